This is an optimization exercise on Yosys and OpenROAD, whose aim is small area, not a production implementation. The RTL was checked by simulation tests, not by an equivalence proof against the original design. The runs stand in the order in which they began. Some may have run side by side, so a run need not build on the results above it, and the first need not be the original design. The series may have gaps, and a smaller design here may also do less where the tests do not look. Power figures rest on the tool's default switching activity, not on a simulated workload.

==> flow/design.v <==
`default_nettype none
package noc_if_pkg;
	typedef logic [2-1:0] vc_t;
	typedef logic [$clog2(8+1)-1:0] credit_t;    
	typedef struct packed {
		logic [2:0]                ftype;
		logic [8-1:0]    src;     
		logic [8-1:0]    dst;
		logic [3:0]                seq;     
		logic [8:0]                rsvd;    
		logic [32-1:0] payload;
	} flit_t;
	typedef struct packed {
		logic                        valid;
		logic                        tail;
		logic [5-1:0] rdst;
		vc_t                         vc;
		flit_t                       flit;
	} router_word_t;
endpackage
`default_nettype wire
`timescale 1ns/1ps
`default_nettype none
module sync_fifo #(
	parameter int WIDTH = 64,
	parameter int DEPTH = 16     
) (
	input  wire              clk,
	input  wire              rst_n,
	input  wire              i_wr_en,
	input  wire [WIDTH-1:0]  i_wr_data,
	input  wire              i_rd_en,
	output logic [WIDTH-1:0] o_rd_data,
	output logic             o_full,
	output logic             o_empty
);
	localparam int AW = $clog2(DEPTH);
	logic [WIDTH-1:0] mem [DEPTH];
	logic [AW:0]      wr_ptr;       
	logic [AW:0]      rd_ptr;
	logic             do_wr;
	logic             do_rd;
	assign do_wr   = i_wr_en && !o_full;
	assign do_rd   = i_rd_en && !o_empty;
	assign o_empty = (wr_ptr == rd_ptr);
	assign o_full  = (wr_ptr[AW] != rd_ptr[AW]) && (wr_ptr[AW-1:0] == rd_ptr[AW-1:0]);
	always_ff @(posedge clk or negedge rst_n)
	begin
		if (!rst_n)
		begin
			wr_ptr <= '0;
			rd_ptr <= '0;
		end
		else
		begin
			if (do_wr)
				wr_ptr <= wr_ptr + 1'b1;
			if (do_rd)
				rd_ptr <= rd_ptr + 1'b1;
		end
	end
	always_ff @(posedge clk)
	begin
		if (do_wr)
			mem[wr_ptr[AW-1:0]] <= i_wr_data;
		if (do_rd)
			o_rd_data <= mem[rd_ptr[AW-1:0]];    
	end
endmodule
`default_nettype wire
`timescale 1ns/1ps
`default_nettype none
module credit_tracker (
	input  wire                                    clk,
	input  wire                                    rst_n,
	input  wire                                    i_credit_valid,
	input  wire noc_if_pkg::vc_t                   i_credit_vc,
	input  wire                                    i_spend,
	input  wire noc_if_pkg::vc_t                   i_spend_vc,
	output noc_if_pkg::vc_t                        o_best_vc,
	output logic                                   o_best_ok,
	output noc_if_pkg::credit_t [4-1:0] o_credits
);
	noc_if_pkg::credit_t cnt [4];
	noc_if_pkg::vc_t     vc_01;
	noc_if_pkg::vc_t     vc_23;
	for (genvar v = 0; v < 4; v++)
	begin : g_cnt
		logic inc;
		logic dec;
		assign inc = i_credit_valid && (i_credit_vc == noc_if_pkg::vc_t'(v));
		assign dec = i_spend && (i_spend_vc == noc_if_pkg::vc_t'(v));
		always_ff @(posedge clk or negedge rst_n)
		begin
			if (!rst_n)
				cnt[v] <= 8;
			else if (inc && !dec)
				cnt[v] <= cnt[v] + 1'b1;
			else if (dec && !inc)
				cnt[v] <= cnt[v] - 1'b1;    
		end
		assign o_credits[v] = cnt[v];
	end
	assign vc_01     = (cnt[0] >= cnt[1]) ? 2'd0 : 2'd1;
	assign vc_23     = (cnt[2] >= cnt[3]) ? 2'd2 : 2'd3;
	assign o_best_vc = (cnt[vc_01] >= cnt[vc_23]) ? vc_01 : vc_23;
	assign o_best_ok = cnt[o_best_vc] > 2;
endmodule
`default_nettype wire
`timescale 1ns/1ps
`default_nettype none
module flit_packer (
	input  wire                      clk,
	input  wire                      rst_n,
	input  wire                      i_send_req,
	output logic                     o_send_ack,
	input  wire                      i_data_valid,
	input  wire [32-1:0] i_data,
	input  wire [8-1:0]    i_dst,
	input  wire [5:0]                i_id,
	input  wire [5:0]                i_seq_len,
	input  wire [8-1:0]    i_local_id,
	output logic                     o_wr_valid,    
	output logic                     o_wr_bank,     
	output noc_if_pkg::flit_t        o_wr_flit,
	input  wire [1:0]                i_bank_busy    
);
	typedef enum logic [1:0] {IDLE, RECV, UPDT, CHEK} state_e;
	state_e                    state;
	logic                      valid_r;     
	logic [32-1:0] data_r;
	logic [3:0]                word_cnt;
	logic [3:0]                seq_r;
	logic [8-1:0]    dst_r;
	logic [5:0]                id_r;
	logic [1:0]                offset_r;    
	logic                      sel_bank;
	logic                      first_word;
	logic                      last_flit;
	noc_if_pkg::flit_t         flit;
	assign first_word = i_data_valid && !valid_r;
	assign last_flit  = valid_r && !i_data_valid;    
	always_ff @(posedge clk or negedge rst_n)
	begin
		if (!rst_n)
		begin
			state      <= IDLE;
			o_send_ack <= 1'b0;
			sel_bank   <= 1'b0;
		end
		else
		begin
			case (state)
				IDLE:
				begin
					if (i_send_req)
					begin
						state      <= RECV;
						o_send_ack <= 1'b1;
						sel_bank   <= i_bank_busy[0];    
					end
				end
				RECV:
				begin
					if (last_flit)
						state <= UPDT;
				end
				UPDT:
					state <= CHEK;    
				CHEK:
				begin
					if (i_bank_busy != 2'b11)
					begin
						state      <= IDLE;
						o_send_ack <= 1'b0;
					end
				end
				default:
					state <= IDLE;
			endcase
		end
	end
	always_ff @(posedge clk or negedge rst_n)
	begin
		if (!rst_n)
		begin
			valid_r  <= 1'b0;
			word_cnt <= '0;
		end
		else
		begin
			valid_r  <= i_data_valid;
			word_cnt <= i_data_valid ? word_cnt + 4'd1 : 4'd0;
		end
	end
	always_ff @(posedge clk)
	begin
		if (i_data_valid)
		begin
			data_r <= i_data;
			seq_r  <= word_cnt;
		end
		if (first_word)    
		begin
			dst_r    <= i_dst;
			id_r     <= i_id;
			offset_r <= i_seq_len[1:0];
		end
	end
	always_comb
	begin
		flit.src     = i_local_id;
		flit.dst     = dst_r;
		flit.seq     = seq_r;
		flit.payload = data_r;
		if (seq_r == 4'd0)
		begin
			flit.ftype = 3'd0;    
			flit.rsvd  = {3'b000, id_r};
		end
		else if (last_flit)
		begin
			flit.ftype = 3'd2;
			flit.rsvd  = {1'b0, offset_r, id_r};
		end
		else
		begin
			flit.ftype = 3'd1;
			flit.rsvd  = {3'b000, id_r};
		end
	end
	assign o_wr_valid = valid_r;
	assign o_wr_bank  = sel_bank;
	assign o_wr_flit  = flit;
endmodule
`default_nettype wire
`timescale 1ns/1ps
`default_nettype none
module tx_link_sched (
	input  wire                      clk,
	input  wire                      rst_n,
	input  wire                      i_wr_valid,    
	input  wire                      i_wr_bank,     
	input  wire noc_if_pkg::flit_t   i_wr_flit,
	output logic [1:0]               o_bank_busy,   
	input  wire                      i_credit_valid,
	input  wire noc_if_pkg::vc_t     i_credit_vc,
	output noc_if_pkg::router_word_t o_data,
	output logic                     o_data_valid
);
	typedef enum logic [1:0] {S_IDLE, S_ALOC, S_SEND} state_e;
	state_e                                 state;
	logic [1:0]                             busy;
	logic                                   head_bank;    
	logic                                   cur_bank;     
	logic                                   wr_valid_r;
	logic                                   wr_bank_r;
	logic                                   pkt_done;
	logic                                   sent_last;
	logic [1:0]                             bank_empty;
	logic [2*64-1:0]               bank_data;    
	noc_if_pkg::flit_t                      cur_data;
	logic                                   rd_en;
	logic                                   rd_en_r;
	noc_if_pkg::vc_t                        vc_sel;
	noc_if_pkg::vc_t                        best_vc;
	logic                                   best_ok;
	noc_if_pkg::credit_t [4-1:0] credits;
	for (genvar b = 0; b < 2; b++)
	begin : g_bank
		sync_fifo #(
			.WIDTH (64),
			.DEPTH (16)
		) u_bank (
			.clk       (clk),
			.rst_n     (rst_n),
			.i_wr_en   (i_wr_valid && (i_wr_bank == 1'(b))),
			.i_wr_data (i_wr_flit),
			.i_rd_en   (rd_en && (cur_bank == 1'(b))),
			.o_rd_data (bank_data[b*64 +: 64]),
			.o_full    (),
			.o_empty   (bank_empty[b])
		);
	end
	credit_tracker u_credit (
		.clk            (clk),
		.rst_n          (rst_n),
		.i_credit_valid (i_credit_valid),
		.i_credit_vc    (i_credit_vc),
		.i_spend        (rd_en),
		.i_spend_vc     (vc_sel),
		.o_best_vc      (best_vc),
		.o_best_ok      (best_ok),
		.o_credits      (credits)
	);
	assign pkt_done  = wr_valid_r && !i_wr_valid;       
	assign sent_last = rd_en_r && bank_empty[cur_bank];       
	always_ff @(posedge clk or negedge rst_n)
	begin
		if (!rst_n)
		begin
			busy       <= 2'b00;
			head_bank  <= 1'b0;
			wr_valid_r <= 1'b0;
			wr_bank_r  <= 1'b0;
		end
		else
		begin
			wr_valid_r <= i_wr_valid;
			wr_bank_r  <= i_wr_bank;
			if (pkt_done)
				busy[wr_bank_r] <= 1'b1;
			if (sent_last)
				busy[cur_bank] <= 1'b0;
			if (sent_last)
				head_bank <= !cur_bank;    
			else if (pkt_done && (busy == 2'b00))
				head_bank <= wr_bank_r;
		end
	end
	always_ff @(posedge clk or negedge rst_n)
	begin
		if (!rst_n)
		begin
			state    <= S_IDLE;
			cur_bank <= 1'b0;
			vc_sel   <= '0;
			rd_en_r  <= 1'b0;
		end
		else
		begin
			rd_en_r <= rd_en;
			case (state)
				S_IDLE:
				begin
					if (busy[head_bank])
					begin
						cur_bank <= head_bank;
						state    <= S_ALOC;
					end
				end
				S_ALOC:
				begin
					if (best_ok)    
					begin
						vc_sel <= best_vc;
						state  <= S_SEND;
					end
				end
				S_SEND:
				begin
					if (sent_last)
						state <= S_IDLE;
				end
				default:
					state <= S_IDLE;
			endcase
		end
	end
	assign rd_en = (state == S_SEND) && !bank_empty[cur_bank] && (credits[vc_sel] != '0);
	assign cur_data = bank_data[cur_bank*64 +: 64];
	always_comb
	begin
		o_data.valid = rd_en_r;
		o_data.tail  = sent_last;
		o_data.rdst  = cur_data.dst[5-1:0];
		o_data.vc    = vc_sel;
		o_data.flit  = cur_data;
	end
	assign o_data_valid      = rd_en_r;
	assign o_bank_busy = busy;
endmodule
`default_nettype wire
`timescale 1ns/1ps
`default_nettype none
module rx_vc_drain (
	input  wire                           clk,
	input  wire                           rst_n,
	input  wire noc_if_pkg::router_word_t i_flit,
	output logic                          o_credit_valid,
	output noc_if_pkg::vc_t               o_credit_vc,
	output logic                          o_req_rx,
	input  wire                           i_ack_rx,
	output noc_if_pkg::flit_t             o_data_input,
	output logic                          o_data_input_valid
);
	logic [4-1:0]   vcq_wr;
	logic [4-1:0]   vcq_rd;
	logic [4-1:0]   vcq_full;
	logic [4-1:0]   vcq_empty;
	logic [4*$bits(i_flit)-1:0] vcq_data;    
	noc_if_pkg::vc_t          last_vc;     
	noc_if_pkg::vc_t          pick_vc;
	noc_if_pkg::vc_t          fwd_vc;      
	noc_if_pkg::vc_t          idx;
	logic                     pick_ok;
	logic                     visit;
	logic                     fwd_r;
	logic                     inq_full;
	logic                     inq_empty;
	noc_if_pkg::router_word_t fwd_word;    
	for (genvar v = 0; v < 4; v++)
	begin : g_vcq
		assign vcq_wr[v] = i_flit.valid && (i_flit.vc == noc_if_pkg::vc_t'(v));
		assign vcq_rd[v] = visit && (pick_vc == noc_if_pkg::vc_t'(v));
		sync_fifo #(
			.WIDTH ($bits(i_flit)),
			.DEPTH (8)
		) u_vcq (
			.clk       (clk),
			.rst_n     (rst_n),
			.i_wr_en   (vcq_wr[v]),
			.i_wr_data (i_flit),
			.i_rd_en   (vcq_rd[v]),
			.o_rd_data (vcq_data[v*$bits(i_flit) +: $bits(i_flit)]),
			.o_full    (vcq_full[v]),
			.o_empty   (vcq_empty[v])
		);
	end
	always_comb
	begin
		pick_vc = last_vc;
		pick_ok = 1'b0;
		idx     = last_vc;
		for (int k = 1; k <= 4; k++)
		begin
			idx = last_vc + noc_if_pkg::vc_t'(k);    
			if (!pick_ok && !vcq_empty[idx])
			begin
				pick_vc = idx;
				pick_ok = 1'b1;
			end
		end
	end
	assign visit = pick_ok && !fwd_r && !inq_full;
	always_ff @(posedge clk or negedge rst_n)
	begin
		if (!rst_n)
		begin
			last_vc <= '0;
			fwd_vc  <= '0;
			fwd_r   <= 1'b0;
		end
		else
		begin
			fwd_r <= visit;
			if (visit)
			begin
				last_vc <= pick_vc;
				fwd_vc  <= pick_vc;
			end
		end
	end
	assign fwd_word = vcq_data[fwd_vc*$bits(i_flit) +: $bits(i_flit)];
	sync_fifo #(
		.WIDTH (64),
		.DEPTH (32)
	) u_inq (
		.clk       (clk),
		.rst_n     (rst_n),
		.i_wr_en   (fwd_r),
		.i_wr_data (fwd_word.flit),
		.i_rd_en   (i_ack_rx),
		.o_rd_data (o_data_input),
		.o_full    (inq_full),
		.o_empty   (inq_empty)
	);
	assign o_credit_valid = fwd_r;     
	assign o_credit_vc    = fwd_vc;
	always_ff @(posedge clk or negedge rst_n)
	begin
		if (!rst_n)
		begin
			o_req_rx           <= 1'b0;
			o_data_input_valid <= 1'b0;
		end
		else
		begin
			o_req_rx           <= !inq_empty && !i_ack_rx;
			o_data_input_valid <= i_ack_rx;    
		end
	end
endmodule
`default_nettype wire
`timescale 1ns/1ps
`default_nettype none
module noc_if_top (
	input  wire                           clk,
	input  wire                           rst_n,
	input  wire                           i_send_req,
	output logic                          o_send_ack,
	input  wire                           i_data_valid,
	input  wire [32-1:0]      i_data,
	input  wire [8-1:0]         i_dst,
	input  wire [5:0]                     i_id,
	input  wire [5:0]                     i_seq_len,
	output logic                          o_req_rx,
	input  wire                           i_ack_rx,
	output logic [63:0]                   o_data_input,        
	output logic                          o_data_input_valid,
	output logic [72:0]                   o_data,              
	output logic                          o_data_valid,
	input  wire [72:0]                    i_flit,              
	input  wire                           i_credit_valid,
	input  wire [1:0]                     i_credit_vc,         
	output logic                          o_credit_valid,
	output logic [1:0]                    o_credit_vc,         
	input  wire [8-1:0]         i_local_id
);
	logic                     wr_valid;
	logic                     wr_bank;
	noc_if_pkg::flit_t        wr_flit;
	logic [1:0]               bank_busy;
	noc_if_pkg::router_word_t tx_word;
	noc_if_pkg::flit_t        rx_flit;
	noc_if_pkg::vc_t          credit_vc;
	flit_packer u_packer (
		.clk          (clk),
		.rst_n        (rst_n),
		.i_send_req   (i_send_req),
		.o_send_ack   (o_send_ack),
		.i_data_valid (i_data_valid),
		.i_data       (i_data),
		.i_dst        (i_dst),
		.i_id         (i_id),
		.i_seq_len    (i_seq_len),
		.i_local_id   (i_local_id),
		.o_wr_valid   (wr_valid),
		.o_wr_bank    (wr_bank),
		.o_wr_flit    (wr_flit),
		.i_bank_busy  (bank_busy)
	);
	tx_link_sched u_sched (
		.clk            (clk),
		.rst_n          (rst_n),
		.i_wr_valid     (wr_valid),
		.i_wr_bank      (wr_bank),
		.i_wr_flit      (wr_flit),
		.o_bank_busy    (bank_busy),
		.i_credit_valid (i_credit_valid),
		.i_credit_vc    (noc_if_pkg::vc_t'(i_credit_vc)),
		.o_data         (tx_word),
		.o_data_valid   (o_data_valid)
	);
	rx_vc_drain u_rx (
		.clk                (clk),
		.rst_n              (rst_n),
		.i_flit             (noc_if_pkg::router_word_t'(i_flit)),
		.o_credit_valid     (o_credit_valid),
		.o_credit_vc        (credit_vc),
		.o_req_rx           (o_req_rx),
		.i_ack_rx           (i_ack_rx),
		.o_data_input       (rx_flit),
		.o_data_input_valid (o_data_input_valid)
	);
	assign o_data       = tx_word;
	assign o_data_input = rx_flit;
	assign o_credit_vc  = credit_vc;
endmodule
`default_nettype wire
==> flow/run.sh <==
#!/bin/bash
# synth_recipe.tcl (not shown) runs the flow's synth.tcl, then flattens the netlist and writes it again
# the make line also repeats each setting of config.mk as NAME=value (left out here)
make -C /OpenROAD-flow-scripts/flow DESIGN_CONFIG=/design/flow/config.mk WORK_HOME=/design/flow/orfs CLKGATE_MAP_FILE= SYNTH_SCRIPT=/design/flow/synth_recipe.tcl finish
==> flow/config.mk <==
export PLATFORM = sky130hd
export DESIGN_NAME = noc_if_top
export DESIGN_NICKNAME = noc_if_top
export VERILOG_FILES = /design/flow/design.v
export SDC_FILE = /design/flow/constraint.sdc
export NUM_CORES = 4
export LEC_CHECK = 0
export CAP_MARGIN = 20
export CORE_MARGIN = 2
export CORE_UTILIZATION = 40
export SLEW_MARGIN = 20
==> flow/constraint.sdc <==
create_clock -name core_clock -period 10.0 [get_ports {clk}]
set_input_delay 2.0000 -clock core_clock [delete_from_list [all_inputs] [get_ports {clk}]]
set_output_delay 2.0000 -clock core_clock [all_outputs]
set_load 0.01 [all_outputs]
==> results.sh, run 1 <==
export IMPL_finalSetupTns_ns=0
export IMPL_synth_seq_area_share=0.7949
export IMPL_critPathLaunchType="register"
export IMPL_grt_setup_unrepaired="false"
export IMPL_total_power_w=0.08638
export IMPL_grt_overflow_total=0
export IMPL_grt_pass1_wl_mm=881.1
export IMPL_async_flop_share=0.01572
export IMPL_ys_types=66
export IMPL_cts_buffers=677
export IMPL_worstPathArrival_ns=4.30
export IMPL_rows=291
export IMPL_syn_area_mm2=0.2517
export IMPL_power_leakage_nw=88.40
export IMPL_postSynthAreaPerCell_um2=25.28
export IMPL_irDropWorstVdd_uv=243.7
export IMPL_dr_pass1_iters=9
export IMPL_antenna_found_initial=66
export IMPL_crit_slowest_cell="dfrtp_4"
export IMPL_ys_flop_type="edfxtp_1"
export IMPL_fin_crit_sh=0.6303
export IMPL_nNetsFinal=10885
export IMPL_fmax_mhz=158.6
export IMPL_crit_type="reg -> out"
export IMPL_ys_ff_latch=6681
export IMPL_final_antenna_net_count=0
export IMPL_slew_violations=0
export IMPL_worstHoldPathType="reg -> reg"
export IMPL_drive_gt1_frac=0.3232
export IMPL_timing_final_crit_period_ns=6.303
export IMPL_place_ws_ns=3.952
export IMPL_mostFrequentLayoutCell="edfxtp_1"
export IMPL_required_ns=8.00
export IMPL_crit_path_end_kind="primary output"
export IMPL_outcome="finished clean"
export IMPL_place_area_mm2=0.2658
export IMPL_syn_inst=9957
export IMPL_clk_pin_slew_worst_paths_ns=0.06
export IMPL_cts_sinks=6681
export IMPL_cts_resized=0
export IMPL_hold_buffers=0
export IMPL_core_mm2=0.6273
export IMPL_num_vias=112341
export IMPL_drtIter0Drc=13755
export IMPL_io_pins=285
export IMPL_root_buffer="clkbuf_16"
export IMPL_tritoncts="done"
export IMPL_ys_warn_count=8
export IMPL_place_congestion=0.7968
export IMPL_clockBufferDepth=4
export IMPL_grt_max_degree=165
export IMPL_area_growth_pct=14.14
export IMPL_grt_use_total=0.1945
export IMPL_worstPathCellList="xnor2_1, nand4_1, o21ai_0, nor2b_1, and2_1, clkdlybuf4s50_1"
export IMPL_tightest_slew_ns=1.223
export IMPL_synth_edf_count=6576
export IMPL_cap_viol_max_count=0
export IMPL_slowest_delay_ns=1.05
export IMPL_worstPathMaxFanout=38
export IMPL_slew_headroom=0.1771
export IMPL_finalHoldViolCount=0
export IMPL_grt_pass1_vias=115869
export IMPL_finClkSkew_ns=0.09414
export IMPL_clock_latency_ns=1.15
export IMPL_dp_hpwl_mm=330.2
export IMPL_p_per_area_mw_per_mm2=300.6
export IMPL_cts_max_level=6
export IMPL_initial_core_util=0.4013
export IMPL_fp_dieArea_mm2=0.6357
export IMPL_viasPerCell=5.731
export IMPL_finalSetupViolations=0
export IMPL_io_buffers=272
export IMPL_final_cell_mix="edfxtp_1, mux4_2, clkbuf_16"
export IMPL_fin_area_mm2=0.2873
export IMPL_cts_setup_buffers=0
export IMPL_drc=0
export IMPL_drt_wl_total_mm=632.9
export IMPL_fin_ws_ns=3.697
export IMPL_die_w_um=797.3
export IMPL_die_h_um=797.3
export IMPL_wl_per_cell_um=32.28
## per-stage QoR
stage / hold slack (ns) / utilization / std cells
detailed placement: 0.4508 / 0.4236 / 18347
CTS: 0.4659 / 0.4579 / 19573
floorplan: 0.4072 / - / 9958
finish: 0.4696 / 0.4580 / 19604
global placement: 0.4686 / 0.4235 / 18344
global route: 0.4825 / 0.4580 / 19595
## cell families (layout without fill, tap and decap cells)
group,Yosys count,count (layout),synth area share
compound gates,77,77,0.002093
xor+xnor,99,99,0.003504
fa+ha+maj,56,56,0.002903
buf+inv,517,1794,0.008231
flops,6681,6681,0.7949
mux,2245,2245,0.1826
other cells,1,21,0.00001490
simple gates,281,281,0.005736
## final timing paths
kind	from	end	slack, ns	cells after the start
min in group asynchronous	rst_n	u_sched.u_credit.cnt[1][1]	0.89	1
worst min register to register	u_packer.word_cnt[3]	u_packer.seq_r[3]	0.47	0
max in group asynchronous	rst_n	u_rx.g_vcq[0].u_vcq.rd_ptr[2]	7.46	3
worst min-delay path	u_packer.word_cnt[3]	u_packer.seq_r[3]	0.47	0
worst max register to register	u_rx.u_inq.rd_ptr[3]	u_rx.u_inq.mem[3][56]	4.74	8
worst max-delay path	u_sched.g_bank[1].u_bank.rd_ptr[3]	o_data[71]	3.70	6
## power breakdown
part / switching (W) / leakage [nW] / internal (W) / total (W)
logic: 0.0129 / 17.3 / 0.0101 / 0.0230
clock network: 0.0106 / 10.5 / 0.0140 / 0.0246
registers: 0.00208 / 60.6 / 0.0367 / 0.0388
## cells in the mapped netlist, drive strengths merged (3+ instances only)
cell,instances,area (µm²)
clkbuf,291,1095
nand2,57,214.0
nand3b,4,30.03
nand3,12,60.06
a21o,6,45.04
dfrtp,101,2527
o21ai,22,110.1
a211oi,5,37.54
edfxtp,6576,197500
mux4,1837,41370
and3,4,25.02
nor3,19,100.1
nor3b,3,22.52
nand4,7,43.79
dfstp,4,105.1
nor2b,4,25.02
nor4b,4,65.07
or3b,3,26.28
xor2,41,366.6
nor2,104,402.9
fa,4,80.08
buf,195,860.8
and2,24,150.1
a21oi,24,120.1
inv,31,116.4
nor4,9,86.33
mux2i,6,60.06
ha,52,650.6
xnor2,58,515.5
mux2,402,4534
nand2b,17,106.4
a311oi,3,26.28
## layer usage
metal  global-route usage  vias to the layer above  share of wire  wire (µm)
met3              0.02971                     1017          0.073      46380
li1                     -                    44505              -          -
met5                    0                        -        0.00033        211
met2               0.3195                     4745           0.49     308300
met1               0.2729                    62038           0.41     259900
met4              0.05368                       36          0.029      18140
## sequential cells by signal, indices dropped and copies added, names as in the netlist, 2 cells and up
signal                           cells
u_rx.g_vcq.u_vcq.mem              2048
u_rx.u_inq.mem                    2048
u_sched.g_bank.u_bank.mem         1984
u_rx.g_vcq.u_vcq.o_rd_data         256
u_sched.g_bank.u_bank.o_rd_data    124
u_rx.u_inq.o_rd_data                64
u_packer.data_r                     32
u_rx.g_vcq.u_vcq.rd_ptr             16
u_rx.g_vcq.u_vcq.wr_ptr             16
u_sched.u_credit.cnt                16
u_sched.g_bank.u_bank.rd_ptr        10
u_sched.g_bank.u_bank.wr_ptr        10
u_packer.dst_r                       8
u_packer.id_r                        6
u_rx.u_inq.rd_ptr                    6
u_rx.u_inq.wr_ptr                    6
u_packer.seq_r                       4
u_packer.word_cnt                    4
u_packer.offset_r                    2
u_packer.state                       2
u_rx.fwd_vc                          2
u_sched.busy                         2
u_sched.state                        2
u_sched.vc_sel                       2
## area by class of cell
cell class | count | area (µm²)
diodes | 19 | 47.55
flip-flops and latches | 6681 | 200200
multi-input cells | 2760 | 50240
repair buffers | 537 | 4787
clock buffers | 860 | 18080
well taps | 8350 | 10450
inverters | 31 | 121.4
clock inverters | 366 | 3397
fillers | 50645 | 340000
## worst max-delay path: cells and delay by family (launching register included)
kind | cells | cell delay, ns
AOI/OAI and AO/OA | 1 | 0.50
xor gates and xnor gates | 1 | 0.19
buffers and inverters | 1 | 0.60
DFF | 1 | 1.05
and+or+nand+nor | 3 | 0.90
==> inputs of run 2 (changes only) <==
==> flow/design.v (replaced) <==
`default_nettype none
package noc_if_pkg;
	typedef logic [2-1:0] vc_t;
	typedef logic [$clog2(8+1)-1:0] credit_t;    
	typedef struct packed {
		logic [2:0]                ftype;
		logic [8-1:0]    src;     
		logic [8-1:0]    dst;
		logic [3:0]                seq;     
		logic [8:0]                rsvd;    
		logic [32-1:0] payload;
	} flit_t;
	typedef struct packed {
		logic                        valid;
		logic                        tail;
		logic [5-1:0] rdst;
		vc_t                         vc;
		flit_t                       flit;
	} router_word_t;
endpackage
`default_nettype wire
`timescale 1ns/1ps
`default_nettype none
module noc_if_top (
	input  wire                           clk,
	input  wire                           rst_n,
	input  wire                           i_send_req,
	output logic                          o_send_ack,
	input  wire                           i_data_valid,
	input  wire [32-1:0]      i_data,
	input  wire [8-1:0]         i_dst,
	input  wire [5:0]                     i_id,
	input  wire [5:0]                     i_seq_len,
	output logic                          o_req_rx,
	input  wire                           i_ack_rx,
	output logic [63:0]                   o_data_input,        
	output logic                          o_data_input_valid,
	output logic [72:0]                   o_data,              
	output logic                          o_data_valid,
	input  wire [72:0]                    i_flit,              
	input  wire                           i_credit_valid,
	input  wire [1:0]                     i_credit_vc,         
	output logic                          o_credit_valid,
	output logic [1:0]                    o_credit_vc,         
	input  wire [8-1:0]         i_local_id
);
	localparam logic [1:0] P_IDLE = 2'd0, P_RECV = 2'd1, P_UPDT = 2'd2, P_CHEK = 2'd3;
	logic [1:0]  pk_state;
	logic        sel_bank;      
	logic        valid_r;       
	logic        valid_rr;
	logic [3:0]  word_cnt;      
	logic        first_word;
	logic        last_flit;
	logic [1:0]  busy;          
	assign first_word = i_data_valid && !valid_r;
	assign last_flit  = valid_r && !i_data_valid;
	always_ff @(posedge clk or negedge rst_n)
	begin
		if (!rst_n)
		begin
			pk_state   <= P_IDLE;
			o_send_ack <= 1'b0;
			sel_bank   <= 1'b0;
		end
		else
		begin
			case (pk_state)
				P_IDLE:
					if (i_send_req)
					begin
						pk_state   <= P_RECV;
						o_send_ack <= 1'b1;
						sel_bank   <= busy[0];
					end
				P_RECV:
					if (last_flit)
						pk_state <= P_UPDT;
				P_UPDT:
					pk_state <= P_CHEK;
				default:
					if (busy != 2'b11)
					begin
						pk_state   <= P_IDLE;
						o_send_ack <= 1'b0;
					end
			endcase
		end
	end
	always_ff @(posedge clk or negedge rst_n)
	begin
		if (!rst_n)
		begin
			valid_r  <= 1'b0;
			valid_rr <= 1'b0;
			word_cnt <= '0;
		end
		else
		begin
			valid_r  <= i_data_valid;
			valid_rr <= valid_r;
			word_cnt <= i_data_valid ? word_cnt + 4'd1 : 4'd0;
		end
	end
	logic [32-1:0] tx_mem [32];
	logic [8-1:0]    h_dst [2];
	logic [5:0]                h_id  [2];
	logic [1:0]                h_off [2];
	logic [3:0]                h_last [2];
	for (genvar i = 0; i < 32; i++)
	begin : g_txm
		logic we;
		assign we = i_data_valid && ({sel_bank, word_cnt} == 5'(i));
		always_ff @(posedge clk)
			tx_mem[i] <= (tx_mem[i] & ~{32{we}}) | (i_data & {32{we}});
	end
	always_ff @(posedge clk)
	begin
		if (i_data_valid)
			h_last[sel_bank] <= word_cnt;
		if (first_word)
		begin
			h_dst[sel_bank] <= i_dst;
			h_id[sel_bank]  <= i_id;
			h_off[sel_bank] <= i_seq_len[1:0];
		end
	end
	logic [3:0] cnt [4];
	logic       rd_en;
	logic [1:0] vc_sel;
	logic [1:0] vc_01, vc_23, best_vc;
	logic       best_ok;
	for (genvar v = 0; v < 4; v++)
	begin : g_cnt
		logic inc, dec;
		assign inc = i_credit_valid && (i_credit_vc == 2'(v));
		assign dec = rd_en && (vc_sel == 2'(v));
		always_ff @(posedge clk or negedge rst_n)
		begin
			if (!rst_n)
				cnt[v] <= 4'd8;
			else if (inc && !dec)
				cnt[v] <= cnt[v] + 4'd1;
			else if (dec && !inc)
				cnt[v] <= cnt[v] - 4'd1;
		end
	end
	assign vc_01   = (cnt[0] >= cnt[1]) ? 2'd0 : 2'd1;
	assign vc_23   = (cnt[2] >= cnt[3]) ? 2'd2 : 2'd3;
	assign best_vc = (cnt[vc_01] >= cnt[vc_23]) ? vc_01 : vc_23;
	assign best_ok = cnt[best_vc] > 4'd2;
	localparam logic [1:0] S_IDLE = 2'd0, S_ALOC = 2'd1, S_SEND = 2'd2;
	logic [1:0] st;
	logic       head_bank;
	logic       cur_bank;
	logic [3:0] rd_idx;       
	logic       rd_done;      
	logic       rd_en_r;
	logic       pkt_done;
	logic       sent_last;
	assign pkt_done  = valid_rr && !valid_r;
	assign sent_last = rd_en_r && rd_done;
	assign rd_en     = (st == S_SEND) && !rd_done && (cnt[vc_sel] != 4'd0);
	always_ff @(posedge clk or negedge rst_n)
	begin
		if (!rst_n)
		begin
			busy      <= 2'b00;
			head_bank <= 1'b0;
		end
		else
		begin
			if (pkt_done)
				busy[sel_bank] <= 1'b1;
			if (sent_last)
				busy[cur_bank] <= 1'b0;
			if (sent_last)
				head_bank <= !cur_bank;
			else if (pkt_done && (busy == 2'b00))
				head_bank <= sel_bank;
		end
	end
	always_ff @(posedge clk or negedge rst_n)
	begin
		if (!rst_n)
		begin
			st       <= S_IDLE;
			cur_bank <= 1'b0;
			vc_sel   <= '0;
			rd_en_r  <= 1'b0;
			rd_idx   <= '0;
			rd_done  <= 1'b0;
		end
		else
		begin
			rd_en_r <= rd_en;
			if (rd_en)
			begin
				rd_idx <= rd_idx + 4'd1;
				if (rd_idx == h_last[cur_bank])
					rd_done <= 1'b1;
			end
			case (st)
				S_IDLE:
					if (busy[head_bank])
					begin
						cur_bank <= head_bank;
						st       <= S_ALOC;
						rd_idx   <= '0;
						rd_done  <= 1'b0;
					end
				S_ALOC:
					if (best_ok)
					begin
						vc_sel <= best_vc;
						st     <= S_SEND;
					end
				default:
					if (sent_last)
						st <= S_IDLE;
			endcase
		end
	end
	logic [3:0]  out_idx;
	logic [2:0]  out_type;
	logic [8:0]  out_rsvd;
	logic        out_tail;
	assign out_idx  = rd_idx - 4'd1;
	logic [32-1:0] tx_rd;
	always_comb
	begin
		tx_rd = '0;
		for (int i = 0; i < 32; i++)
			if ({cur_bank, out_idx} == 5'(i))
				tx_rd = tx_rd | tx_mem[i];
	end
	assign out_tail = (out_idx == h_last[cur_bank]) && (out_idx != 4'd0);
	assign out_type = (out_idx == 4'd0) ? 3'd0 : out_tail ? 3'd2 : 3'd1;
	assign out_rsvd = {1'b0, out_tail ? h_off[cur_bank] : 2'b00, h_id[cur_bank]};
	assign o_data_valid = rd_en_r;
	assign o_data = {rd_en_r, sent_last, h_dst[cur_bank][5-1:0], vc_sel,
	                 out_type, i_local_id, h_dst[cur_bank], out_idx, out_rsvd,
	                 tx_rd};
	logic [63:0] vcq_mem [32];       
	logic [3:0]  vq_wp [4];
	logic [3:0]  vq_rp [4];
	logic [3:0]  vq_empty;
	logic [1:0]  last_vc;            
	logic [1:0]  pick_vc, idx;
	logic        pick_ok;
	logic        visit;
	logic        fwd_r;
	logic [2:0]  fwd_slot;
	logic        inq_full, inq_empty;
	for (genvar i = 0; i < 32; i++)
	begin : g_vqm
		logic we;
		assign we = i_flit[72] && (i_flit[65:64] == 2'(i / 8)) && (vq_wp[i / 8][2:0] == 3'(i % 8));
		always_ff @(posedge clk)
			vcq_mem[i] <= (vcq_mem[i] & ~{64{we}}) | (i_flit[63:0] & {64{we}});
	end
	for (genvar v = 0; v < 4; v++)
	begin : g_vq
		assign vq_empty[v] = (vq_wp[v] == vq_rp[v]);
		always_ff @(posedge clk or negedge rst_n)
		begin
			if (!rst_n)
			begin
				vq_wp[v] <= '0;
				vq_rp[v] <= '0;
			end
			else
			begin
				if (i_flit[72] && (i_flit[65:64] == 2'(v)))
					vq_wp[v] <= vq_wp[v] + 4'd1;
				if (visit && (pick_vc == 2'(v)))
					vq_rp[v] <= vq_rp[v] + 4'd1;
			end
		end
	end
	always_comb
	begin
		pick_vc = last_vc;
		pick_ok = 1'b0;
		idx     = last_vc;
		for (int k = 1; k <= 4; k++)
		begin
			idx = last_vc + 2'(k);
			if (!pick_ok && !vq_empty[idx])
			begin
				pick_vc = idx;
				pick_ok = 1'b1;
			end
		end
	end
	assign visit = pick_ok && !fwd_r && !inq_full;
	always_ff @(posedge clk or negedge rst_n)
	begin
		if (!rst_n)
		begin
			last_vc <= '0;
			fwd_r   <= 1'b0;
		end
		else
		begin
			fwd_r <= visit;
			if (visit)
				last_vc <= pick_vc;
		end
	end
	always_ff @(posedge clk)
		fwd_slot <= vq_rp[pick_vc][2:0];
	logic [63:0] inq_mem [32];
	logic [5:0]  iq_wp, iq_rp;
	assign inq_empty = (iq_wp == iq_rp);
	assign inq_full  = (iq_wp[5] != iq_rp[5]) && (iq_wp[4:0] == iq_rp[4:0]);
	logic [63:0] vq_rd;
	always_comb
	begin
		vq_rd = '0;
		for (int i = 0; i < 32; i++)
			if ({last_vc, fwd_slot} == 5'(i))
				vq_rd = vq_rd | vcq_mem[i];
	end
	for (genvar i = 0; i < 32; i++)
	begin : g_iqm
		logic we;
		assign we = fwd_r && (iq_wp[4:0] == 5'(i));
		always_ff @(posedge clk)
			inq_mem[i] <= (inq_mem[i] & ~{64{we}}) | (vq_rd & {64{we}});
	end
	always_ff @(posedge clk or negedge rst_n)
	begin
		if (!rst_n)
		begin
			iq_wp              <= '0;
			iq_rp              <= '0;
			o_req_rx           <= 1'b0;
			o_data_input_valid <= 1'b0;
		end
		else
		begin
			if (fwd_r)
				iq_wp <= iq_wp + 6'd1;
			if (i_ack_rx)
				iq_rp <= iq_rp + 6'd1;
			o_req_rx           <= !inq_empty && !i_ack_rx;
			o_data_input_valid <= i_ack_rx;
		end
	end
	logic [4:0] iq_out;
	assign iq_out       = iq_rp[4:0] - 5'd1;
	always_comb
	begin
		o_data_input = '0;
		for (int i = 0; i < 32; i++)
			if (iq_out == 5'(i))
				o_data_input = o_data_input | inq_mem[i];
	end
	assign o_credit_valid = fwd_r;
	assign o_credit_vc    = last_vc;
endmodule
`default_nettype wire
==> run 2 against run 1 <==
Still clean on timing, DRC and antenna. First-iteration DRC count is 78% higher. Sequential power is 23% lower. Critical path depth is 6 higher. Clock skew is 0.0056 ns lower. Cell area is 21% lower. Count of clock-buffer cells in the layout is 179 lower. Via count is 13% higher. Total power is 11% lower. Maximum frequency is 32% lower. Non-clock buffer count is 167 higher. Die area is 22% lower. Largest power group unchanged. Highest routed layer unchanged.
==> results.sh, run 2 <==
export IMPL_fmax_mhz=108.4
export IMPL_ys_flop_type="edfxtp_1"
export IMPL_antenna_found_initial=99
export IMPL_yosysMostFrequentCell="edfxtp_1"
export IMPL_ys_ff_latch=5252
export IMPL_crit_type="reg -> out"
export IMPL_finalSetupTns_ns=0
export IMPL_grt_setup_unrepaired="false"
export IMPL_wl_per_cell_um=39.30
export IMPL_io_pins=285
export IMPL_dr_pass1_iters=10
export IMPL_mostFrequentLayoutCell="edfxtp_1"
export IMPL_grt_pass1_wl_mm=986.9
export IMPL_synthTopCellsByArea="edfxtp_1, a22oi_1, a22o_1, a221oi_1, dfrtp_1"
export IMPL_hold_buffers=0
export IMPL_cts_max_level=6
export IMPL_tightest_slew_ns=1.372
export IMPL_initial_core_util=0.4022
export IMPL_ys_warn_count=7
export IMPL_worstHoldPathType="reg -> reg"
export IMPL_p_per_area_mw_per_mm2=337.0
export IMPL_slew_headroom=0.08448
export IMPL_power_leakage_nw=70.31
export IMPL_grt_pass1_vias=119556
export IMPL_clockBufferDepth=4
export IMPL_finalSetupViolations=0
export IMPL_critPathLaunchType="register"
export IMPL_required_ns=8.00
export IMPL_fillers=40870
export IMPL_timing_hold_ws_ns=0.4456
export IMPL_synth_edf_count=5160
export IMPL_drtIter0Drc=24487
export IMPL_cts_sinks=5252
export IMPL_postSynthAreaPerCell_um2=17.54
export IMPL_grt_use_total=0.2832
export IMPL_worstPathMaxFanout=15
export IMPL_fp_dieArea_mm2=0.4987
export IMPL_nNetsFinal=11991
export IMPL_synth_top_area_cell="edfxtp_1"
export IMPL_tritoncts="done"
export IMPL_io_buffers=256
export IMPL_crit_path_end_kind="primary output"
export IMPL_finClkSkew_ns=0.08850
export IMPL_clock_latency_ns=1.09
export IMPL_core_mm2=0.4904
export IMPL_synth_seq_area_share=0.7973
export IMPL_cts_buffers=544
export IMPL_total_power_w=0.07649
export IMPL_die_h_um=706.2
export IMPL_drive_gt1_frac=0.1280
export IMPL_slew_violations=0
export IMPL_synth_top_area_frac=0.7857
export IMPL_worstPathArrival_ns=7.22
export IMPL_grt_max_degree=113
export IMPL_timing_final_crit_period_ns=9.225
export IMPL_irDropWorstVdd_uv=281.3
export IMPL_cts_resized=0
export IMPL_yosys_top_cells_count="edfxtp_1, a22oi_1, clkbuf_1"
export IMPL_syn_inst=11246
export IMPL_die_w_um=706.2
export IMPL_num_vias=126687
export IMPL_fin_crit_sh=0.9225
export IMPL_finalHoldViolCount=0
export IMPL_final_antenna_net_count=0
export IMPL_ys_types=92
export IMPL_area_growth_pct=15.09
export IMPL_grt_overflow_total=0
export IMPL_drt_wl_total_mm=735.9
export IMPL_place_congestion=0.9347
export IMPL_drc=0
export IMPL_async_flop_share=0.01695
export IMPL_final_cell_mix="edfxtp_1, a22oi_1, clkbuf_16"
export IMPL_viasPerCell=6.766
export IMPL_outcome="finished clean"
export IMPL_rows=257
export IMPL_clk_pin_slew_worst_paths_ns=0.06
export IMPL_cts_setup_buffers=0
export IMPL_root_buffer="clkbuf_16"
export IMPL_dp_hpwl_mm=393.7
export IMPL_cap_viol_max_count=0
export IMPL_syn_area_mm2=0.1972
-- run 2: changes by cell type in the layout (fill, tap and decap cells not counted), sizes merged, moves of 239 or more --
cell / before / now
a221oi: 0 / 301
nor2: 104 / 348
nand4: 7 / 264
edfxtp: 6576 / 5160
a22oi: 0 / 1549
a22o: 0 / 319
nand2: 57 / 308
nand3: 12 / 251
mux2: 402 / 68
mux4: 1837 / 1
-- run 2: layout make-up --
| cell class | count | area [µm²] | share of cell area |
|---|---|---|---|
| Multi-Input combinational cell | 5204 | 38140 | 0.1680 |
| Sequential cell | 5252 | 157200 | 0.6928 |
| Timing Repair Buffer | 704 | 6023 | 0.02654 |
| Inverter | 62 | 234.0 | 0.001031 |
| Clock inverter | 289 | 2784 | 0.01227 |
| Antenna cell | 58 | 145.1 | 0.0006394 |
| Tap cell | 6475 | 8102 | 0.03569 |
| Clock buffer | 681 | 14310 | 0.06303 |
-- run 2: cells by family after synthesis --
| kind of cell | Yosys count | synth area share |
|---|---|---|
| adder cells (fa/ha/maj) | 82 | 0.005354 |
| AND/OR/NAND/NOR | 1589 | 0.04108 |
| flip-flops | 5252 | 0.7973 |
| other | 1 | 0.00001901 |
| XOR/XNOR | 82 | 0.003642 |
| AO/OA/AOI/OAI | 3297 | 0.1284 |
| multiplexers | 152 | 0.008209 |
| buffers and inverters | 791 | 0.01603 |
-- run 2: stage by stage --
step	worst slack (ns)	cells	instance area, µm²	utilization
5_1_grt	0.7926	18688	226900	0.4627
3_3_place_gp	2.240	17690	209700	0.4276
3_5_place_dp	2.188	17692	209800	0.4278
4_1_cts	1.038	18662	226900	0.4627
6_report	0.7754	18725	227000	0.4629
2_1_floorplan	5.014	11247	197200	-
-- run 2: worst paths after layout --
path	slack [ns]	endpoint	cells after the start	start
max in group asynchronous	7.53	cur_bank	2	rst_n
setup reg to reg	4.97	register	9	fwd_slot[2]
hold reg to reg	0.45	valid_rr	0	valid_r
hold / removal	0.45	valid_rr	0	valid_r
setup / recovery	0.78	o_data_input[4]	12	iq_rp[0]
min in group asynchronous	0.93	vq_wp[2][1]	1	rst_n
-- run 2: power breakdown --
group	total [W]	switching, W	internal (W)	leakage, nW
combinational	0.0268	0.0203	0.00650	14.3
clock	0.0197	0.00869	0.0110	8.32
sequential	0.0300	0.000524	0.0295	47.7
-- run 2: worst max-delay path, stage by stage, from the launching register on --
cell             delay [ns]
dfrtp_1                0.84
inv_1                  0.29
ha_1                   0.49
and3b_1                0.43
a31oi_4                0.61
buf_4                  0.37
nor3_2                 0.14
buf_4                  0.35
o2bb2ai_1              0.18
or4_1                  0.66
a2111oi_0              0.60
o2111ai_1              0.51
clkdlybuf4s50_1        0.62
-- run 2: routing by layer --
metal / share of wire / up-vias / track usage
met1: 0.36 / 64789 / 0.3774
met4: 0.056 / 56 / 0.1353
met2: 0.44 / 11163 / 0.4293
met3: 0.14 / 2187 / 0.07966
li1: - / 48492 / -
met5: 0.00049 / - / 0
==> inputs of run 3 (changes only) <==
--- a/flow/design.v
+++ b/flow/design.v
@@ -21,6 +21,24 @@
 `default_nettype wire
 `timescale 1ns/1ps
 `default_nettype none
+module onehot_mux #(
+	parameter int W = 64,
+	parameter int N = 32
+) (
+	input  wire [N-1:0]   i_sel,
+	input  wire [N*W-1:0] i_d,
+	output logic [W-1:0]  o_y
+);
+	always_comb
+	begin
+		o_y = '0;
+		for (int i = 0; i < N; i++)
+			o_y = o_y | (i_d[i*W +: W] & {W{i_sel[i]}});
+	end
+endmodule
+`default_nettype wire
+`timescale 1ns/1ps
+`default_nettype none
 module noc_if_top (
 	input  wire                           clk,
 	input  wire                           rst_n,
@@ -227,13 +245,14 @@
 	logic        out_tail;
 	assign out_idx  = rd_idx - 4'd1;
 	logic [32-1:0] tx_rd;
-	always_comb
-	begin
-		tx_rd = '0;
-		for (int i = 0; i < 32; i++)
-			if ({cur_bank, out_idx} == 5'(i))
-				tx_rd = tx_rd | tx_mem[i];
+	logic [31:0]                  tx_sel;
+	logic [32*32-1:0] tx_flat;
+	for (genvar i = 0; i < 32; i++)
+	begin : g_txs
+		assign tx_sel[i] = ({cur_bank, out_idx} == 5'(i));
+		assign tx_flat[i*32 +: 32] = tx_mem[i];
 	end
+	onehot_mux #(.W(32), .N(32)) u_txmux (.i_sel(tx_sel), .i_d(tx_flat), .o_y(tx_rd));
 	assign out_tail = (out_idx == h_last[cur_bank]) && (out_idx != 4'd0);
 	assign out_type = (out_idx == 4'd0) ? 3'd0 : out_tail ? 3'd2 : 3'd1;
 	assign out_rsvd = {1'b0, out_tail ? h_off[cur_bank] : 2'b00, h_id[cur_bank]};
@@ -315,13 +334,14 @@
 	assign inq_empty = (iq_wp == iq_rp);
 	assign inq_full  = (iq_wp[5] != iq_rp[5]) && (iq_wp[4:0] == iq_rp[4:0]);
 	logic [63:0] vq_rd;
-	always_comb
-	begin
-		vq_rd = '0;
-		for (int i = 0; i < 32; i++)
-			if ({last_vc, fwd_slot} == 5'(i))
-				vq_rd = vq_rd | vcq_mem[i];
+	logic [31:0]   vq_sel;
+	logic [32*64-1:0] vq_flat;
+	for (genvar i = 0; i < 32; i++)
+	begin : g_vqs
+		assign vq_sel[i] = ({last_vc, fwd_slot} == 5'(i));
+		assign vq_flat[i*64 +: 64] = vcq_mem[i];
 	end
+	onehot_mux #(.W(64), .N(32)) u_vqmux (.i_sel(vq_sel), .i_d(vq_flat), .o_y(vq_rd));
 	for (genvar i = 0; i < 32; i++)
 	begin : g_iqm
 		logic we;
@@ -350,13 +370,14 @@
 	end
 	logic [4:0] iq_out;
 	assign iq_out       = iq_rp[4:0] - 5'd1;
-	always_comb
-	begin
-		o_data_input = '0;
-		for (int i = 0; i < 32; i++)
-			if (iq_out == 5'(i))
-				o_data_input = o_data_input | inq_mem[i];
+	logic [31:0]   iq_sel;
+	logic [32*64-1:0] iq_flat;
+	for (genvar i = 0; i < 32; i++)
+	begin : g_iqs
+		assign iq_sel[i] = (iq_out == 5'(i));
+		assign iq_flat[i*64 +: 64] = inq_mem[i];
 	end
+	onehot_mux #(.W(64), .N(32)) u_iqmux (.i_sel(iq_sel), .i_d(iq_flat), .o_y(o_data_input));
 	assign o_credit_valid = fwd_r;
 	assign o_credit_vc    = last_vc;
 endmodule
==> flow/config.mk (replaced) <==
export PLATFORM = sky130hd
export DESIGN_NAME = noc_if_top
export DESIGN_NICKNAME = noc_if_top
export VERILOG_FILES = /design/flow/design.v
export SDC_FILE = /design/flow/constraint.sdc
export NUM_CORES = 4
export LEC_CHECK = 0
export CAP_MARGIN = 10
export CORE_MARGIN = 2
export CORE_UTILIZATION = 55
export CTS_BUF_LIST = sky130_fd_sc_hd__clkbuf_16
export CTS_CLUSTER_DIAMETER = 80
export CTS_CLUSTER_SIZE = 24
export SLEW_MARGIN = 10
export SYNTH_HIERARCHICAL = 1
==> run 3 against run 2 <==
Still clean. Die area decreased by 30%. Worst hold slack worse by 0.029 ns. Via count is 18% lower. Maximum frequency is 14% higher. Cell area is 9.4% lower. Sequential share of layout area increased by 7.2 points. First-iteration DRC count is 42% lower. Final cell count fell by 21%. Critical endpoint is now o_data_input[2]. Largest power group unchanged. Highest routed layer unchanged.
==> results.sh, run 3 <==
export IMPL_synth_top_area_frac=0.8143
export IMPL_finalSetupViolations=0
export IMPL_startpoint="iq_rp[0]"
export IMPL_synth_adder_area_share=0.005550
export IMPL_initial_core_util=0.5535
export IMPL_drt_wl_total_mm=553.7
export IMPL_synth_top_area_cell="edfxtp_1"
export IMPL_crit_path_end_kind="primary output"
export IMPL_clock_latency_ns=0.97
export IMPL_required_ns=8.00
export IMPL_worstPathArrival_ns=6.11
export IMPL_hold_buffers=0
export IMPL_drive_gt1_frac=0.08350
export IMPL_switching_share=0.3479
export IMPL_p_comb_frac=0.313
export IMPL_rows=215
export IMPL_die_h_um=592.2
export IMPL_irDropWorstVdd_uv=223.5
export IMPL_fillers=24818
export IMPL_critPathLaunchType="register"
export IMPL_hp_start="valid_r"
export IMPL_num_vias=103789
export IMPL_final_cell_mix="edfxtp_1, a22oi_1, nand4_1"
export IMPL_crit_slowest_cell="clkdlybuf4s50_1"
export IMPL_timing_final_crit_period_ns=8.105
export IMPL_grt_overflow_total=0
export IMPL_grt_pass1_wl_mm=765.7
export IMPL_intPower_w=0.03949
export IMPL_fin_util=0.5981
export IMPL_cts_max_level=5
export IMPL_core_mm2=0.3438
export IMPL_dp_hpwl_mm=297.8
export IMPL_clockPowerShare=0.191
export IMPL_clockBufferDepth=4
export IMPL_power_leakage_nw=62.05
export IMPL_fin_crit_sh=0.8105
export IMPL_nNetsFinal=10386
export IMPL_die_w_um=592.2
export IMPL_fmax_mhz=123.4
export IMPL_cts_setup_buffers=0
export IMPL_place_congestion=0.8096
export IMPL_ys_types=63
export IMPL_drtIter0Drc=14275
export IMPL_final_seq_area_mm2=0.1572
export IMPL_final_antenna_net_count=0
export IMPL_slowest_delay_ns=0.65
export IMPL_fp_dieArea_mm2=0.3507
export IMPL_synth_compound_area_share=0.1036
export IMPL_yosys_area_share_xor_xnor=0.003866
export IMPL_yosysMostFrequentCell="edfxtp_1"
export IMPL_cts_sinks=5252
export IMPL_async_flop_share=0.01695
export IMPL_switchingPower_w=0.02107
export IMPL_syn_area_mm2=0.1903
export IMPL_worstPathMaxFanout=28
export IMPL_muxShareOfSynthArea=0.002696
export IMPL_synthTopCellsByArea="edfxtp_1, a22oi_1, nand4_1, dfrtp_1, buf_6"
export IMPL_grt_setup_unrepaired="false"
export IMPL_clk_pin_slew_worst_paths_ns=0.09
export IMPL_synth_comb_area_leader="compound AO/OA/AOI/OAI gates"
export IMPL_worstPathCellList="inv_1, ha_1, nor3b_1, xor2_1, nand2_1, nor2_4, buf_4, buf_4, a22oi_1, nand4_1, or4_1, clkdlybuf4s50_1"
export IMPL_multi_input_area_mm2=0.03026
export IMPL_synth_edf_count=5160
export IMPL_place_ws_ns=3.015
export IMPL_yosys_top_cells_count="edfxtp_1, a22oi_1, nand4_1"
export IMPL_outcome="finished clean"
export IMPL_cts_buffers=262
export IMPL_grt_max_degree=65
export IMPL_mostFrequentLayoutCell="edfxtp_1"
export IMPL_finalSetupTns_ns=0
export IMPL_postSynthAreaPerCell_um2=19.14
export IMPL_grt_use_total=0.3115
export IMPL_area_growth_pct=8.052
export IMPL_p_per_area_mw_per_mm2=294.6
export IMPL_io_buffers=256
export IMPL_cts_resized=0
export IMPL_tritoncts="done"
export IMPL_finClkSkew_ns=0.05219
export IMPL_cap_viol_max_count=0
export IMPL_viasPerCell=6.999
export IMPL_crit_top_cell="buf_4"
export IMPL_root_buffer="clkbuf_16"
export IMPL_worstHoldPathType="reg -> reg"
export IMPL_antenna_found_initial=51
export IMPL_io_pins=285
export IMPL_ys_warn_count=15
export IMPL_tightest_slew_ns=1.294
export IMPL_slew_headroom=0.1373
export IMPL_r2r_start="last_vc[1]"
export IMPL_synthSimpleGateAreaFrac=0.03764
export IMPL_fin_ws_ns=1.895
export IMPL_grt_pass1_vias=100648
export IMPL_wl_per_cell_um=37.34
export IMPL_ys_flop_type="edfxtp_1"
export IMPL_seqPwrFrac=0.495
export IMPL_finalHoldViolCount=0
export IMPL_ys_ff_latch=5252
export IMPL_drc=0
export IMPL_slew_violations=0
export IMPL_synth_seq_area_share=0.8263
export IMPL_crit_type="reg -> out"
export IMPL_syn_inst=9942
export IMPL_dr_pass1_iters=7
-- run 3: cell count changes in the layout (fill, tap and decap cells not counted), sizes merged, moves of 171 or more --
cell	delta
clkbuf	-412
nand3	-239
nand2	-241
clkinv	-219
nor2	-171
a221oi	-301
buf	-174
o22ai	-194
a22oi	+1011
a22o	-319
nand4	+389
a21oi	-174
-- run 3: power groups by stage --
| stage | logic [W] | registers, W | clock network, W |
|---|---|---|---|
| after floorplan | 0.00846 | 0.0304 | 0 |
| after global placement | 0.0181 | 0.0305 | 0 |
| after detailed placement | 0.0186 | 0.0305 | 0 |
| after CTS | 0.0186 | 0.0300 | 0.0117 |
| after global routing | 0.0198 | 0.0301 | 0.0124 |
| final | 0.0190 | 0.0300 | 0.0116 |
-- run 3: logic make-up after synthesis --
kind of cell,count (synthesis)
compound gates,2637
flops,5252
simple gates,1204
other cells,1
xor+xnor,84
mux,44
buf+inv,638
fa+ha+maj,82
-- run 3: path summary, 6_finish.rpt --
path / end / slack [ns] / cells after the start
hold / removal: valid_rr / 0.42 / 0
min in group asynchronous: vq_rp[1][0] / 1.07 / 1
setup reg to reg: register / 5.26 / 7
hold reg to reg: valid_rr / 0.42 / 0
setup / recovery: o_data_input[2] / 1.89 / 12
max in group asynchronous: cur_bank / 7.54 / 2
-- run 3: metal layers --
layer / wire length [µm] / GRT usage
met1: 213300 / 0.4330
met2: 267600 / 0.5127
met3: 54220 / 0.04974
met4: 18440 / 0.09450
met5: 129 / 0
-- run 3: critical path, delay by kind of cell, from the launching register on --
kind            cells  cell delay (ns)
flops               1             0.50
xor+xnor            1             0.31
simple gates        5             1.81
buf+inv             4             1.98
fa+ha+maj           1             0.38
compound gates      1             0.14
-- run 3: cell type report --
cell class                 count  area share
timing repair buffer         550     0.02398
antenna                       21   0.0002556
inverter                      44   0.0008033
clock inverter                83    0.002538
tap                         4557     0.02773
multi-input combinational   4053      0.1472
clock buffer                 269     0.03274
sequential                  5252      0.7648
-- run 3: per-stage QoR --
| step | hold slack (ns) | total power, W | instance area, µm² | instances |
|---|---|---|---|---|
| floorplan | 0.3537 | 0.03884 | 190300 | 9943 |
| detailed placement | 0.3751 | 0.04909 | 198300 | 14455 |
| global route | 0.4309 | 0.06227 | 205600 | 14821 |
| global placement | 0.3626 | 0.04858 | 198300 | 14455 |
| CTS | 0.4101 | 0.06033 | 205500 | 14807 |
| finish | 0.4168 | 0.06057 | 205600 | 14829 |
==> inputs of run 4 (changes only) <==
--- a/flow/design.v
+++ b/flow/design.v
@@ -21,6 +21,37 @@
 `default_nettype wire
 `timescale 1ns/1ps
 `default_nettype none
+module aoi_group #(
+	parameter int W = 64,
+	parameter int K = 3
+) (
+	input  wire [K-1:0]   i_sel,
+	input  wire [K*W-1:0] i_d,
+	output logic [W-1:0]  o_yn     
+);
+	always_comb
+	begin
+		o_yn = '0;
+		for (int k = 0; k < K; k++)
+			o_yn = o_yn | (i_d[k*W +: W] & {W{i_sel[k]}});
+		o_yn = ~o_yn;
+	end
+endmodule
+module nand_join #(
+	parameter int W = 64,
+	parameter int M = 11
+) (
+	input  wire [M*W-1:0] i_t,
+	output logic [W-1:0]  o_y
+);
+	always_comb
+	begin
+		o_y = '1;
+		for (int m = 0; m < M; m++)
+			o_y = o_y & i_t[m*W +: W];
+		o_y = ~o_y;
+	end
+endmodule
 module onehot_mux #(
 	parameter int W = 64,
 	parameter int N = 32
@@ -29,12 +60,18 @@
 	input  wire [N*W-1:0] i_d,
 	output logic [W-1:0]  o_y
 );
-	always_comb
-	begin
-		o_y = '0;
-		for (int i = 0; i < N; i++)
-			o_y = o_y | (i_d[i*W +: W] & {W{i_sel[i]}});
+	localparam int G = (N + 2) / 3;    
+	logic [G*W-1:0] t;
+	for (genvar g = 0; g < G; g++)
+	begin : g_grp
+		localparam int K = (3 * g + 3 <= N) ? 3 : N - 3 * g;
+		aoi_group #(.W(W), .K(K)) u_aoi (
+			.i_sel (i_sel[3*g +: K]),
+			.i_d   (i_d[3*g*W +: K*W]),
+			.o_yn  (t[g*W +: W])
+		);
 	end
+	nand_join #(.W(W), .M(G)) u_join (.i_t(t), .o_y(o_y));
 endmodule
 `default_nettype wire
 `timescale 1ns/1ps
==> run 4 against run 3 <==
Sequential share of layout area grew 1.2 points. Worst setup slack gained 0.030 ns. Clock power is essentially flat. Wire length shrank 2.5%. Global-route usage shrank 0.82 points. Via count shrank 3.2%. Still clean on timing, DRC and antenna. Largest power group unchanged. Combinational power grew 2%. Non-clock buffer count shrank 11. Cell area shrank 1.5%. Flip-flop and latch count is the same.
==> results.sh, run 4 <==
export IMPL_num_vias=100425
export IMPL_io_pins=285
export IMPL_core_mm2=0.3427
export IMPL_die_h_um=590.4
export IMPL_place_area_mm2=0.1952
export IMPL_irDropWorstVdd_uv=257.5
export IMPL_synth_top_area_frac=0.8194
export IMPL_grt_max_degree=65
export IMPL_finalSetupTns_ns=0
export IMPL_grt_setup_unrepaired="false"
export IMPL_slew_headroom=0.1696
export IMPL_area_growth_pct=7.118
export IMPL_grt_overflow_total=0
export IMPL_reg2reg_slack_ns=5.23
export IMPL_dr_pass1_iters=13
export IMPL_viasPerCell=7.268
export IMPL_syn_area_mm2=0.1891
export IMPL_initial_core_util=0.5518
export IMPL_cts_sinks=5252
export IMPL_synth_top_area_cell="edfxtp_1"
export IMPL_slew_violations=0
export IMPL_place_congestion=0.8002
export IMPL_synth_seq_area_share=0.8315
export IMPL_crit_type="reg -> out"
export IMPL_fin_crit_sh=0.8075
export IMPL_synthTopCellsByArea="edfxtp_1, a222oi_1, buf_6, dfrtp_1, nand4_1"
export IMPL_io_buffers=256
export IMPL_outcome="finished clean"
export IMPL_min_path_cells=0
export IMPL_crit_path_end_kind="primary output"
export IMPL_antenna_found_initial=29
export IMPL_yosys_top_cells_count="edfxtp_1, a222oi_1, buf_6"
export IMPL_cts_setup_buffers=0
export IMPL_post_place_cells=13485
export IMPL_grt_pass1_vias=97045
export IMPL_drc=0
export IMPL_mostFrequentLayoutCell="edfxtp_1"
export IMPL_async_flop_share=0.01695
export IMPL_timing_final_crit_period_ns=8.075
export IMPL_r2r_start="last_vc[0]"
export IMPL_final_seq_area_mm2=0.1572
export IMPL_hp_start="valid_r"
export IMPL_fin_area_mm2=0.2026
export IMPL_required_ns=8.00
export IMPL_ys_warn_count=19
export IMPL_r2r_cells=7
export IMPL_rows=215
export IMPL_drt_wl_total_mm=539.8
export IMPL_worstPathArrival_ns=6.08
export IMPL_cap_viol_max_count=0
export IMPL_worstHoldPathType="reg -> reg"
export IMPL_tritoncts="done"
export IMPL_nNetsFinal=9416
export IMPL_clockBufferDepth=4
export IMPL_fmax_mhz=123.8
export IMPL_finClkSkew_ns=0.03374
export IMPL_clock_latency_ns=0.95
export IMPL_final_antenna_net_count=0
export IMPL_wl_per_cell_um=39.07
export IMPL_multi_input_area_mm2=0.02735
export IMPL_tightest_slew_ns=1.246
export IMPL_drive_gt1_frac=0.1049
export IMPL_ys_flop_type="edfxtp_1"
export IMPL_hold_buffers=0
export IMPL_ys_ff_latch=5252
export IMPL_drtIter0Drc=21088
export IMPL_die_w_um=590.4
export IMPL_finalSetupViolations=0
export IMPL_critPathLaunchType="register"
export IMPL_whs_endpoint="valid_rr"
export IMPL_grt_use_total=0.3034
export IMPL_worstPathMaxFanout=45
export IMPL_ys_types=61
export IMPL_yosysMostFrequentCell="edfxtp_1"
export IMPL_fin_cells=13817
export IMPL_startpoint="iq_rp[0]"
export IMPL_clk_pin_slew_worst_paths_ns=0.09
export IMPL_power_leakage_nw=61.95
export IMPL_fillers=24533
export IMPL_cts_max_level=5
export IMPL_root_buffer="clkbuf_16"
export IMPL_fp_dieArea_mm2=0.3485
export IMPL_cts_resized=0
export IMPL_finalHoldViolCount=0
export IMPL_final_cell_mix="edfxtp_1, a222oi_1, nand4_1"
export IMPL_syn_inst=8978
export IMPL_synth_edf_count=5160
export IMPL_postSynthAreaPerCell_um2=21.06
export IMPL_cts_buffers=262
export IMPL_dp_hpwl_mm=283.1
export IMPL_p_per_area_mw_per_mm2=301.3
export IMPL_grt_pass1_wl_mm=743.2
run 4: kinds of logic after synthesis:
family	synth area share
buffers and inverters	0.02887
and+or+nand+nor	0.03064
DFF	0.8315
xor gates and xnor gates	0.003891
muxes	0.002766
AOI/OAI and AO/OA	0.09668
other	0.00001983
adders and majority gates	0.005585
run 4: how the worst max path moves through the flow:
| stage | to | slack [ns] | depth (start not counted) |
|---|---|---|---|
| finish | o_data_input[53] | 1.92 | 12 |
| detailed placement | o_data_input[53] | 2.98 | 12 |
| global route | o_data_input[46] | 1.68 | 12 |
| CTS | o_data_input[53] | 1.96 | 12 |
| floorplan | register | 4.16 | 3 |
| global placement | o_data_input[53] | 3.05 | 12 |
run 4: worst max-delay path, stage by stage, from the launching register on:
cell and delay [ns]:
dfrtp_1 0.49, inv_1 0.15, ha_1 0.29, inv_1 0.13, nor3_1 0.30, xor2_1 0.29
nand2_1 0.30, nor2_4 0.69, buf_4 1.00, a222oi_1 0.33, nand4_1 0.18, or3_1 0.33
clkdlybuf4s50_1 0.62
run 4: metal layers:
| metal | global-route usage | part of all wire | up-vias | wire length [µm] |
|---|---|---|---|---|
| met4 | 0.1086 | 0.038 | 22 | 20430 |
| met2 | 0.4870 | 0.47 | 6791 | 256100 |
| met1 | 0.4259 | 0.37 | 52540 | 199800 |
| met5 | 0 | 0.00026 | - | 138 |
| li1 | - | - | 40151 | - |
| met3 | 0.04872 | 0.12 | 921 | 63310 |
run 4: per-stage QoR:
stage	power [W]	setup WS, ns	util	hold slack [ns]
floorplan	0.03930	4.164	-	0.3952
global placement	0.04915	3.045	0.5696	0.4262
detailed placement	0.04964	2.984	0.5696	0.4264
CTS	0.06097	1.956	0.5909	0.4549
global route	0.06273	1.682	0.5910	0.4913
finish	0.06103	1.925	0.5910	0.4595
run 4: final cells by class:
class	instances	area share
Multi-Input combinational cell	3092	0.1350
Clock buffer	278	0.03434
Inverter	46	0.0008524
Sequential cell	5252	0.7763
Timing Repair Buffer	539	0.02350
Antenna cell	10	0.0001235
Clock inverter	43	0.001693
Tap cell	4557	0.02815
run 4: power breakdown:
group	switching, W	internal (W)	leakage (nW)
clock	0.00660	0.00506	3.64
combinational	0.0142	0.00515	10.6
sequential	0.000450	0.0296	47.7
total	0.0213	0.0398	62.0
==> inputs of run 5 (changes only) <==
==> flow/flow/run.sh (new file) <==
#!/bin/bash
# Layout flow: the standard flow (standard.sh) with two options changed:
#  - clock tree: clusters of up to 24 flip-flops on clkbuf_16 leaves,
#    without dummy balancing loads
#  - port buffers: sky130_fd_sc_hd__buf_1 on every input and output port
# The tool output is in standard.log and in the ORFS logs under orfs/logs.
export CTS_ARGS="-sink_clustering_enable -repair_clock_nets -dont_use_dummy_load -buf_list sky130_fd_sc_hd__clkbuf_16 -sink_clustering_size 24 -sink_clustering_max_diameter 80"
export BUFFER_PORTS_ARGS="-buffer_cell sky130_fd_sc_hd__buf_1"
cp standard.sh standard_sh.txt
bash standard.sh > standard.log 2>&1
==> flow/standard.sh (new file) <==
#!/bin/bash
# synth_recipe.tcl (not shown) runs the flow's synth.tcl, then flattens the netlist and writes it again
# the make line also repeats each setting of config.mk as NAME=value (left out here)
make -C /OpenROAD-flow-scripts/flow DESIGN_CONFIG=/design/flow/config.mk WORK_HOME=/design/flow/orfs CLKGATE_MAP_FILE= SYNTH_SCRIPT=/design/flow/synth_recipe.tcl "${@:-finish}"
removed: flow/run.sh
==> run 5 against run 4 <==
Non-clock buffer count rose by 12. Largest cell class unchanged. Critical path depth did not move. Via count fell by 0.11%. Maximum frequency rose by 2.9%. Cell area fell by 1.0%. Count of clock-buffer cells in the layout fell by 14. Wire length fell by 0.28%. Flip-flop and latch count did not move. Global-route usage fell by 0.12 points.
==> results.sh, run 5 <==
export IMPL_rows=215
export IMPL_drt_wl_total_mm=538.3
export IMPL_outcome="finished clean"
export IMPL_worstPathCellList="inv_1, ha_1, inv_1, nor3_1, xnor2_1, nand2_1, nor2_4, buf_4, a222oi_1, nand4_1, or3_1, buf_1"
export IMPL_crit_path_end_kind="primary output"
export IMPL_ys_types=61
export IMPL_hold_buffers=0
export IMPL_area_growth_pct=6.005
export IMPL_seqPwrFrac=0.505
export IMPL_synth_edf_count=5160
export IMPL_slew_headroom=0.1253
export IMPL_fp_dieArea_mm2=0.3485
export IMPL_ys_warn_count=19
export IMPL_yosys_area_share_xor_xnor=0.003891
export IMPL_grt_most_used_layer="met2"
export IMPL_clk_pin_slew_worst_paths_ns=0.09
export IMPL_ys_flop_type="edfxtp_1"
export IMPL_finClkSkew_ns=0.09113
export IMPL_required_ns=8.00
export IMPL_grt_overflow_total=0
export IMPL_grt_use_total=0.3021
export IMPL_use_met2=0.4944
export IMPL_synth_compound_area_share=0.09668
export IMPL_postSynthAreaPerCell_um2=21.06
export IMPL_fmax_mhz=127.5
export IMPL_die_w_um=590.4
export IMPL_antenna_found_initial=36
export IMPL_yosysMostFrequentCell="edfxtp_1"
export IMPL_crit_top_cell="inv_1"
export IMPL_synth_adder_area_share=0.005585
export IMPL_p_per_area_mw_per_mm2=296.3
export IMPL_final_cell_mix="edfxtp_1, a222oi_1, nand4_1"
export IMPL_finalHoldViolCount=0
export IMPL_switching_share=0.3551
export IMPL_place_area_mm2=0.1936
export IMPL_final_antenna_net_count=0
export IMPL_mostFrequentLayoutCell="edfxtp_1"
export IMPL_grt_pass1_wl_mm=740.9
export IMPL_worstPathMaxFanout=44
export IMPL_finalSetupTns_ns=0
export IMPL_async_flop_share=0.01695
export IMPL_wl_per_cell_um=39.08
export IMPL_num_vias=100318
export IMPL_io_buffers=256
export IMPL_post_place_cells=13491
export IMPL_worstHoldPathType="reg -> reg"
export IMPL_tritoncts="done"
export IMPL_die_h_um=590.4
export IMPL_switchingPower_w=0.02109
export IMPL_grt_setup_unrepaired="false"
export IMPL_grt_use_met1=0.4232
export IMPL_drtIter0Drc=20480
export IMPL_dp_hpwl_mm=287.8
export IMPL_power_leakage_nw=61.05
export IMPL_irDropWorstVdd_uv=295.7
export IMPL_cap_viol_max_count=0
export IMPL_drive_gt1_frac=0.1065
export IMPL_grt_util_met3=0.04367
export IMPL_fin_cells=13773
export IMPL_clockBufferDepth=4
export IMPL_syn_area_mm2=0.1891
export IMPL_io_pins=285
export IMPL_grt_max_degree=65
export IMPL_core_mm2=0.3427
export IMPL_timing_final_crit_period_ns=7.846
export IMPL_initial_core_util=0.5518
export IMPL_synthTopCellsByArea="edfxtp_1, a222oi_1, buf_6, dfrtp_1, nand4_1"
export IMPL_fin_area_mm2=0.2004
export IMPL_critPathLaunchType="register"
export IMPL_viasPerCell=7.284
export IMPL_synth_top_area_frac=0.8194
export IMPL_place_congestion=0.7962
export IMPL_finalSetupViolations=0
export IMPL_syn_inst=8978
export IMPL_yosys_top_cells_count="edfxtp_1, a222oi_1, buf_6"
export IMPL_clockPowerShare=0.188
export IMPL_slowest_delay_ns=0.82
export IMPL_drc=0
export IMPL_tightest_slew_ns=1.309
export IMPL_cts_setup_buffers=0
export IMPL_crit_slowest_cell="buf_4"
export IMPL_slew_violations=0
export IMPL_crit_type="reg -> out"
export IMPL_intPower_w=0.03831
export IMPL_cts_buffers=264
export IMPL_synthSimpleGateAreaFrac=0.03064
export IMPL_cts_resized=0
export IMPL_synth_comb_area_leader="compound AO/OA/AOI/OAI gates"
export IMPL_fillers=24921
export IMPL_fin_crit_sh=0.7846
export IMPL_p_comb_frac=0.307
export IMPL_root_buffer="clkbuf_16"
export IMPL_dr_pass1_iters=13
export IMPL_cts_sinks=5252
export IMPL_synth_seq_area_share=0.8315
export IMPL_nNetsFinal=9430
export IMPL_muxShareOfSynthArea=0.002766
export IMPL_grt_pass1_vias=97006
export IMPL_synth_top_area_cell="edfxtp_1"
export IMPL_worstPathArrival_ns=5.85
export IMPL_cts_max_level=5
export IMPL_clock_latency_ns=0.96
export IMPL_ys_ff_latch=5252
run 5: logic make-up after synthesis:
logic type / after synthesis
other cells: 1
compound gates: 1834
buf+inv: 635
mux: 45
xor+xnor: 84
fa+ha+maj: 82
flops: 5252
simple gates: 1045
run 5: cell type report:
class / instances / area [µm²] / area share
Sequential cell: 5252 / 157200 / 0.7844
Tap cell: 4557 / 5702 / 0.02844
Inverter: 46 / 172.7 / 0.0008614
Antenna cell: 11 / 27.53 / 0.0001373
Timing Repair Buffer: 551 / 3342 / 0.01667
Multi-Input combinational cell: 3092 / 27360 / 0.1365
Clock buffer: 264 / 6606 / 0.03296
run 5: routing by layer:
metal | up-vias | part of all wire
li1 | 40147 | -
met1 | 52537 | 0.37
met2 | 6689 | 0.48
met3 | 919 | 0.11
met4 | 26 | 0.036
met5 | - | 0.00032
run 5: power groups by stage:
stage / clock (W) / sequential (W) / combinational [W]
2_1_floorplan: 0 / 0.0304 / 0.00890
3_3_place_gp: 0 / 0.0305 / 0.0176
3_5_place_dp: 0 / 0.0305 / 0.0180
4_1_cts: 0.0113 / 0.0300 / 0.0181
5_1_grt: 0.0120 / 0.0301 / 0.0190
6_report: 0.0112 / 0.0300 / 0.0182
run 5: through the flow:
step                        util  setup slack [ns]  hold slack, ns  total power [W]
final                     0.5849             2.154          0.4696          0.05940
after floorplan                -             4.164          0.3952          0.03930
after CTS                 0.5843             2.242          0.4711          0.05935
after global placement    0.5650             3.430          0.4168          0.04804
after detailed placement  0.5650             3.253          0.4323          0.04853
after global routing      0.5848             2.106          0.4829          0.06105
run 5: final timing paths:
path / start / to / slack [ns] / cells past startpoint
max in group asynchronous: rst_n / o_send_ack / 7.54 / 2
worst max-delay path: iq_rp[1] / o_data_input[47] / 2.15 / 12
worst min-delay path: valid_r / valid_rr / 0.47 / 0
worst max register to register: cnt[2][0] / vc_sel[0] / 5.08 / 14
worst min register to register: valid_r / valid_rr / 0.47 / 0
min in group asynchronous: rst_n / vq_rp[2][2] / 1.16 / 1
run 5: critical path, delay by kind of cell (launching register included):
family | cells | cell delay (ns)
adder cells (fa/ha/maj) | 1 | 0.30
flip-flops | 1 | 0.50
buffers and inverters | 4 | 1.65
AO/OA/AOI/OAI | 1 | 0.25
XOR/XNOR | 1 | 0.26
AND/OR/NAND/NOR | 5 | 1.86
==> inputs of run 6 (changes only) <==
==> flow/flow/run.sh (replaced) <==
#!/bin/bash
# Layout flow: the standard flow (standard.sh) with two options changed:
#  - clock tree: clusters of up to 27 flip-flops on clkbuf_16 leaves,
#    without dummy balancing loads
#  - port buffers: sky130_fd_sc_hd__buf_1 on every input and output port
# The tool output is in standard.log and in the ORFS logs under orfs/logs.
export CTS_ARGS="-sink_clustering_enable -repair_clock_nets -dont_use_dummy_load -buf_list sky130_fd_sc_hd__clkbuf_16 -sink_clustering_size 27 -sink_clustering_max_diameter 80"
export BUFFER_PORTS_ARGS="-buffer_cell sky130_fd_sc_hd__buf_1"
cp standard.sh standard_sh.txt
bash standard.sh > standard.log 2>&1
--- a/flow/config.mk
+++ b/flow/config.mk
@@ -10,6 +10,6 @@
 export CORE_UTILIZATION = 55
 export CTS_BUF_LIST = sky130_fd_sc_hd__clkbuf_16
 export CTS_CLUSTER_DIAMETER = 80
-export CTS_CLUSTER_SIZE = 24
+export CTS_CLUSTER_SIZE = 27
 export SLEW_MARGIN = 10
 export SYNTH_HIERARCHICAL = 1
==> run 6 against run 5 <==
Still clean. Wire length down 0.16%. Clock power down 7%. Combinational power about the same. Flip-flop and latch count unchanged. Final cell count down 0.26%. Worst hold slack worse by 0.0030 ns. Largest power group unchanged.
==> results.sh, run 6 <==
export IMPL_outcome="finished clean"
export IMPL_dr_max_layer_used="met5"
export IMPL_mostFrequentLayoutCell="edfxtp_1"
export IMPL_area_growth_pct=5.542
export IMPL_power_leakage_nw=60.62
export IMPL_die_h_um=590.4
export IMPL_cts_setup_buffers=0
export IMPL_synth_seq_area_share=0.8315
export IMPL_hp_start="valid_r"
export IMPL_worstPathCellList="inv_1, ha_1, inv_1, nor3_1, xnor2_1, nand2_1, nor2_4, buf_4, a222oi_1, nand4_1, or3_1, buf_1"
export IMPL_core_mm2=0.3427
export IMPL_worstHoldPathType="reg -> reg"
export IMPL_min_path_cells=0
export IMPL_nNetsFinal=9396
export IMPL_async_flop_share=0.01695
export IMPL_switchingPower_w=0.02095
export IMPL_finalSetupViolations=0
export IMPL_required_ns=8.00
export IMPL_p_comb_frac=0.311
export IMPL_drtIter0Drc=20222
export IMPL_grt_pass1_vias=96718
export IMPL_cts_buffers=228
export IMPL_worstPathMaxFanout=43
export IMPL_intPower_w=0.03764
export IMPL_critPathTopFamily="simple AND/OR/NAND/NOR gates"
export IMPL_clk_pin_slew_worst_paths_ns=0.10
export IMPL_cp_num_buf_inv=4
export IMPL_drt_wl_total_mm=537.4
export IMPL_root_buffer="clkbuf_16"
export IMPL_slew_headroom=0.1284
export IMPL_initial_core_util=0.5518
export IMPL_finClkSkew_ns=0.1076
export IMPL_reg2reg_slack_ns=4.86
export IMPL_cts_sinks=5252
export IMPL_crit_slowest_cell="buf_4"
export IMPL_antenna_found_initial=37
export IMPL_tritoncts="done"
export IMPL_yosys_top_cells_count="edfxtp_1, a222oi_1, buf_6"
export IMPL_route_met2_wl_mm=257.2
export IMPL_worstReg2RegEnd="vc_sel[0]"
export IMPL_final_cell_mix="edfxtp_1, a222oi_1, nand4_1"
export IMPL_crit_top_cell="inv_1"
export IMPL_p_per_area_mw_per_mm2=293.6
export IMPL_io_pins=285
export IMPL_grt_pass1_wl_mm=739.0
export IMPL_ys_types=61
export IMPL_synth_top_area_frac=0.8194
export IMPL_cts_resized=0
export IMPL_clockBufferDepth=4
export IMPL_dr_pass1_iters=10
export IMPL_drive_gt1_frac=0.1028
export IMPL_slew_violations=0
export IMPL_io_buffers=256
export IMPL_critPathLaunchType="register"
export IMPL_switching_share=0.3576
export IMPL_irDropWorstVdd_uv=254.6
export IMPL_r2r_cells=14
export IMPL_die_w_um=590.4
export IMPL_total_power_w=0.05859
export IMPL_grt_use_total=0.3015
export IMPL_finalHoldViolCount=0
export IMPL_fin_area_mm2=0.1996
export IMPL_crit_type="reg -> out"
export IMPL_postSynthAreaPerCell_um2=21.06
export IMPL_slowest_delay_ns=0.84
export IMPL_grt_overflow_total=0
export IMPL_num_vias=99944
export IMPL_timing_final_crit_period_ns=7.855
export IMPL_synth_edf_count=5160
export IMPL_clock_latency_ns=0.98
export IMPL_yosysMostFrequentCell="edfxtp_1"
export IMPL_cap_viol_max_count=0
export IMPL_fp_dieArea_mm2=0.3485
export IMPL_viasPerCell=7.276
export IMPL_crit_path_end_kind="primary output"
export IMPL_drt_met1_wl_mm=199.3
export IMPL_grt_max_degree=65
export IMPL_fmax_mhz=127.3
export IMPL_worstPathArrival_ns=5.86
export IMPL_ys_warn_count=19
export IMPL_place_congestion=0.7962
export IMPL_ys_flop_type="edfxtp_1"
export IMPL_place_area_mm2=0.1936
export IMPL_finalSetupTns_ns=0
export IMPL_syn_inst=8978
export IMPL_synthTopCellsByArea="edfxtp_1, a222oi_1, buf_6, dfrtp_1, nand4_1"
export IMPL_fin_util=0.5823
export IMPL_wl_per_cell_um=39.12
export IMPL_hold_buffers=0
export IMPL_dp_hpwl_mm=287.8
export IMPL_clockPowerShare=0.177
export IMPL_final_antenna_net_count=0
export IMPL_ys_ff_latch=5252
export IMPL_dr_wl_met3_mm=61.54
export IMPL_synth_top_area_cell="edfxtp_1"
export IMPL_drc=0
export IMPL_whs_endpoint="valid_rr"
export IMPL_fin_crit_sh=0.7855
export IMPL_syn_area_mm2=0.1891
export IMPL_rows=215
export IMPL_tightest_slew_ns=1.304
export IMPL_fillers=25014
export IMPL_grt_setup_unrepaired="false"
export IMPL_r2r_start="cnt[2][0]"
export IMPL_cts_max_level=4
export IMPL_seqPwrFrac=0.512
run 6: logic make-up after synthesis:
group / after synthesis / synth area share
compound gates: 1834 / 0.09668
xor+xnor: 84 / 0.003891
fa+ha+maj: 82 / 0.005585
buf+inv: 635 / 0.02887
flops: 5252 / 0.8315
mux: 45 / 0.002766
other cells: 1 / 0.00001983
simple gates: 1045 / 0.03064
run 6: how the worst max path moves through the flow:
stage / depth (start not counted) / endpoint / start
floorplan: 3 / register / fwd_r
global placement: 12 / o_data_input[53] / iq_rp[0]
detailed placement: 12 / o_data_input[47] / iq_rp[0]
CTS: 12 / o_data_input[47] / iq_rp[0]
global route: 12 / o_data_input[0] / iq_rp[1]
finish: 12 / o_data_input[47] / iq_rp[0]
run 6: area by class of cell:
class | instances | area [µm²] | share of cell area
multi-input cells | 3092 | 27360 | 0.1371
repair buffers | 553 | 3372 | 0.01690
well taps | 4557 | 5702 | 0.02857
inverters | 46 | 172.7 | 0.0008652
diodes | 9 | 22.52 | 0.0001128
flip-flops and latches | 5252 | 157200 | 0.7879
clock buffers | 228 | 5705 | 0.02859
run 6: routing by layer:
metal | GRT usage | vias up
met5 | 0 | -
met4 | 0.09388 | 26
met3 | 0.04582 | 896
met2 | 0.4934 | 6667
met1 | 0.4224 | 52299
li1 | - | 40056
run 6: metrics by stage:
step                      worst slack [ns]  hold WS, ns  cells
final                                2.145       0.4666  13737
after global routing                 2.078       0.4854  13730
after CTS                            2.190       0.4715  13719
after detailed placement             3.253       0.4323  13491
after global placement               3.430       0.4168  13491
after floorplan                      4.164       0.3952   8979
run 6: power groups by stage:
stage	logic [W]	clock network, W	registers (W)
finish	0.0182	0.0104	0.0300
floorplan	0.00890	0	0.0304
global placement	0.0176	0	0.0305
global route	0.0190	0.0111	0.0301
CTS	0.0181	0.0105	0.0300
detailed placement	0.0180	0	0.0305
==> inputs of run 7 (changes only) <==
==> flow/flow/run.sh (replaced) <==
#!/bin/bash
# Layout flow: the standard flow (standard.sh) with two options changed:
#  - clock tree: clusters of up to 30 flip-flops on clkbuf_16 leaves,
#    without dummy balancing loads
#  - port buffers: sky130_fd_sc_hd__buf_1 on every input and output port
# The tool output is in standard.log and in the ORFS logs under orfs/logs.
export CTS_ARGS="-sink_clustering_enable -repair_clock_nets -dont_use_dummy_load -buf_list sky130_fd_sc_hd__clkbuf_16 -sink_clustering_size 30 -sink_clustering_max_diameter 80"
export BUFFER_PORTS_ARGS="-buffer_cell sky130_fd_sc_hd__buf_1"
cp standard.sh standard_sh.txt
bash standard.sh > standard.log 2>&1
--- a/flow/config.mk
+++ b/flow/config.mk
@@ -10,6 +10,6 @@
 export CORE_UTILIZATION = 55
 export CTS_BUF_LIST = sky130_fd_sc_hd__clkbuf_16
 export CTS_CLUSTER_DIAMETER = 80
-export CTS_CLUSTER_SIZE = 27
+export CTS_CLUSTER_SIZE = 30
 export SLEW_MARGIN = 10
 export SYNTH_HIERARCHICAL = 1
==> run 7 against run 6 <==
Final cell count is 0.12% lower. Sequential power hardly changed. Still clean on timing, DRC and antenna. Critical path depth stayed put. Area after synthesis stayed put. Via count is 0.17% higher. Wire length is 0.14% lower.
==> results.sh, run 7 <==
export IMPL_hold_buffers=0
export IMPL_ys_ff_latch=5252
export IMPL_clk_pin_slew_worst_paths_ns=0.11
export IMPL_ys_flop_type="edfxtp_1"
export IMPL_slew_violations=0
export IMPL_worstHoldPathType="reg -> reg"
export IMPL_drive_gt1_frac=0.1015
export IMPL_synth_edf_count=5160
export IMPL_fin_util=0.5811
export IMPL_ys_warn_count=19
export IMPL_finalHoldViolCount=0
export IMPL_place_congestion=0.7962
export IMPL_slew_headroom=0.1234
export IMPL_grt_max_degree=65
export IMPL_switchingPower_w=0.02092
export IMPL_switching_share=0.3588
export IMPL_finClkSkew_ns=0.1092
export IMPL_yosys_area_share_xor_xnor=0.003891
export IMPL_fin_cells=13720
export IMPL_tritoncts="done"
export IMPL_finalSetupViolations=0
export IMPL_cts_max_level=4
export IMPL_fin_area_mm2=0.1992
export IMPL_synthTopCellsByArea="edfxtp_1, a222oi_1, buf_6, dfrtp_1, nand4_1"
export IMPL_timing_final_crit_period_ns=7.892
export IMPL_yosysMostFrequentCell="edfxtp_1"
export IMPL_grt_pass1_vias=96656
export IMPL_core_mm2=0.3427
export IMPL_fp_dieArea_mm2=0.3485
export IMPL_cts_buffers=212
export IMPL_synth_compound_area_share=0.09668
export IMPL_post_place_cells=13491
export IMPL_drc=0
export IMPL_synth_adder_area_share=0.005585
export IMPL_synth_top_area_cell="edfxtp_1"
export IMPL_irDropWorstVdd_uv=296.4
export IMPL_dr_pass1_iters=10
export IMPL_initial_core_util=0.5518
export IMPL_cts_sinks=5252
export IMPL_root_buffer="clkbuf_16"
export IMPL_seqPwrFrac=0.514
export IMPL_finalSetupTns_ns=0
export IMPL_place_ws_ns=3.253
export IMPL_synthSimpleGateAreaFrac=0.03064
export IMPL_grt_use_total=0.3011
export IMPL_area_growth_pct=5.322
export IMPL_muxShareOfSynthArea=0.002766
export IMPL_final_cell_mix="edfxtp_1, a222oi_1, nand4_1"
export IMPL_antenna_found_initial=39
export IMPL_synth_seq_area_share=0.8315
export IMPL_yosys_top_cells_count="edfxtp_1, a222oi_1, buf_6"
export IMPL_worstPathMaxFanout=43
export IMPL_fin_ws_ns=2.108
export IMPL_io_pins=285
export IMPL_crit_path_end_kind="primary output"
export IMPL_mostFrequentLayoutCell="edfxtp_1"
export IMPL_ys_types=61
export IMPL_io_buffers=256
export IMPL_worstPathArrival_ns=5.89
export IMPL_required_ns=8.00
export IMPL_tightest_slew_ns=1.312
export IMPL_async_flop_share=0.01695
export IMPL_final_antenna_net_count=0
export IMPL_fin_crit_sh=0.7892
export IMPL_postSynthAreaPerCell_um2=21.06
export IMPL_syn_area_mm2=0.1891
export IMPL_cts_setup_buffers=0
export IMPL_p_comb_frac=0.314
export IMPL_cts_resized=0
export IMPL_clockBufferDepth=4
export IMPL_synth_comb_area_leader="compound AO/OA/AOI/OAI gates"
export IMPL_outcome="finished clean"
export IMPL_fillers=25043
export IMPL_viasPerCell=7.297
export IMPL_clock_latency_ns=0.98
export IMPL_grt_pass1_wl_mm=738.0
export IMPL_p_per_area_mw_per_mm2=292.7
export IMPL_wl_per_cell_um=39.12
export IMPL_synth_top_area_frac=0.8194
export IMPL_critPathLaunchType="register"
export IMPL_intPower_w=0.03738
export IMPL_dp_hpwl_mm=287.8
export IMPL_die_w_um=590.4
export IMPL_syn_inst=8978
export IMPL_power_leakage_nw=60.42
export IMPL_fmax_mhz=126.7
export IMPL_cap_viol_max_count=0
export IMPL_place_area_mm2=0.1936
export IMPL_drtIter0Drc=20647
export IMPL_clockPowerShare=0.172
export IMPL_die_h_um=590.4
export IMPL_grt_setup_unrepaired="false"
export IMPL_nNetsFinal=9379
export IMPL_crit_type="reg -> out"
export IMPL_rows=215
export IMPL_drt_wl_total_mm=536.7
export IMPL_num_vias=100117
export IMPL_grt_overflow_total=0
run 7: final cells by class:
class | count | area (µm²) | share of cell area
diodes | 9 | 22.52 | 0.0001131
clock buffers | 212 | 5305 | 0.02664
inverters | 46 | 172.7 | 0.0008670
multi-input cells | 3092 | 27360 | 0.1374
flip-flops and latches | 5252 | 157200 | 0.7895
well taps | 4557 | 5702 | 0.02863
repair buffers | 552 | 3357 | 0.01686
run 7: cell families after synthesis:
| logic type | after synthesis |
|---|---|
| compound gates | 1834 |
| xor+xnor | 84 |
| fa+ha+maj | 82 |
| buf+inv | 635 |
| flops | 5252 |
| mux | 45 |
| other cells | 1 |
| simple gates | 1045 |
run 7: final timing paths:
path | startpoint | endpoint | slack [ns] | cells after the start
worst max-delay path | iq_rp[0] | o_data_input[47] | 2.11 | 12
worst min-delay path | valid_r | valid_rr | 0.46 | 0
worst max register to register | cnt[2][0] | vc_sel[0] | 4.91 | 14
worst min register to register | valid_r | valid_rr | 0.46 | 0
max in group asynchronous | rst_n | o_send_ack | 7.54 | 2
min in group asynchronous | rst_n | vq_wp[1][0] | 1.12 | 1
run 7: metrics by stage:
stage	total power, W	hold slack, ns
finish	0.05830	0.4620
global route	0.05988	0.4729
CTS	0.05819	0.4609
detailed placement	0.04853	0.4323
global placement	0.04804	0.4168
floorplan	0.03930	0.3952
run 7: layer usage:
metal | vias to the layer above | part of all wire | track usage
li1 | 40008 | - | -
met1 | 52563 | 0.37 | 0.4225
met2 | 6618 | 0.48 | 0.4915
met3 | 896 | 0.11 | 0.04608
met4 | 32 | 0.035 | 0.09388
met5 | - | 0.00039 | 0
run 7: power by group through the flow:
stage / registers, W / logic (W) / clock network [W]
after floorplan: 0.0304 / 0.00890 / 0
after global routing: 0.0301 / 0.0190 / 0.0108
after detailed placement: 0.0305 / 0.0180 / 0
after CTS: 0.0300 / 0.0181 / 0.0101
final: 0.0300 / 0.0183 / 0.0100
after global placement: 0.0305 / 0.0176 / 0
run 7: critical path, cell delays in order, from the launching register on:
cell      delay [ns]
dfrtp_1         0.52
inv_1           0.17
ha_1            0.30
inv_1           0.13
nor3_1          0.34
xnor2_1         0.26
nand2_1         0.32
nor2_4          0.78
buf_4           0.83
a222oi_1        0.20
nand4_1         0.26
or3_1           0.15
buf_1           0.58

==> re-timing with driven ports <==
The results above use ideal ports. As a check the final layouts listed here were re-extracted and re-timed, cells and wires unchanged. Step 1 assumes that a clkbuf_16 drives the clock port and a buf_2 every other input. Step 2, shift: input delay + t, output delay - t, t = (earliest + latest rising clock arrival at the registers) / 2. This alone moves slack from input paths to output paths. a / b / c = no drivers / after step 1 / after step 2; a / b = the first two.
run	shift t [ns]	slack for setup (ns)	worst hold slack (ns)
run 1	1.224	3.697 / 3.561 / 3.685	0.470 / 0.470 / 0.470
run 2	1.166	0.775 / 0.663 / 1.829	0.446 / 0.446 / 0.446
run 3	1.046	1.895 / 1.787 / 2.834	0.417 / 0.417 / 0.417
run 4	1.043	1.925 / 1.815 / 2.858	0.459 / 0.459 / 0.459
run 5	1.016	2.154 / 2.042 / 3.058	0.470 / 0.470 / 0.470
run 6	1.046	2.145 / 2.031 / 3.078	0.467 / 0.467 / 0.467
run 7	1.043	2.108 / 1.998 / 3.041	0.462 / 0.462 / 0.462
After both steps setup and hold are still met in every run listed. The setup slack of run 1, which loses most, moves by -0.136 ns with the drivers and by -0.012 ns with both steps.
